From an optimization exercise on the open Yosys and OpenROAD flow, aimed at small area; shortcuts taken in it are not production practice. Where RTL was checked, it was by simulation tests only, not by an equivalence proof against the original. The runs stand in the order in which they began. Some may have run side by side, so a run need not build on the results above it, and the first need not be the original design. The series may have gaps, and a smaller design here may also do less where the tests do not look. For run 3, only the layout was checked, not whether the RTL still works. Power figures rest on the tool's default switching activity, not on a simulated workload.

===== design/flow/constraint.sdc =====
create_clock -name core_clock -period 8.0 [get_ports {clk}]
set_input_delay 1.6000 -clock core_clock [delete_from_list [all_inputs] [get_ports {clk}]]
set_output_delay 1.6000 -clock core_clock [all_outputs]
set_load 0.01 [all_outputs]

===== design/flow/run.sh =====
#!/bin/bash
# synth_recipe.tcl (not shown) runs the flow's synth.tcl, then flattens the netlist and writes it again
# the make line also repeats each setting of config.mk as NAME=value (left out here)
make -C /OpenROAD-flow-scripts/flow DESIGN_CONFIG=/design/flow/config.mk WORK_HOME=/design/flow/orfs CLKGATE_MAP_FILE= SYNTH_SCRIPT=/design/flow/synth_recipe.tcl finish

===== design/flow/design.v =====
`timescale 1ns/1ps
module maxpool2x2_stream #(
  parameter int CH     = 6,
  parameter int DW     = 32,
  parameter int OW     = 8,
  parameter int IMG_W  = 28,
  parameter int IMG_H  = 28,
  parameter int QSHIFT = 8
) (
  input  logic             clk,
  input  logic             rst_n,
  input  logic             clear,
  input  logic             in_valid,
  output logic             in_ready,
  input  logic [CH*DW-1:0] in_data,
  output logic             out_valid,
  input  logic             out_ready,
  output logic [CH*OW-1:0] out_data,
  output logic             out_last
);
  localparam int HW  = IMG_W / 2;
  localparam int CW  = $clog2(IMG_W);
  localparam int RW  = $clog2(IMG_H);
  localparam int LIW = (HW > 1) ? $clog2(HW) : 1;
  localparam logic [CW-1:0] COL_LAST = CW'(IMG_W - 1);
  localparam logic [RW-1:0] ROW_LAST = RW'(IMG_H - 1);
  logic [CW-1:0]    col_q, col_d;
  logic [RW-1:0]    row_q, row_d;
  logic [CH*DW-1:0] hreg_q;
  logic [CH*DW-1:0] linebuf [HW];
  logic             out_valid_q;
  logic [CH*OW-1:0] out_data_q;
  logic             out_last_q;
  logic             accept, fill_wr, pool_ld;
  logic [LIW-1:0]   lb_idx;
  logic [CH*DW-1:0] lb_rd, hmax;
  logic [CH*OW-1:0] q_data;
  function automatic logic [DW-1:0] smax(input logic [DW-1:0] a, input logic [DW-1:0] b);
    smax = ($signed(a) > $signed(b)) ? a : b;
  endfunction
  function automatic logic [OW-1:0] quant(input logic [DW-1:0] m);
    logic [DW-1:0] q;
    q = m >> QSHIFT;
    if (m[DW-1])              quant = '0;
    else if ((q >> OW) != '0) quant = '1;
    else                      quant = q[OW-1:0];
  endfunction
  assign in_ready  = !clear && (!out_valid_q || out_ready);
  assign accept    = in_valid && in_ready;
  assign lb_idx    = LIW'(col_q >> 1);
  assign fill_wr   = accept && !row_q[0] && col_q[0];
  assign pool_ld   = accept &&  row_q[0] && col_q[0];
  assign lb_rd     = linebuf[lb_idx];
  assign out_valid = out_valid_q;
  assign out_data  = out_data_q;
  assign out_last  = out_last_q;
  always_comb begin
    col_d = col_q + 1'b1;
    row_d = row_q;
    if (col_q == COL_LAST) begin
      col_d = '0;
      row_d = (row_q == ROW_LAST) ? '0 : row_q + 1'b1;
    end
  end
  always_comb begin
    hmax   = '0;
    q_data = '0;
    for (int c = 0; c < CH; c++) begin
      hmax[c*DW +: DW]   = smax(hreg_q[c*DW +: DW], in_data[c*DW +: DW]);
      q_data[c*OW +: OW] = quant(smax(lb_rd[c*DW +: DW], hmax[c*DW +: DW]));
    end
  end
  always_ff @(posedge clk or negedge rst_n) begin
    if (!rst_n) begin
      col_q       <= '0;
      row_q       <= '0;
      hreg_q      <= '0;
      out_valid_q <= 1'b0;
      out_data_q  <= '0;
      out_last_q  <= 1'b0;
    end else if (clear) begin
      col_q       <= '0;
      row_q       <= '0;
      hreg_q      <= '0;
      out_valid_q <= 1'b0;
      out_last_q  <= 1'b0;
    end else begin
      if (accept) begin
        col_q <= col_d;
        row_q <= row_d;
        if (!col_q[0]) hreg_q <= in_data;
      end
      if (pool_ld) begin
        out_data_q  <= q_data;
        out_valid_q <= 1'b1;
        out_last_q  <= (row_q == ROW_LAST) && (col_q == COL_LAST);
      end else if (out_ready) begin
        out_valid_q <= 1'b0;
      end
    end
  end
  always_ff @(posedge clk) begin
    if (fill_wr) linebuf[lb_idx] <= hmax;
  end
endmodule

===== design/flow/config.mk =====
export PLATFORM = sky130hd
export DESIGN_NAME = maxpool2x2_stream
export DESIGN_NICKNAME = maxpool2x2_stream
export VERILOG_FILES = /design/flow/design.v
export SDC_FILE = /design/flow/constraint.sdc
export NUM_CORES = 4
export LEC_CHECK = 0
export CAP_MARGIN = 20
export CORE_MARGIN = 2
export CORE_UTILIZATION = 40
export SLEW_MARGIN = 20

==> out/metrics.yaml, run 1 <==
yosys:
  postSynth.asyncResetShare: 0.0857
  syn_area_um2: 125000
  yosysWarningCount: 1
  synth_edf_count: 2688
  synth_fp_nets: 7597
  synth_seq_area_share: 0.695
  yosysUniqueCellTypes: 75
  synth_area_per_cell_um2: 17.9
  synth_cells: 7014
  ys.flop_type: "edfxtp_1"
  synth-seq-cells: 2940
critical_path:
  cp.required_ns: 8.73
  path_class: "in2reg"
  critPathMaxFanout: 17
  critPathLaunchType: "input pin"
  cp.arrival_ns: 7.92
  regToRegSetupSlack_ns: 1.60
  crit_path_end_kind: "register"
global_route:
  grt_pass1_wl_um: 477000
  top_usage_layer: "met2"
  grt_pass1_vias: 69342
  grt.met1_usage: 0.275
  grt_max_degree: 168
  antenna_found_initial: 44
  met3_usage: 0.0248
  gr-total-overflow: 0
  grt_usage: 0.203
  groute.layer.met2.usage: 0.343
clock_tree:
  cts_setup_buffers: 0
  tritoncts: "done"
  cts_sinks: 2940
  clk_pin_slew_ns: 0.06
  clk-insertion-delay-late_ns: 0.93
  postCtsHoldBufs: 0
  htreeDepth: 5
  cts_buffer_depth: 4
  root_buffer: "clkbuf_16"
  post_cts_resized: 0
  cts_buffers: 321
route:
  ant_nets: 0
  vias_per_cell: 5.69
  vias: 67479
  drcViolationCount: 0
  routed_wl_um: 324000
  first_iter_violations: 5854
  routedWlPerCell_um: 27.3
  firstDrtPassIters: 5
floorplan:
  die_h_um: 564
  core-area_um2: 312000
  dieWidth_um: 564
  rows: 205
  boundaryPins: 248
  die-area_um2: 318000
  start_util: 0.402
sta:
  period_minus_slack_ns: 7.19
  drv_slew: 0
  timing.slew.headroom: 0.228
  grt_setup_unrepaired: "false"
  skew_ns: 0.0609
  post-route-period-util: 0.899
  max_freq_mhz: 139
  tightest_slew_ns: 1.16
  setup_viol: 0
  finalHoldViolations: 0
layout:
  multi_input_area_um2: 35200
  final-seq-area_um2: 87000
  fill_cells: 26277
  fin_cells: 11853
  syn_to_final_growth_pct: 14.8
  drive_above_1_share: 0.203
  layout.nets: 8028
  final_common_cell: "edfxtp_1"
  final_cell_mix: "2688 x edfxtp_1, 704 x mux4_2, 417 x inv_1"
placement:
  port_buffers: 247
  dp_cells: 11261
  dp_hpwl_um: 186000
  place_congestion: 0.858
pwr:
  vdd_ir_drop_max_v: 0.000189
  total_power_uw: 35500
  powerDensity_nw_per_um2: 247
  leakagePower_uw: 0.0488
flow_run:
  drv_cap: 0
hold_path:
  min_path_type: "reg2reg"
outcome:
  status: "complete, no violations"
==> layout make-up <==
class                           instances  share of cell area
Sequential cell                      2940               0.606
Multi-Input combinational cell       3330               0.245
Timing Repair Buffer                  434              0.0313
Antenna cell                            7            0.000122
Clock buffer                          414              0.0602
Inverter                              418              0.0109
Clock inverter                        170              0.0106
Tap cell                             4140              0.0360
==> path summary, 6_finish.rpt <==
kind / start / depth (start not counted) / to
min: out_data_q[8] / 2 / out_data_q[8]
max: in_data[26] / 22 / out_data_q[4]
max in group asynchronous: rst_n / 2 / out_data_q[10]
min reg2reg: out_data_q[8] / 2 / out_data_q[8]
max reg2reg: hreg_q[27] / 19 / out_data_q[4]
min in group asynchronous: rst_n / 1 / hreg_q[110]
==> state kept, by name (all words and copies together) (netlist names) <==
signal and cells:
col_q 5, hreg_q 192, linebuf 2688, out_data_q 48, out_last_q 1, out_valid_q 1, row_q 5
==> routing by layer <==
layer	part of all wire	vias to the layer above
li1	-	28974
met1	0.42	36024
met2	0.50	1961
met3	0.051	502
met4	0.029	18
met5	0.00035	-
==> Yosys cell counts (20+ instances only) <==
cell	instances	area, um^2
o31ai_1	20	150
mux4_2	704	15900
buf_4	35	263
a21o_1	41	308
o22ai_1	48	300
dfrtp_1	252	6310
buf_2	79	395
o21ai_0	272	1360
mux2_2	180	2030
buf_1	28	105
nor2b_1	24	150
inv_1	418	1570
nand2_1	394	1480
nand3_1	41	205
o211ai_1	54	405
a21oi_1	255	1280
a211oi_1	22	165
nand2b_1	124	776
mux2i_1	231	2310
clkbuf_1	170	638
nand4_1	85	532
edfxtp_1	2688	80700
ha_1	386	4830
nor4_1	79	494
nor2_1	120	450
nor3_1	24	120
==> power by group <==
group          internal [uW]  switching (uW)  leakage (uW)
registers              17400             115        0.0278
clock network           8210            6110       0.00496
logic                   1390            2240        0.0160
==> metrics by stage <==
stage | utilization | cell area (um^2) | hold slack, ns | TNS, ns | worst slack, ns
3_3_place_gp | 0.428 | 133000 | 0.476 | 0 | 0.317
2_1_floorplan | - | 125000 | 0.499 | -389.18 | -0.270
5_1_grt | 0.461 | 144000 | 0.526 | 0 | 0.546
4_1_cts | 0.461 | 144000 | 0.498 | 0 | 0.997
6_report | 0.461 | 144000 | 0.497 | 0 | 0.807
3_5_place_dp | 0.428 | 134000 | 0.481 | 0 | 0.0974
==> worst max-delay path: stages <==
cell and delay, ns:
clkdlybuf4s50_1 0.46, buf_4 0.18, inv_1 0.06, ha_1 0.30
nand4_1 0.45, nor4_1 0.49, nor3b_1 0.40, a21oi_1 0.17
a21boi_4 0.25, mux2_2 0.38, inv_1 0.08, ha_1 0.42
nand2_1 0.10, or4_1 0.65, nor4_1 0.32, buf_4 0.16
o31ai_1 0.06, nand3_1 0.12, mux2i_1 0.11, a21oi_1 0.67
or3_1 0.35, o211ai_1 0.12
==> logic make-up (layout without fill, tap and decap cells) <==
logic type,count (synthesis),after routing,synth area share
simple gates,970,970,0.0381
mux,1115,1115,0.161
other cells,0,7,0
fa+ha+maj,386,386,0.0386
compound gates,859,859,0.0421
flops,2940,2940,0.695
buf+inv,744,1436,0.0250
==> inputs of run 2 (changes only) <==
==> design/flow/design.v (replaced) <==
`timescale 1ns/1ps
module maxpool2x2_stream #(
  parameter int CH     = 6,
  parameter int DW     = 32,
  parameter int OW     = 8,
  parameter int IMG_W  = 28,
  parameter int IMG_H  = 28,
  parameter int QSHIFT = 8
) (
  input  logic             clk,
  input  logic             rst_n,
  input  logic             clear,
  input  logic             in_valid,
  output logic             in_ready,
  input  logic [CH*DW-1:0] in_data,
  output logic             out_valid,
  input  logic             out_ready,
  output logic [CH*OW-1:0] out_data,
  output logic             out_last
);
  localparam int HW = IMG_W / 2;
  localparam int CW = $clog2(IMG_W);
  localparam int RW = $clog2(IMG_H);
  localparam logic [CW-1:0] COL_LAST = CW'(IMG_W - 1);
  localparam logic [RW-1:0] ROW_LAST = RW'(IMG_H - 1);
  logic [CW-1:0]    col_q;
  logic [RW-1:0]    row_q;
  logic             out_valid_q;
  logic [CH*OW-1:0] ring [HW];
  logic             accept, odd, fill;
  logic [CH*OW-1:0] q_in, m;
  function automatic logic [OW-1:0] quant(input logic [DW-1:0] x);
    logic [DW-1:0] q;
    q = x >> QSHIFT;
    if (x[DW-1])              quant = '0;
    else if ((q >> OW) != '0) quant = '1;
    else                      quant = q[OW-1:0];
  endfunction
  assign in_ready  = !clear && (!out_valid_q || out_ready);
  assign accept    = in_valid && in_ready;
  assign odd       = col_q[0];
  assign fill      = !row_q[0];
  assign out_valid = out_valid_q;
  assign out_data  = ring[1];
  assign out_last  = (col_q == '0) && (row_q == '0);
  always_comb begin
    for (int c = 0; c < CH; c++) begin
      q_in[c*OW +: OW] = quant(in_data[c*DW +: DW]);
      m[c*OW +: OW]    = ((fill && !odd) || (q_in[c*OW +: OW] > ring[0][c*OW +: OW]))
                         ? q_in[c*OW +: OW] : ring[0][c*OW +: OW];
    end
  end
  always_ff @(posedge clk or negedge rst_n) begin
    if (!rst_n) begin
      col_q       <= '0;
      row_q       <= '0;
      out_valid_q <= 1'b0;
    end else if (clear) begin
      col_q       <= '0;
      row_q       <= '0;
      out_valid_q <= 1'b0;
    end else begin
      if (accept) begin
        if (col_q == COL_LAST) begin
          col_q <= '0;
          row_q <= (row_q == ROW_LAST) ? '0 : row_q + 1'b1;
        end else begin
          col_q <= col_q + 1'b1;
        end
      end
      if (accept && odd && !fill) out_valid_q <= 1'b1;
      else if (out_ready)         out_valid_q <= 1'b0;
    end
  end
  always_ff @(posedge clk) begin
    if (accept) begin
      if (odd) begin
        ring[0] <= ring[HW-1];
        ring[1] <= m;
        for (int i = 2; i < HW; i++) ring[i] <= ring[i-1];
      end else begin
        ring[0] <= m;
      end
    end
  end
endmodule
==> run 2 against run 1 <==
  * Still clean on timing, DRC and antenna
  * Synthesized cell count fell by 82%
  * First-iteration DRC count down 85%
  * Sequential share of layout area grew 8.4 points
  * Worst setup slack better by 2.3 ns
  * Area after synthesis down 81%
  * Clock skew shrank 0.044 ns
  * Via count down 83%
  * Utilization grew 3.2 points
  * Power down 78%
  * Fmax increased by 48%
  * Final area shrank 79%
  * Non-clock buffer count is 223 lower
  * Critical path type unchanged
  * Highest routed layer is now met4
==> out/metrics.yaml, run 2 <==
pwr:
  seq_power_share: 0.519  # +0.025
  total_power_uw: 7820  # -78%
  p_sw_uw: 1580  # -81%
  powerDensity_nw_per_um2: 264  # +6.7%
  vdd_ir_drop_max_v: 0.000164  # -13%
  intPower_uw: 6240  # -77%
  p_comb_frac: 0.044  # -0.058
  clkPwrFrac: 0.436  # +0.032
  swShare: 0.203  # -0.0359
  leakagePower_uw: 0.00994  # -80%
yosys:
  yosysWarningCount: 2  # +1
  synth_edf_count: 672  # -75%
  synth_area_leaders: "edfxtp_1 83%, ha_1 2.7%, mux2_2 2.0%"
  syn_area_um2: 24200  # -81%
  synth_area_per_cell_um2: 19.5  # +9.0%
  synth_top_area_frac: 0.834  # +0.189
  ys.flop_type: "edfxtp_1"
  synth_top_area_cell: "edfxtp_1"
  synth_fp_nets: 1493  # -80%
  synth_cells: 1244  # -82%
  yosysMostFrequentCell: "edfxtp_1"
  synth-seq-cells: 683  # -77%
  postSynth.asyncResetShare: 0.0161  # -0.0696
  yosysUniqueCellTypes: 47  # -37%
  synth_seq_area_share: 0.845  # +0.150
  synthTopCellsByCount: "672 x edfxtp_1, 123 x nor2_1, 57 x inv_1, 52 x ha_1, 42 x mux2_2"
sta:
  drv_slew: 0  # unchanged
  skew_ns: 0.0174  # -0.0435 ns
  grt_setup_unrepaired: "false"
  post-route-period-util: 0.608  # -0.291
  finalHoldViolations: 0  # unchanged
  timing.slew.headroom: 0.395  # +0.168
  period_minus_slack_ns: 4.86  # -2.33 ns
  tightest_slew_ns: 0.903  # -0.255 ns
  max_freq_mhz: 206  # +48%
  setup_viol: 0  # unchanged
  tns_ns: 0  # unchanged
clock_tree:
  clk_pin_slew_ns: 0.06  # about the same
  clk-insertion-delay-late_ns: 0.60  # -0.33 ns
  cts_setup_buffers: 0  # unchanged
  root_buffer: "clkbuf_16"
  htreeDepth: 3  # -2
  post_cts_resized: 0  # unchanged
  cts_sinks: 683  # -77%
  tritoncts: "done"
  postCtsHoldBufs: 0  # unchanged
  cts_buffer_depth: 3  # -1
  cts_buffers: 73  # -77%
hold_path:
  min_path_type: "reg2reg"
layout:
  syn_to_final_growth_pct: 22.6
  fill_cells: 5009  # -81%
  final_area_um2: 29700  # -79%
  fin_util: 0.494  # +0.0323
  regMostFlops: "ring"
  layout.nets: 1758  # -78%
  final_cell_mix: "672 x edfxtp_1, 199 x clkdlybuf4s50_1, 123 x nor2_1"
  largest_reg_flops: 672  # -75%
  final_common_cell: "edfxtp_1"
  drive_above_1_share: 0.114  # -0.0896
  largest_registers: "ring (672), col_q (5), row_q (5)"
route:
  routedWlPerCell_um: 17.9  # -35%
  ant_nets: 0  # unchanged
  vias_per_cell: 4.89  # -14%
  routed_wl_um: 42000  # -87%
  first_iter_violations: 883  # -85%
  drcViolationCount: 0  # unchanged
  firstDrtPassIters: 5  # unchanged
  vias: 11501  # -83%
critical_path:
  cp.required_ns: 8.34  # -0.39 ns
  critPathLaunchType: "input pin"
  crit_path_end_kind: "register"
  critPathMaxFanout: 10  # -7
  path_class: "in2reg"
  cp.arrival_ns: 5.20  # -2.72 ns
flow_run:
  drv_cap: 0  # unchanged
placement:
  placed_area_um2: 27200  # -80%
  place_congestion: 0.769  # -10%
  dp_hpwl_um: 24300  # -87%
  port_buffers: 199  # -19%
floorplan:
  start_util: 0.402  # +0.000632
  boundaryPins: 248  # unchanged
  die-area_um2: 62500  # -80%
  die_h_um: 250  # -56%
  dieWidth_um: 250  # -56%
  core-area_um2: 60100  # -81%
  rows: 90  # -56%
global_route:
  antenna_found_initial: 2  # -95%
  grt_pass1_wl_um: 65200  # -86%
  grt_max_degree: 136  # -19%
  grt_pass1_vias: 11681  # -83%
  grt_usage: 0.134  # -0.0686
  gr-total-overflow: 0  # unchanged
outcome:
  status: "complete, no violations"
-- run 2: cell count changes after synthesis, moves of 75 or more --
cell,previous run,this run
a21oi_1,255,40
buf_2,79,4
clkbuf_1,170,17
dfrtp_1,252,11
edfxtp_1,2688,672
ha_1,386,52
inv_1,418,57
mux2_2,180,42
mux2i_1,231,29
mux4_2,704,0
nand2_1,394,13
nand2b_1,124,0
o21ai_0,272,18
-- run 2: cell type report --
type | count | area [um^2] | share of cell area
antenna | 1 | 2.50 | 0.0000843
clock inverter | 49 | 532 | 0.0179
multi-input combinational | 483 | 3450 | 0.116
tap | 782 | 978 | 0.0330
clock buffer | 84 | 1910 | 0.0644
sequential | 683 | 20500 | 0.689
timing repair buffer | 211 | 2130 | 0.0718
inverter | 57 | 214 | 0.00721
-- run 2: worst paths after layout --
path	from	to	slack (ns)	depth (start not counted)
max	in_data[95]	ring[1][23]	3.14	12
min	ring[9][16]	ring[10][16]	0.41	0
max reg2reg	out_valid_q	ring[11][25]	4.98	5
min reg2reg	ring[9][16]	ring[10][16]	0.41	0
max in group asynchronous	rst_n	col_q[0]	6.23	1
min in group asynchronous	rst_n	out_valid_q	1.37	1
-- run 2: power by group through the flow --
stage	sequential, uW	combinational [uW]	clock, uW
after floorplan	4140	183	0
after global placement	4130	342	0
after detailed placement	4140	351	0
after CTS	4060	354	3540
after global routing	4070	385	3680
final	4060	346	3410
-- run 2: metal layers --
layer | GRT usage | up-vias | part of all wire
met3 | 0.0334 | 91 | 0.044
met5 | 0 | - | 0
li1 | - | 5375 | -
met2 | 0.197 | 239 | 0.44
met4 | 0.0515 | 0 | 0.031
met1 | 0.193 | 5796 | 0.48
-- run 2: through the flow --
step	hold slack [ns]	setup WS, ns	std cells
after floorplan	0.400	0.440	1244
after global placement	0.400	2.56	2216
after detailed placement	0.405	2.52	2216
after CTS	0.409	3.14	2349
after global routing	0.418	2.86	2350
final	0.413	3.14	2350
-- run 2: logic make-up (layout without fill, tap and decap cells) --
group                    count (synthesis)  count (layout)  share of synthesized area
buffers and inverters                   78             401                     0.0123
AND/OR/NAND/NOR                        234             234                     0.0469
AO/OA/AOI/OAI                          126             126                     0.0371
flip-flops                             683             683                      0.845
other                                    0               1                          0
adder cells (fa/ha/maj)                 52              52                     0.0269
multiplexers                            71              71                     0.0315
-- run 2: worst max-delay path, cell delays in order --
cell and delay [ns]:
clkdlybuf4s50_1 0.62, nor4_1 0.38, nand4_1 0.37, or2_0 0.34
nor2b_1 0.15, ha_1 0.31, nor2b_1 0.13, o211ai_1 0.16
a21oi_1 0.09, a211o_1 0.35, a21oi_4 0.32, mux2_2 0.39
==> inputs of run 3 (changes only) <==
--- a/design/flow/design.v
+++ b/design/flow/design.v
@@ -26,7 +26,7 @@
   logic [CW-1:0]    col_q;
   logic [RW-1:0]    row_q;
   logic             out_valid_q;
-  logic [CH*OW-1:0] ring [HW];
+  logic [HW-1:0][CH*OW-1:0] ring;
   logic             accept, odd, fill;
   logic [CH*OW-1:0] q_in, m;
   function automatic logic [OW-1:0] quant(input logic [DW-1:0] x);
==> design/flow/flow/run.sh (new file) <==
#!/bin/bash
# The standard layout, with smaller port buffers and a clock tree of smaller buffers
# and no dummy loads. Each ORFS step logs to orfs/logs/; make's own output goes to make.log.
set -euo pipefail
export BUFFER_PORTS_ARGS="-buffer_cell sky130_fd_sc_hd__buf_1"
export CTS_ARGS="-sink_clustering_enable -repair_clock_nets -dont_use_dummy_load -buf_list {sky130_fd_sc_hd__clkbuf_4 sky130_fd_sc_hd__clkbuf_8} -sink_clustering_size 20 -sink_clustering_max_diameter 60"
bash standard.sh > make.log 2>&1
==> design/flow/standard.sh (new file) <==
#!/bin/bash
# synth_recipe.tcl (not shown) runs the flow's synth.tcl, then flattens the netlist and writes it again
# the make line also repeats each setting of config.mk as NAME=value (left out here)
make -C /OpenROAD-flow-scripts/flow DESIGN_CONFIG=/design/flow/config.mk WORK_HOME=/design/flow/orfs CLKGATE_MAP_FILE= SYNTH_SCRIPT=/design/flow/synth_recipe.tcl "${@:-finish}"
removed: design/flow/run.sh
==> run 3 against run 2 <==
  * Still clean
  * Worst hold slack got worse by 0.039 ns
  * Combinational power shrank 14%
  * Clock power down 55%
  * Critical path depth decreased by 1
  * Fmax is 9.2% higher
  * Final area shrank 9.6%
  * Worst setup slack better by 0.41 ns
  * Wire length fell by 3.8%
  * Non-clock buffer count shrank 4
  * Power is 25% lower
==> out/metrics.yaml, run 3 <==
outcome:
  status: "complete, no violations"
clock_tree:
  root_buffer: "clkbuf_8"
  cts_setup_buffers: 0  # unchanged
  clk_pin_slew_ns: 0.11  # +0.05 ns
  clk-insertion-delay-late_ns: 0.64  # +0.04 ns
  cts_sinks: 683  # unchanged
  postCtsHoldBufs: 0  # unchanged
  cts_buffer_depth: 3  # unchanged
  cts_buffers: 47  # -36%
  post_cts_resized: 0  # unchanged
  tritoncts: "done"
  htreeDepth: 2  # -1
floorplan:
  die_h_um: 253  # +1.2%
  dieWidth_um: 253  # +1.2%
  rows: 91  # +1.1%
  core-area_um2: 61500  # +2.2%
  die-area_um2: 64000  # +2.4%
  start_util: 0.403  # +0.000944
  boundaryPins: 248  # unchanged
yosys:
  synthTopCellsByCount: "672 x edfxtp_1, 75 x inv_1, 65 x nand2_1, 61 x nor2_1, 52 x ha_1"
  synth_cells: 1300  # +4.5%
  synth_top_area_frac: 0.814  # -0.0202
  synth_edf_count: 672  # unchanged
  synth_area_leaders: "edfxtp_1 81%, ha_1 2.6%, buf_4 1.5%"
  syn_area_um2: 24800  # +2.5%
  synth_fp_nets: 1549  # +3.8%
  yosysWarningCount: 1  # -1
  ys.flop_type: "edfxtp_1"
  synth_area_per_cell_um2: 19.1  # -1.9%
  synth-seq-cells: 683  # unchanged
  synth_seq_area_share: 0.825  # -0.0205
  synth_top_area_cell: "edfxtp_1"
  yosysMostFrequentCell: "edfxtp_1"
  postSynth.asyncResetShare: 0.0161  # unchanged
  yosysUniqueCellTypes: 52  # +11%
layout:
  layout.nets: 1731  # -1.5%
  largest_registers: "ring (672), col_q (5), row_q (5)"
  final-seq-area_um2: 20500  # about the same
  diodes: 0  # -1
  syn_to_final_growth_pct: 8.14
  largest_reg_flops: 672  # unchanged
  multi_input_area_um2: 3580  # +3.7%
  final_area_um2: 26800  # -9.6%
  final_cell_mix: "672 x edfxtp_1, 199 x buf_1, 74 x inv_1"
  final_common_cell: "edfxtp_1"
  regMostFlops: "ring"
  fin_cells: 2270  # -3.4%
  drive_above_1_share: 0.0757  # -0.0379
  fill_cells: 5391  # +7.6%
pwr:
  seq_power_share: 0.690  # +0.171
  swShare: 0.208  # +0.00543
  clkPwrFrac: 0.259  # -0.177
  p_comb_frac: 0.051  # +0.007
  vdd_ir_drop_max_v: 0.000115  # -30%
  p_sw_uw: 1220  # -23%
  powerDensity_nw_per_um2: 219  # -17%
  intPower_uw: 4650  # -25%
  total_power_uw: 5880  # -25%
  leakagePower_uw: 0.00852  # -14%
route:
  vias_per_cell: 5.06  # +3.4%
  vias: 11483  # -0.16%
  routedWlPerCell_um: 17.8  # -0.37%
  firstDrtPassIters: 5  # unchanged
  routed_wl_um: 40400  # -3.8%
  ant_nets: 0  # unchanged
  first_iter_violations: 944  # +6.9%
  drcViolationCount: 0  # unchanged
critical_path:
  path_class: "in2reg"
  cp.arrival_ns: 4.79  # -0.41 ns
  cp.required_ns: 8.34  # about the same
  crit_chain: "buf_1 > nor4_1 > nand4_1 > o21bai_1 > inv_1 > ha_1 > nand4_1 > nor2_1 > a211o_1 > and3_1 > mux2i_1"
  crit_path_end_kind: "register"
  r2r-end: "ring[652]"
  regToRegSetupSlack_ns: 4.76  # -0.22 ns
  critPathLaunchType: "input pin"
  critPathSlowestCell: "and3_1"
  critPathMostFrequentCell: "nand4_1"
  critPathMaxFanout: 10  # unchanged
  r2r-start: "col_q[0]"
  cpPeakStageDelay_ns: 0.56  # -0.06 ns
  path_delay_family: "simple AND/OR/NAND/NOR gates"
  path_buf_inv: 2  # +1
  worst-r2r-cell-count: 4  # -1
global_route:
  antenna_found_initial: 0  # -2
  grt_usage: 0.126  # -0.00862
  grt_pass1_vias: 11250  # -3.7%
  grt_max_degree: 190  # +40%
  gr-total-overflow: 0  # unchanged
  grt_pass1_wl_um: 62400  # -4.3%
hold_path:
  min_delay_path_depth: 0  # unchanged
  min_path_type: "reg2reg"
  min_from: "ring[144]"
  hold_path_end: "ring[192]"
sta:
  grt_setup_unrepaired: "false"
  timing.slew.headroom: 0.347  # -0.0486
  skew_ns: 0.0584  # +0.0410 ns
  period_minus_slack_ns: 4.45  # -0.411 ns
  setup_viol: 0  # unchanged
  holdWs_ns: 0.373  # -0.0392 ns
  post-route-period-util: 0.556  # -0.0514
  tightest_slew_ns: 0.980  # +0.0763 ns
  max_freq_mhz: 225  # +9.2%
  drv_slew: 0  # unchanged
  finalHoldViolations: 0  # unchanged
  fin_ws_ns: 3.55  # +0.411 ns
placement:
  dp_hpwl_um: 24400  # +0.27%
  dpl_worst_slack_ns: 2.89  # +0.372 ns
  placed_area_um2: 26200  # -3.9%
  place_congestion: 0.775  # +0.82%
  port_buffers: 199  # unchanged
  dp_cells: 2223  # +0.32%
flow_run:
  drv_cap: 0  # unchanged
==> run 3: changes by cell type after synthesis, moves of 16 or more <==
cell / change
o21bai_1: +19
nand2_1: +52
a221o_1: -16
nor2_1: -62
a21oi_1: -20
buf_4: +50
o311ai_0: +22
a311o_1: +24
mux2_2: -21
inv_1: +18
o221ai_1: +24
==> run 3: cell families after synthesis <==
| kind of cell | synth area share |
|---|---|
| and+or+nand+nor | 0.0390 |
| buffers and inverters | 0.0320 |
| AOI/OAI and AO/OA | 0.0559 |
| DFF | 0.825 |
| adders and majority gates | 0.0262 |
| muxes | 0.0220 |
==> run 3: worst register-to-register path: cells and delay by family, from the launching register on <==
family | cells | cell delay, ns
buffers and inverters | 3 | 1.27
DFF | 1 | 0.80
and+or+nand+nor | 1 | 0.62
==> run 3: how the worst max path moves through the flow <==
stage,end,slack [ns],cells past startpoint,startpoint
after floorplan,ring[100],-3.51,4,out_ready
after global placement,ring[91],2.85,11,in_data[191]
after detailed placement,ring[91],2.89,11,in_data[191]
after CTS,ring[94],3.59,11,in_data[191]
after global routing,ring[92],3.22,11,in_data[191]
final,ring[94],3.55,11,in_data[191]
==> run 3: per-stage QoR <==
| stage | TNS, ns | utilization |
|---|---|---|
| 2_1_floorplan | -2192.86 | - |
| 3_3_place_gp | 0 | 0.426 |
| 3_5_place_dp | 0 | 0.426 |
| 4_1_cts | 0 | 0.436 |
| 5_1_grt | 0 | 0.436 |
| 6_report | 0 | 0.436 |
==> run 3: layer usage <==
| metal | share of wire | vias up | GRT usage |
|---|---|---|---|
| met3 | 0.058 | 63 | 0.0245 |
| li1 | - | 5368 | - |
| met4 | 0.022 | 0 | 0.0423 |
| met2 | 0.43 | 304 | 0.181 |
| met5 | 0 | - | 0 |
| met1 | 0.49 | 5748 | 0.190 |
==> run 3: cell type report <==
type                            instances  share of cell area
Inverter                               76              0.0106
Multi-Input combinational cell        467               0.134
Timing Repair Buffer                  207              0.0320
Clock buffer                           47              0.0241
Sequential cell                       683               0.763
Tap cell                              790              0.0369
==> run 3: power by group through the flow <==
stage	clock network, uW	logic, uW	registers (uW)
after global routing	1740	336	4070
after CTS	1620	305	4060
after detailed placement	0	302	4140
final	1520	298	4060
after global placement	0	295	4130
after floorplan	0	211	4150
==> inputs of run 4 (changes only) <==
--- a/design/flow/design.v
+++ b/design/flow/design.v
@@ -43,10 +43,15 @@
   assign out_valid = out_valid_q;
   assign out_data  = ring[1];
   assign out_last  = (col_q == '0) && (row_q == '0);
+  function automatic logic gt_u(input logic [OW-1:0] a, input logic [OW-1:0] b);
+    gt_u = 1'b0;
+    for (int i = 0; i < OW; i++) gt_u = (a[i] & ~b[i]) | ((a[i] | ~b[i]) & gt_u);
+  endfunction
   always_comb begin
     for (int c = 0; c < CH; c++) begin
       q_in[c*OW +: OW] = quant(in_data[c*DW +: DW]);
-      m[c*OW +: OW]    = ((fill && !odd) || (q_in[c*OW +: OW] > ring[0][c*OW +: OW]))
+      m[c*OW +: OW]    = ((fill && !odd) ||
+                          (!in_data[c*DW + DW-1] && (((in_data[c*DW +: DW-1] >> (QSHIFT + OW)) != '0) || gt_u(in_data[c*DW+QSHIFT +: OW], ring[0][c*OW +: OW]))))
                          ? q_in[c*OW +: OW] : ring[0][c*OW +: OW];
     end
   end
==> design/flow/flow/run.sh (replaced) <==
#!/bin/bash
# Own layout flow: the standard synthesis, then the combinational logic re-mapped for
# area (registers kept exactly as synthesised), then the standard ORFS layout with smaller
# port buffers and a clock tree of smaller buffers without dummy loads.
# Logs: make_synth.log, reopt.log, make_layout.log here; each ORFS step in orfs/logs/.
set -euo pipefail
here=$(pwd)
flowdir=$here/flow
res=$here/orfs/results/$FLOW_PLATFORM/maxpool2x2_stream/base
platdir=$FLOW_HOME/platforms/$FLOW_PLATFORM

export BUFFER_PORTS_ARGS="-buffer_cell sky130_fd_sc_hd__buf_1"
export CTS_ARGS="-sink_clustering_enable -repair_clock_nets -dont_use_dummy_load -buf_list {sky130_fd_sc_hd__clkbuf_4} -sink_clustering_size 12 -sink_clustering_max_diameter 40"

bash standard.sh synth > make_synth.log 2>&1

cp $res/1_2_yosys.v $here/standard_synth.v
export REOPT_IN=$here/standard_synth.v
export REOPT_OUT=$here/reopt.v
export REOPT_ABC=$flowdir/area.abc
export REOPT_LIB=$platdir/lib/sky130_fd_sc_hd__tt_025C_1v80.lib
export REOPT_TOP=$FLOW_TOP
export REOPT_SEQ="$(grep -o 'sky130_fd_sc_hd__[a-z0-9_]*' $REOPT_IN | sort -u | grep -E '__(df|edf|sdf|dl)' | tr '\n' ' ')"
export REOPT_DONT_USE="$(sed -n '/DONT_USE_CELLS += /,/^$/p' $platdir/config.mk | grep -o 'sky130_fd_sc_hd__[a-z0-9_]*' | tr '\n' ' ')"
yosys -c $flowdir/reopt.tcl > reopt.log 2>&1

cp $here/reopt.v $res/1_2_yosys.v
rm -f $res/1_synth.odb $res/1_synth.sdc
bash standard.sh > make_layout.log 2>&1
==> design/flow/flow/area.abc (new file) <==
strash
dc2
dch -f
amap
strash
dc2
dch -f
amap
strash
dch -f
amap
topo
dnsize -c
==> design/flow/flow/reopt.tcl (new file) <==
# Re-map the combinational logic of the standard synthesis netlist for area, keeping every
# register instance (name, cell type and connections) exactly as the standard synthesis made it.
# Env: REOPT_IN, REOPT_OUT, REOPT_ABC, REOPT_LIB, REOPT_DONT_USE, REOPT_TOP
yosys read_liberty -ignore_miss_func $::env(REOPT_LIB)
yosys read_verilog $::env(REOPT_IN)
yosys hierarchy -top $::env(REOPT_TOP)
# every cell type in the netlist that has state stays a black box instance
set seq {}
foreach c [split $::env(REOPT_SEQ) " "] { if {$c ne ""} { lappend seq $c } }
foreach c $seq { yosys setattr -mod -set keep_hierarchy 1 $c }
yosys flatten
yosys rename -hide {w:*.*}
yosys opt_clean -purge
yosys stat
set du {}
foreach c [split $::env(REOPT_DONT_USE) " "] { if {$c ne ""} { lappend du -dont_use $c } }
yosys abc -liberty $::env(REOPT_LIB) -script $::env(REOPT_ABC) {*}$du
yosys setundef -zero
yosys splitnets
yosys opt_clean -purge
yosys hilomap -singleton -hicell sky130_fd_sc_hd__conb_1 HI -locell sky130_fd_sc_hd__conb_1 LO
yosys insbuf -buf sky130_fd_sc_hd__buf_4 A X
yosys opt_clean -purge
foreach c $seq { yosys blackbox $c }
yosys hierarchy -top $::env(REOPT_TOP)
yosys stat -liberty $::env(REOPT_LIB)
yosys write_verilog -noattr -nohex -nodec $::env(REOPT_OUT)
--- a/design/flow/config.mk
+++ b/design/flow/config.mk
@@ -7,5 +7,6 @@
 export LEC_CHECK = 0
 export CAP_MARGIN = 20
 export CORE_MARGIN = 2
-export CORE_UTILIZATION = 40
+export CORE_UTILIZATION = 65
+export PLACE_DENSITY = 0.75
 export SLEW_MARGIN = 20
==> run 4 against run 3 <==
  * Register-to-register slack worse by 0.97 ns
  * Die area is 42% lower
  * Combinational power is 25% lower
  * Clock skew is 0.023 ns higher
  * Wire length is 11% lower
  * Sequential power hardly changed
  * Final area is 7.3% lower
  * Critical endpoint is now out_last
  * Largest cell class unchanged
==> out/metrics.yaml, run 4 <==
pwr:
  powerDensity_nw_per_um2: 227  # +3.8%
  leakagePower_uw: 0.00765  # -10%
  vdd_ir_drop_max_v: 0.000172  # +49%
clock_tree:
  cts_sinks: 683  # unchanged
  postCtsHoldBufs: 0  # unchanged
  cts_buffer_depth: 3  # unchanged
  cts_setup_buffers: 0  # unchanged
  clk-insertion-delay-late_ns: 0.76  # +0.12 ns
  post_cts_resized: 0  # unchanged
  root_buffer: "clkbuf_4"
  htreeDepth: 3  # +1
  tritoncts: "done"
  cts_buffers: 77  # +64%
  clk_pin_slew_ns: 0.10  # about the same
route:
  vias: 10954  # -4.6%
  routed_wl_um: 35800  # -11%
  vias_per_cell: 5.85  # +16%
  routedWlPerCell_um: 19.1  # +7.6%
  drcViolationCount: 0  # unchanged
  first_iter_violations: 905  # -4.1%
  ant_nets: 0  # unchanged
  firstDrtPassIters: 5  # unchanged
critical_path:
  r2r-start: "col_q[0]"
  critPathLaunchType: "register"
  cp.arrival_ns: 2.95  # -1.84 ns
  regToRegSetupSlack_ns: 3.79  # -0.97 ns
  crit_path_end_kind: "output pin"
  critPathLaunch: "row_q[0]"
  path_buf_inv: 4  # +2
  crit_chain: "nor2_1 > buf_4 > clkinv_1 > buf_4 > nor4_1 > buf_1"
  path_class: "reg2out"
  cpPeakStageDelay_ns: 0.50  # -0.06 ns
  critPathMaxFanout: 6  # -4
  critPathSlowestCell: "nor2_1"
  path_delay_family: "buffers and inverters"
  cp.required_ns: 6.40  # -1.94 ns
  critPathMostFrequentCell: "buf_4"
sta:
  drv_slew: 0  # unchanged
  max_freq_mhz: 220  # -2.1%
  post-route-period-util: 0.569  # +0.0122
  fin_ws_ns: 3.45  # -0.0978 ns
  holdWs_ns: 0.360  # -0.0132 ns
  skew_ns: 0.0812  # +0.0228 ns
  grt_setup_unrepaired: "false"
  period_minus_slack_ns: 4.55  # +0.0978 ns
  finalHoldViolations: 0  # unchanged
  tightest_slew_ns: 1.08  # +0.102 ns
  timing.slew.headroom: 0.279  # -0.0679
  setup_viol: 0  # unchanged
floorplan:
  rows: 69  # -24%
  dieWidth_um: 193  # -24%
  start_util: 0.657  # +0.253
  die_h_um: 193  # -24%
  boundaryPins: 248  # unchanged
  core-area_um2: 35300  # -43%
  die-area_um2: 37200  # -42%
yosys:
  synth_area_per_cell_um2: 19.8  # +3.8%
  synth_cells: 1171  # -9.9%
  syn_area_um2: 23200  # -6.5%
  synth_fp_nets: 1368  # -12%
  yosysWarningCount: 1  # unchanged
layout:
  syn_to_final_growth_pct: 7.25
  layout.nets: 1607  # -7.2%
  fin_cells: 1872  # -18%
  final_cell_mix: "672 x edfxtp_1, 199 x buf_1, 77 x clkbuf_4"
  regMostFlops: "ring"
  largest_reg_flops: 672  # unchanged
  final_common_cell: "edfxtp_1"
  fill_cells: 2191  # -59%
  drive_above_1_share: 0.0653  # -0.0103
  largest_registers: "ring (672), col_q (5), row_q (5)"
global_route:
  grt_usage: 0.192  # +0.0667
  antenna_found_initial: 3  # +3
  grt_pass1_wl_um: 53500  # -14%
  grt_max_degree: 212  # +12%
  gr-total-overflow: 0  # unchanged
  grt_pass1_vias: 10310  # -8.4%
hold_path:
  min_from: "ring[177]"
  min_path_type: "reg2reg"
placement:
  dp_hpwl_um: 21000  # -14%
  dpl_worst_slack_ns: 3.45  # +0.560 ns
  place_congestion: 0.844  # +8.8%
  port_buffers: 199  # unchanged
  dp_cells: 1792  # -19%
flow_run:
  drv_cap: 0  # unchanged
outcome:
  status: "complete, no violations"
run 4: final timing paths:
path,cells past startpoint,end
max,6,out_last
min,0,ring[225]
max reg2reg,4,ring[292]
min reg2reg,0,ring[225]
max in group asynchronous,1,col_q[1]
min in group asynchronous,1,row_q[3]
run 4: metal layers:
metal / GRT usage / wire length [um]
met5: 0 / 11
met4: 0.0752 / 964
met3: 0.0444 / 2250
met2: 0.280 / 16200
met1: 0.289 / 16400
run 4: report_power, final:
group	switching [uW]	internal [uW]
combinational	151	71.5
clock	958	445
sequential	26.6	4000
total	1140	4520
run 4: through the flow:
step           total power (uW)  utilization  setup TNS (ns)  area, um^2
4_1_cts                    5740        0.704               0       24900
5_1_grt                    5900        0.704               0       24900
6_report                   5660        0.704               0       24900
3_3_place_gp               4320        0.688               0       24300
3_5_place_dp               4330        0.688               0       24300
2_1_floorplan              4280            -        -5628.48       23200
run 4: area by class of cell:
class                           instances  area [um^2]  area share
Sequential cell                       683        20500       0.822
Clock buffer                           77          578      0.0232
Antenna cell                            3         7.51    0.000302
Multi-Input combinational cell        371         2150      0.0865
Inverter                               69          260      0.0105
Timing Repair Buffer                  208          843      0.0339
Tap cell                              461          577      0.0232
==> inputs of run 5 (changes only) <==
--- a/design/flow/flow/run.sh
+++ b/design/flow/flow/run.sh
@@ -10,7 +10,7 @@
 platdir=$FLOW_HOME/platforms/$FLOW_PLATFORM
 
 export BUFFER_PORTS_ARGS="-buffer_cell sky130_fd_sc_hd__buf_1"
-export CTS_ARGS="-sink_clustering_enable -repair_clock_nets -dont_use_dummy_load -buf_list {sky130_fd_sc_hd__clkbuf_4} -sink_clustering_size 12 -sink_clustering_max_diameter 40"
+export CTS_ARGS="-sink_clustering_enable -repair_clock_nets -dont_use_dummy_load -buf_list {sky130_fd_sc_hd__clkbuf_4 sky130_fd_sc_hd__clkbuf_8} -sink_clustering_size 20 -sink_clustering_max_diameter 60"
 
 bash standard.sh synth > make_synth.log 2>&1
 
==> run 5 against run 4 <==
  * Clock power about the same
  * Sequential cell count unchanged
  * Die area unchanged
  * Worst hold slack improved by 0.026 ns
  * Utilization about the same
  * Non-clock buffer count unchanged
  * Final area about the same
  * First-iteration DRC count decreased by 9.3%
  * Final cell count decreased by 2.0%
  * Via count decreased by 2.5%
  * Clock skew decreased by 0.030 ns
  * Sequential power about the same
  * Largest power group unchanged
==> out/metrics.yaml, run 5 <==
clock_tree:
  post_cts_resized: 0  # unchanged
  clk_pin_slew_ns: 0.11  # about the same
  postCtsHoldBufs: 0  # unchanged
  root_buffer: "clkbuf_8"
  tritoncts: "done"
  clk-insertion-delay-late_ns: 0.58  # -0.18 ns
  cts_sinks: 683  # unchanged
  cts_buffers: 42  # -45%
  cts_setup_buffers: 0  # unchanged
  cts_buffer_depth: 3  # unchanged
  htreeDepth: 2  # -1
layout:
  drive_above_1_share: 0.0415  # -0.0238
  final_area_um2: 24900  # about the same
  final_common_cell: "edfxtp_1"
  layout.nets: 1572  # -2.2%
  largest_reg_flops: 672  # unchanged
  syn_to_final_growth_pct: 7.22  # about the same
  fin_util: 0.704  # about the same
  largest_registers: "ring (672), col_q (5), row_q (5)"
  diodes: 0  # -3
  final_cell_mix: "672 x edfxtp_1, 199 x buf_1, 75 x nor2_1"
  regMostFlops: "ring"
hold_path:
  min_delay_path_depth: 0  # unchanged
  min_from: "ring[253]"
  min_path_type: "reg2reg"
route:
  drcViolationCount: 0  # unchanged
  routedWlPerCell_um: 19.0  # -0.72%
  routed_wl_um: 34800  # -2.7%
  first_iter_violations: 821  # -9.3%
  vias_per_cell: 5.82  # -0.47%
  ant_nets: 0  # unchanged
  firstDrtPassIters: 5  # unchanged
  vias: 10681  # -2.5%
sta:
  grt_setup_unrepaired: "false"
  drv_slew: 0  # unchanged
  post-route-period-util: 0.543  # -0.0253
  finalHoldViolations: 0  # unchanged
  timing.slew.headroom: 0.221  # -0.0576
  tightest_slew_ns: 1.17  # +0.0864 ns
  max_freq_mhz: 230  # +4.7%
  holdWs_ns: 0.387  # +0.0262 ns
  skew_ns: 0.0516  # -0.0296 ns
  setup_viol: 0  # unchanged
  period_minus_slack_ns: 4.35  # -0.202 ns
floorplan:
  die_h_um: 193  # unchanged
  die-area_um2: 37200  # unchanged
  dieWidth_um: 193  # unchanged
  boundaryPins: 248  # unchanged
  rows: 69  # unchanged
  core-area_um2: 35300  # unchanged
  start_util: 0.657  # unchanged
critical_path:
  critPathMostFrequentCell: "buf_4"
  cp.required_ns: 6.40  # about the same
  critPathMaxFanout: 6  # unchanged
  r2r-start: "col_q[0]"
  path_delay_family: "buffers and inverters"
  crit_chain: "nor2_1 > buf_4 > clkinv_1 > buf_4 > nor4_1 > buf_1"
  path_buf_inv: 4  # unchanged
  crit_cells: 6  # unchanged
  critPathLaunchType: "register"
  crit_path_end_kind: "output pin"
  critPathSlowestCell: "nor2_1"
  critPathLaunch: "row_q[0]"
  path_class: "reg2out"
  cp.arrival_ns: 2.75  # -0.20 ns
  worst-r2r-cell-count: 4  # unchanged
  cpPeakStageDelay_ns: 0.49  # about the same
yosys:
  synth_fp_nets: 1368  # unchanged
  yosysWarningCount: 1  # unchanged
  synth_cells: 1171  # unchanged
  synth_area_per_cell_um2: 19.8  # unchanged
  syn_area_um2: 23200  # unchanged
placement:
  place_congestion: 0.844  # unchanged
  placed_area_um2: 24300  # unchanged
  port_buffers: 199  # unchanged
  dp_hpwl_um: 21000  # unchanged
global_route:
  grt_usage: 0.185  # -0.00754
  antenna_found_initial: 1  # -2
  grt.met1_usage: 0.284  # -0.00545
  met3_usage: 0.0298  # -0.0145
  top_usage_layer: "met1"
  groute.layer.met2.usage: 0.277  # -0.00276
  gr-total-overflow: 0  # unchanged
  grt_pass1_wl_um: 52000  # -2.8%
  grt_pass1_vias: 10018  # -2.8%
  grt_max_degree: 212  # unchanged
flow_run:
  drv_cap: 0  # unchanged
pwr:
  total_power_uw: 5640  # -0.30%
  powerDensity_nw_per_um2: 227  # -0.26%
  vdd_ir_drop_max_v: 0.000178  # +3.4%
  leakagePower_uw: 0.00760  # -0.68%
outcome:
  status: "complete, no violations"
## run 5: power breakdown
group / switching (uW) / leakage (uW) / internal [uW]
logic: 151 / 0.00102 / 71.5
registers: 26.5 / 0.00627 / 4000
clock network: 912 / 0.000302 / 476
## run 5: through the flow
step,setup TNS [ns],cells,setup WS [ns]
floorplan,-5628.48,1171,-9.02
global placement,0,1792,3.81
detailed placement,0,1792,3.45
CTS,0,1834,3.57
global route,0,1834,3.51
finish,0,1834,3.65
## run 5: final timing paths
path,end,slack (ns)
worst min register to register,ring[301],0.39
worst min-delay path,ring[301],0.39
max in group asynchronous,col_q[0],6.58
worst max-delay path,out_last,3.65
min in group asynchronous,col_q[1],0.99
worst max register to register,ring[579],3.81
## run 5: worst register-to-register path, stage by stage (launching register included)
cell and delay, ns:
dfrtp_2 0.38, buf_4 0.58, clkinv_2 0.84, nor3_4 1.00, buf_12 0.67
## run 5: final cells by class
cell class	instances	area (um^2)
Fill cell	2157	10400
Timing Repair Buffer	208	843
Sequential cell	683	20500
Clock buffer	42	578
Multi-Input combinational cell	371	2150
Inverter	69	260
Tap cell	461	577
## run 5: layer usage
layer / part of all wire / vias to the layer above
met5: 0.00037 / -
met4: 0.023 / 2
met3: 0.056 / 73
met2: 0.46 / 362
met1: 0.46 / 5313
li1: - / 4931
==> inputs of run 6 (changes only) <==
==> design/flow/flow/area.abc (replaced) <==
strash
&get -n
&deepsyn -T 20
&put
dch -f
amap
strash
dch -f
amap
topo
dnsize -c
==> run 6 against run 5 <==
  * Die area fell by 1.3%
  * Worst hold slack better by 0.028 ns
  * Combinational power is 3% lower
  * Critical path depth did not move
  * Power barely moved
  * First-iteration DRC count rose by 6.6%
  * Count of clock-buffer cells in the layout shrank 1
  * Clock skew fell by 0.0081 ns
  * Critical endpoint unchanged
  * Largest power group unchanged
==> out/metrics.yaml, run 6 <==
route:
  first_iter_violations: 875  # +6.6%
  vias: 10181  # -4.7%
  firstDrtPassIters: 5  # unchanged
  routed_wl_um: 34800  # -0.24%
  routedWlPerCell_um: 19.9  # +5.0%
  ant_nets: 0  # unchanged
  drcViolationCount: 0  # unchanged
  vias_per_cell: 5.84  # +0.30%
floorplan:
  die_h_um: 192  # -0.66%
  core-area_um2: 34600  # -1.9%
  start_util: 0.661  # +0.00390
  rows: 68  # -1.4%
  dieWidth_um: 192  # -0.66%
  boundaryPins: 248  # unchanged
  die-area_um2: 36700  # -1.3%
placement:
  place_congestion: 0.866  # +2.7%
  dp_hpwl_um: 20200  # -3.9%
  port_buffers: 199  # unchanged
sta:
  skew_ns: 0.0435  # -0.00813 ns
  period_minus_slack_ns: 4.65  # +0.307 ns
  setup_viol: 0  # unchanged
  timing.slew.headroom: 0.280  # +0.0583
  grt_setup_unrepaired: "false"
  finalHoldViolations: 0  # unchanged
  max_freq_mhz: 215  # -6.6%
  post-route-period-util: 0.582  # +0.0384
  holdWs_ns: 0.415  # +0.0282 ns
  tightest_slew_ns: 1.08  # -0.0875 ns
  drv_slew: 0  # unchanged
clock_tree:
  postCtsHoldBufs: 0  # unchanged
  cts_buffers: 41  # -2.4%
  cts_setup_buffers: 0  # unchanged
  cts_buffer_depth: 3  # unchanged
  clk-insertion-delay-late_ns: 0.58  # about the same
  cts_sinks: 683  # unchanged
  tritoncts: "done"
  htreeDepth: 2  # unchanged
  root_buffer: "clkbuf_8"
  clk_pin_slew_ns: 0.11  # about the same
  post_cts_resized: 0  # unchanged
critical_path:
  crit_cells: 6  # unchanged
  crit_path_end_kind: "output pin"
  critPathLaunchType: "register"
  r2r-end: "ring[611]"
  cp.arrival_ns: 3.05  # +0.30 ns
  r2r-start: "col_q[0]"
  critPathLaunch: "col_q[0]"
  crit_path_end: "out_last"
  worst-r2r-cell-count: 7  # +3
  critPathMaxFanout: 52  # +46
  crit_chain: "buf_4 > nor2_1 > buf_4 > clkinv_1 > nor3_1 > buf_1"
  path_buf_inv: 4  # unchanged
  regToRegSetupSlack_ns: 3.40  # -0.41 ns
  critPathSlowestCell: "nor2_1"
  critPathMostFrequentCell: "buf_4"
  path_class: "reg2out"
  cpPeakStageDelay_ns: 0.57  # +0.08 ns
  cp.required_ns: 6.40  # about the same
  path_delay_family: "buffers and inverters"
layout:
  syn_to_final_growth_pct: 7.26  # about the same
  regMostFlops: "ring"
  final_cell_mix: "672 x edfxtp_1, 199 x buf_1, 66 x clkinv_1"
  final_common_cell: "edfxtp_1"
  largest_registers: "ring (672), col_q (5), row_q (5)"
  largest_reg_flops: 672  # unchanged
  layout.nets: 1486  # -5.5%
  drive_above_1_share: 0.0443  # +0.00277
yosys:
  syn_area_um2: 22900  # -1.3%
  yosysWarningCount: 1  # unchanged
  synth_fp_nets: 1284  # -6.1%
  synth_area_per_cell_um2: 21.0  # +6.3%
  synth_cells: 1087  # -7.2%
global_route:
  grt_max_degree: 214  # +0.94%
  gr-total-overflow: 0  # unchanged
  grt_pass1_wl_um: 51800  # -0.34%
  antenna_found_initial: 0  # -1
  grt_usage: 0.187  # +0.00210
  grt_pass1_vias: 9777  # -2.4%
pwr:
  clkPwrFrac: 0.246  # about the same
  swShare: 0.195  # +0.00174
  seq_power_share: 0.715  # about the same
  powerDensity_nw_per_um2: 230  # +1.3%
  intPower_uw: 4540  # -0.28%
  vdd_ir_drop_max_v: 0.000185  # +4.2%
  leakagePower_uw: 0.00743  # -2.2%
  total_power_uw: 5640  # about the same
  p_comb_frac: 0.039  # about the same
  p_sw_uw: 1100  # +0.84%
hold_path:
  min_from: "ring[590]"
  min_path_type: "reg2reg"
flow_run:
  drv_cap: 0  # unchanged
outcome:
  status: "complete, no violations"
-- run 6: power groups by stage --
stage	logic, uW	clock network (uW)	registers [uW]
6_report	217	1390	4030
5_1_grt	242	1570	4040
3_3_place_gp	205	0	4110
3_5_place_dp	217	0	4110
4_1_cts	218	1450	4030
2_1_floorplan	130	0	4130
-- run 6: layout make-up --
cell class,count,area (um^2)
sequential,683,20500
clock buffer,41,564
fill,2029,10100
timing repair buffer,207,845
tap,455,569
antenna,1,2.50
inverter,68,258
multi-input combinational,288,1850
-- run 6: worst min path at each step --
stage	endpoint	cells after the start
4_1_cts	ring[638]	0
3_5_place_dp	ring[166]	0
6_report	ring[638]	0
3_3_place_gp	ring[174]	0
2_1_floorplan	ring[144]	0
5_1_grt	ring[638]	0
-- run 6: per-layer routing --
layer	GRT usage	wire, um	vias up
li1	-	-	4634
met1	0.287	16100	5132
met4	0.0568	904	0
met5	0	0	-
met2	0.287	16100	330
met3	0.0270	1670	85
-- run 6: through the flow --
step	worst slack [ns]	utilization	TNS [ns]	area, um^2	cells
after floorplan	-3.66	-	-2282.44	22900	1087
after global placement	3.43	0.692	0	24000	1701
after detailed placement	3.33	0.692	0	24000	1701
after CTS	3.21	0.709	0	24500	1742
after global routing	2.96	0.709	0	24500	1742
final	3.35	0.709	0	24500	1743
==> inputs of run 7 (changes only) <==
--- a/design/flow/flow/run.sh
+++ b/design/flow/flow/run.sh
@@ -10,7 +10,7 @@
 platdir=$FLOW_HOME/platforms/$FLOW_PLATFORM
 
 export BUFFER_PORTS_ARGS="-buffer_cell sky130_fd_sc_hd__buf_1"
-export CTS_ARGS="-sink_clustering_enable -repair_clock_nets -dont_use_dummy_load -buf_list {sky130_fd_sc_hd__clkbuf_4 sky130_fd_sc_hd__clkbuf_8} -sink_clustering_size 20 -sink_clustering_max_diameter 60"
+export CTS_ARGS="-sink_clustering_enable -repair_clock_nets -dont_use_dummy_load -buf_list {sky130_fd_sc_hd__clkbuf_8 sky130_fd_sc_hd__clkbuf_16} -sink_clustering_size 32 -sink_clustering_max_diameter 50"
 
 bash standard.sh synth > make_synth.log 2>&1
 
==> run 7 against run 6 <==
  * Still clean
  * Power is 12% higher
  * Register-to-register slack worse by 0.05 ns
  * Wire length is 0.46% higher
  * Via count hardly changed
  * Final cell count is 0.29% higher
  * Sequential cell count stayed put
  * Utilization is 1.7 points higher
  * Die area stayed put
  * Global-route usage is 0.33 points higher
  * Final area is 2.4% higher
  * Worst hold slack worse by 0.039 ns
  * Critical endpoint is now ring[670]
==> out/metrics.yaml, run 7 <==
global_route:
  top_usage_layer: "met2"
  gr-total-overflow: 0  # unchanged
  grt.met1_usage: 0.287  # +0.000604
  grt_max_degree: 214  # unchanged
  groute.layer.met2.usage: 0.289  # +0.00208
  grt_pass1_vias: 9788  # +0.11%
  antenna_found_initial: 0  # unchanged
  grt_pass1_wl_um: 52000  # +0.41%
  grt_usage: 0.190  # +0.00334
  met3_usage: 0.0298  # +0.00274
clock_tree:
  cts_setup_buffers: 0  # unchanged
  postCtsHoldBufs: 0  # unchanged
  cts_buffer_depth: 3  # unchanged
  cts_buffers: 46  # +12%
  post_cts_resized: 0  # unchanged
  htreeDepth: 2  # unchanged
  cts_sinks: 683  # unchanged
  clk-insertion-delay-late_ns: 0.58  # about the same
  clk_pin_slew_ns: 0.10  # about the same
  tritoncts: "done"
  root_buffer: "clkbuf_16"
critical_path:
  cp.arrival_ns: 4.81  # +1.76 ns
  cp.required_ns: 8.16  # +1.76 ns
  crit_chain: "buf_4 > clkinv_2 > nor2_4 > clkinv_2 > nor2_4 > buf_12 > buf_12"
  path_class: "reg2reg"
  critPathLaunchType: "register"
  cpPeakStageDelay_ns: 0.96  # +0.39 ns
  crit_path_end_kind: "register"
  critPathSlowestCell: "clkinv_2"
  path_buf_inv: 5  # +1
  critPathMaxFanout: 177  # +240%
  path_delay_family: "buffers and inverters"
layout:
  final_cell_mix: "672 x edfxtp_1, 199 x buf_1, 66 x clkinv_1"
  syn_to_final_growth_pct: 9.83
  largest_registers: "ring (672), col_q (5), row_q (5)"
  fin_util: 0.726  # +0.0169
  final_common_cell: "edfxtp_1"
  drive_above_1_share: 0.0480  # +0.00370
  final-seq-area_um2: 20500  # unchanged
  final_area_um2: 25100  # +2.4%
  largest_reg_flops: 672  # unchanged
  fin_cells: 1748  # +0.29%
  regMostFlops: "ring"
  layout.nets: 1491  # +0.34%
  fill_cells: 1970  # -2.9%
  multi_input_area_um2: 1850  # unchanged
floorplan:
  start_util: 0.661  # unchanged
  dieWidth_um: 192  # unchanged
  rows: 68  # unchanged
  core-area_um2: 34600  # unchanged
  die-area_um2: 36700  # unchanged
  die_h_um: 192  # unchanged
  boundaryPins: 248  # unchanged
sta:
  period_minus_slack_ns: 4.65  # -0.00631 ns
  max_freq_mhz: 215  # +0.14%
  timing.slew.headroom: 0.297  # +0.0169
  skew_ns: 0.0471  # +0.00359 ns
  setup_viol: 0  # unchanged
  post-route-period-util: 0.581  # -0.000789
  drv_slew: 0  # unchanged
  fin_ws_ns: 3.35  # +0.00631 ns
  finalHoldViolations: 0  # unchanged
  tightest_slew_ns: 1.06  # -0.0254 ns
  grt_setup_unrepaired: "false"
pwr:
  leakagePower_uw: 0.00771  # +3.7%
  total_power_uw: 6280  # +12%
  vdd_ir_drop_max_v: 0.000232  # +25%
  powerDensity_nw_per_um2: 250  # +8.9%
route:
  ant_nets: 0  # unchanged
  firstDrtPassIters: 5  # unchanged
  routed_wl_um: 34900  # +0.46%
  vias: 10175  # -0.059%
  drcViolationCount: 0  # unchanged
  routedWlPerCell_um: 20.0  # +0.17%
  vias_per_cell: 5.82  # -0.34%
  first_iter_violations: 892  # +1.9%
yosys:
  yosysWarningCount: 1  # unchanged
  synth_cells: 1087  # unchanged
  synth_fp_nets: 1284  # unchanged
  syn_area_um2: 22900  # unchanged
  synth_area_per_cell_um2: 21.0  # unchanged
placement:
  dpl_worst_slack_ns: 3.33  # unchanged
  placed_area_um2: 24000  # unchanged
  port_buffers: 199  # unchanged
  dp_cells: 1701  # unchanged
  dp_hpwl_um: 20200  # unchanged
  place_congestion: 0.866  # unchanged
outcome:
  status: "complete, no violations"
hold_path:
  min_path_type: "reg2reg"
flow_run:
  drv_cap: 0  # unchanged
## run 7: cell types whose count changed in the layout (fill, tap and decap cells not counted), sizes merged
cell	change
clkbuf	+5
## run 7: final timing paths
check | start | endpoint | slack [ns] | depth (start not counted)
worst max-delay path | col_q[0] | ring[670] | 3.35 | 7
worst min-delay path | ring[574] | ring[622] | 0.38 | 0
worst max register to register | col_q[0] | ring[670] | 3.35 | 7
worst min register to register | ring[574] | ring[622] | 0.38 | 0
max in group asynchronous | rst_n | col_q[0] | 6.56 | 1
min in group asynchronous | rst_n | row_q[4] | 1.03 | 1
## run 7: layout make-up
class | instances | area share
tap | 455 | 0.0227
inverter | 68 | 0.0103
clock buffer | 46 | 0.0458
multi-input combinational | 288 | 0.0735
timing repair buffer | 207 | 0.0336
sequential | 683 | 0.814
antenna | 1 | 0.0000996
## run 7: power breakdown
part | switching, uW | internal [uW] | total, uW
registers | 30.2 | 4000 | 4030
logic | 146 | 70.8 | 217
clock network | 1020 | 1020 | 2030
total | 1190 | 5090 | 6280
## run 7: through the flow
stage,setup TNS (ns),hold WS [ns]
3_3_place_gp,0,0.401
4_1_cts,0,0.379
6_report,0,0.376
2_1_floorplan,-2282.44,0.400
5_1_grt,0,0.390
3_5_place_dp,0,0.405
## run 7: routing by layer
metal  vias up  routed length, um
met5         -                  0
met4         0                834
met3        62               1710
met2       316              16500
met1      5128              15900
li1       4669                  -
==> inputs of run 8 (changes only) <==
--- a/design/flow/flow/run.sh
+++ b/design/flow/flow/run.sh
@@ -10,7 +10,7 @@
 platdir=$FLOW_HOME/platforms/$FLOW_PLATFORM
 
 export BUFFER_PORTS_ARGS="-buffer_cell sky130_fd_sc_hd__buf_1"
-export CTS_ARGS="-sink_clustering_enable -repair_clock_nets -dont_use_dummy_load -buf_list {sky130_fd_sc_hd__clkbuf_8 sky130_fd_sc_hd__clkbuf_16} -sink_clustering_size 32 -sink_clustering_max_diameter 50"
+export CTS_ARGS="-sink_clustering_enable -repair_clock_nets -dont_use_dummy_load -buf_list {sky130_fd_sc_hd__clkbuf_4 sky130_fd_sc_hd__clkbuf_8} -sink_clustering_size 20 -sink_clustering_max_diameter 60"
 
 bash standard.sh synth > make_synth.log 2>&1
 
==> design/flow/flow/area.abc (replaced) <==
strash
&get -n
&deepsyn -T 60
&put
dch -f
amap
strash
dch -f
amap
topo
dnsize -c
--- a/design/flow/config.mk
+++ b/design/flow/config.mk
@@ -7,6 +7,6 @@
 export LEC_CHECK = 0
 export CAP_MARGIN = 20
 export CORE_MARGIN = 2
-export CORE_UTILIZATION = 65
-export PLACE_DENSITY = 0.75
+export CORE_UTILIZATION = 70
+export PLACE_DENSITY = 0.8
 export SLEW_MARGIN = 20
==> run 8 against run 7 <==
  * Still clean on timing, DRC and antenna
  * Worst setup slack gained 0.090 ns
  * Critical path depth decreased by 1
  * First-iteration DRC count shrank 7.4%
  * Utilization grew 3.4 points
  * Non-clock buffer count increased by 1
  * Area after synthesis stayed put
==> out/metrics.yaml, run 8 <==
outcome:
  status: "complete, no violations"
sta:
  period_minus_slack_ns: 4.56  # -0.0901 ns
  grt_setup_unrepaired: "false"
  post-route-period-util: 0.570  # -0.0113
  tns_ns: 0  # unchanged
  max_freq_mhz: 219  # +2.0%
  fin_ws_ns: 3.44  # +0.0901 ns
  setup_viol: 0  # unchanged
  timing.slew.headroom: 0.334  # +0.0378
  tightest_slew_ns: 0.998  # -0.0567 ns
  finalHoldViolations: 0  # unchanged
  holdWs_ns: 0.382  # +0.00549 ns
  skew_ns: 0.0400  # -0.00715 ns
  drv_slew: 0  # unchanged
layout:
  syn_to_final_growth_pct: 7.41
  layout.nets: 1488  # -0.20%
  regMostFlops: "ring"
  final_common_cell: "edfxtp_1"
  final_cell_mix: "672 x edfxtp_1, 199 x buf_1, 66 x clkinv_1"
  diodes: 0  # -1
  fin_util: 0.759  # +0.0335
  largest_registers: "ring (672), col_q (5), row_q (5)"
  drive_above_1_share: 0.0458  # -0.00222
  largest_reg_flops: 672  # unchanged
  final_area_um2: 24600  # -2.2%
placement:
  port_buffers: 199  # unchanged
  dpl_worst_slack_ns: 3.62  # +0.291 ns
  placed_area_um2: 23900  # -0.15%
  dp_hpwl_um: 19500  # -3.5%
  place_congestion: 0.853  # -1.5%
clock_tree:
  post_cts_resized: 0  # unchanged
  clk-insertion-delay-late_ns: 0.57  # about the same
  tritoncts: "done"
  clk_pin_slew_ns: 0.11  # about the same
  cts_setup_buffers: 0  # unchanged
  cts_buffers: 42  # -8.7%
  cts_buffer_depth: 3  # unchanged
  root_buffer: "clkbuf_8"
  cts_sinks: 683  # unchanged
  postCtsHoldBufs: 0  # unchanged
  htreeDepth: 2  # unchanged
critical_path:
  cp.arrival_ns: 2.96  # -1.85 ns
  cp.required_ns: 6.40  # -1.76 ns
  critPathMostFrequentCell: "buf_4"
  critPathMaxFanout: 52  # -71%
  critPathSlowestCell: "nor2_1"
  critPathLaunchType: "register"
  path_class: "reg2out"
  path_buf_inv: 4  # -1
  cpPeakStageDelay_ns: 0.54  # -0.42 ns
  crit_path_end_kind: "output pin"
  crit_chain: "buf_4 > nor2_1 > buf_4 > clkinv_1 > nor3_1 > buf_1"
  path_delay_family: "buffers and inverters"
route:
  ant_nets: 0  # unchanged
  routedWlPerCell_um: 19.3  # -3.3%
  drcViolationCount: 0  # unchanged
  firstDrtPassIters: 6  # +1
  vias: 10144  # -0.30%
  first_iter_violations: 826  # -7.4%
  vias_per_cell: 5.86  # +0.67%
  routed_wl_um: 33400  # -4.2%
pwr:
  clkPwrFrac: 0.246  # -0.078
  swShare: 0.192  # +0.00250
  powerDensity_nw_per_um2: 229  # -8.3%
  p_sw_uw: 1080  # -9.2%
  intPower_uw: 4550  # -11%
  p_comb_frac: 0.038  # +0.004
  leakagePower_uw: 0.00746  # -3.2%
  vdd_ir_drop_max_v: 0.000165  # -29%
  seq_power_share: 0.716  # +0.074
global_route:
  gr-total-overflow: 0  # unchanged
  antenna_found_initial: 1  # +1
  grt_max_degree: 223  # +4.2%
  grt_usage: 0.191  # +0.00133
  grt_pass1_vias: 9557  # -2.4%
  grt_pass1_wl_um: 49400  # -5.0%
yosys:
  yosysWarningCount: 1  # unchanged
  synth_area_per_cell_um2: 21.0  # unchanged
  syn_area_um2: 22900  # unchanged
  synth_cells: 1087  # unchanged
  synth_fp_nets: 1284  # unchanged
floorplan:
  boundaryPins: 248  # unchanged
  dieWidth_um: 185  # -3.6%
  die-area_um2: 34100  # -7.0%
  die_h_um: 185  # -3.6%
  start_util: 0.707  # +0.0461
  rows: 66  # -2.9%
  core-area_um2: 32400  # -6.5%
hold_path:
  min_path_type: "reg2reg"
flow_run:
  drv_cap: 0  # unchanged
[run 8: cell types whose count changed in the layout (fill, tap and decap cells not counted), sizes merged]
cell / change
buf: +1
clkbuf: -4
diode: -1
[run 8: layout make-up]
type / instances / area [um^2]
timing repair buffer: 208 / 883
sequential: 683 / 20500
clock buffer: 42 / 578
fill: 1797 / 7800
multi-input combinational: 288 / 1850
inverter: 68 / 258
tap: 442 / 553
[run 8: per-layer routing]
metal | wire (um) | GRT usage | vias up
met5 | 13 | 0 | -
met3 | 1640 | 0.0293 | 84
li1 | - | - | 4641
met4 | 1040 | 0.0695 | 2
met1 | 15500 | 0.295 | 5094
met2 | 15200 | 0.288 | 323
[run 8: stage by stage]
stage / total power (uW) / instances
6_report: 5630 / 1731
5_1_grt: 5840 / 1731
4_1_cts: 5700 / 1729
3_5_place_dp: 4330 / 1687
3_3_place_gp: 4310 / 1687
2_1_floorplan: 4260 / 1087
[run 8: power by group through the flow]
stage          logic, uW  registers, uW  clock network, uW
6_report             216           4030               1390
5_1_grt              240           4040               1560
4_1_cts              215           4030               1450
3_5_place_dp         214           4110                  0
3_3_place_gp         204           4110                  0
2_1_floorplan        130           4130                  0
[run 8: worst paths after layout]
check                           from   endpoint  slack [ns]  cells after the start
max reg2reg                 col_q[0]  ring[325]        3.90                      7
max                         col_q[0]   out_last        3.44                      6
min reg2reg                ring[421]  ring[469]        0.38                      0
min in group asynchronous      rst_n   row_q[1]        1.00                      1
min                        ring[421]  ring[469]        0.38                      0
max in group asynchronous      rst_n   col_q[0]        6.57                      1
==> inputs of run 9 (changes only) <==
--- a/design/flow/flow/run.sh
+++ b/design/flow/flow/run.sh
@@ -10,7 +10,7 @@
 platdir=$FLOW_HOME/platforms/$FLOW_PLATFORM
 
 export BUFFER_PORTS_ARGS="-buffer_cell sky130_fd_sc_hd__buf_1"
-export CTS_ARGS="-sink_clustering_enable -repair_clock_nets -dont_use_dummy_load -buf_list {sky130_fd_sc_hd__clkbuf_4 sky130_fd_sc_hd__clkbuf_8} -sink_clustering_size 20 -sink_clustering_max_diameter 60"
+export CTS_ARGS="-sink_clustering_enable -repair_clock_nets -dont_use_dummy_load -buf_list {sky130_fd_sc_hd__clkbuf_8 sky130_fd_sc_hd__clkbuf_16} -sink_clustering_buffer sky130_fd_sc_hd__clkbuf_16 -root_buf sky130_fd_sc_hd__clkbuf_8 -sink_clustering_size 40 -sink_clustering_max_diameter 60"
 
 bash standard.sh synth > make_synth.log 2>&1
 
==> design/flow/flow/area.abc (replaced) <==
strash
&get -n
&deepsyn -T 20
&put
dch -f
amap
strash
dch -f
amap
topo
dnsize -c
--- a/design/flow/config.mk
+++ b/design/flow/config.mk
@@ -7,6 +7,6 @@
 export LEC_CHECK = 0
 export CAP_MARGIN = 20
 export CORE_MARGIN = 2
-export CORE_UTILIZATION = 70
-export PLACE_DENSITY = 0.8
+export CORE_UTILIZATION = 65
+export PLACE_DENSITY = 0.75
 export SLEW_MARGIN = 20
==> run 9 against run 8 <==
  * Still clean
  * Synthesized cell count stayed put
  * Wire length is 4.3% higher
  * Non-clock buffer count is 1 lower
  * Critical endpoint is now ring[231]
==> out/metrics.yaml, run 9 <==
outcome:
  status: "complete, no violations"
floorplan:
  die-area_um2: 36700  # +7.5%
  rows: 68  # +3.0%
  dieWidth_um: 192  # +3.7%
  core-area_um2: 34600  # +7.0%
  boundaryPins: 248  # unchanged
  start_util: 0.661  # -0.0461
  die_h_um: 192  # +3.7%
route:
  vias_per_cell: 5.85  # -0.14%
  routed_wl_um: 34900  # +4.3%
  vias: 10171  # +0.27%
  first_iter_violations: 924  # +12%
  routedWlPerCell_um: 20.1  # +3.9%
  ant_nets: 0  # unchanged
  drcViolationCount: 0  # unchanged
  firstDrtPassIters: 5  # -1
sta:
  grt_setup_unrepaired: "false"
  tightest_slew_ns: 1.07  # +0.0713 ns
  post-route-period-util: 0.584  # +0.0141
  period_minus_slack_ns: 4.67  # +0.112 ns
  finalHoldViolations: 0  # unchanged
  timing.slew.headroom: 0.287  # -0.0475
  max_freq_mhz: 214  # -2.4%
  drv_slew: 0  # unchanged
  skew_ns: 0.0427  # +0.00274 ns
  tns_ns: 0  # unchanged
  setup_viol: 0  # unchanged
pwr:
  leakagePower_uw: 0.00757  # +1.5%
  vdd_ir_drop_max_v: 0.000202  # +22%
  clkPwrFrac: 0.289  # +0.043
  p_sw_uw: 1140  # +4.9%
  powerDensity_nw_per_um2: 241  # +4.9%
  p_comb_frac: 0.036  # -0.002
  swShare: 0.190  # -0.00215
  seq_power_share: 0.675  # -0.041
  intPower_uw: 4840  # +6.4%
placement:
  place_congestion: 0.866  # +1.5%
  dp_hpwl_um: 20200  # +3.6%
  dp_cells: 1701  # +0.83%
  port_buffers: 199  # unchanged
yosys:
  yosysWarningCount: 1  # unchanged
  synth_fp_nets: 1284  # unchanged
  syn_area_um2: 22900  # unchanged
  synth_cells: 1087  # unchanged
  synth_area_per_cell_um2: 21.0  # unchanged
layout:
  final_cell_mix: "672 x edfxtp_1, 199 x buf_1, 66 x clkinv_1"
  layout.nets: 1482  # -0.40%
  largest_reg_flops: 672  # unchanged
  syn_to_final_growth_pct: 8.59
  diodes: 0  # unchanged
  fin_cells: 1738  # +0.40%
  drive_above_1_share: 0.0413  # -0.00446
  regMostFlops: "ring"
  final_common_cell: "edfxtp_1"
  largest_registers: "ring (672), col_q (5), row_q (5)"
critical_path:
  cp.required_ns: 8.20  # +1.80 ns
  crit_path_end_kind: "register"
  path_class: "reg2reg"
  critPathMaxFanout: 177  # +240%
  crit_chain: "buf_4 > clkinv_2 > nor2_4 > clkinv_2 > nor2_4 > buf_12 > buf_12"
  path_delay_family: "buffers and inverters"
  cpPeakStageDelay_ns: 0.97  # +0.43 ns
  critPathLaunchType: "register"
  cp.arrival_ns: 4.87  # +1.91 ns
  path_buf_inv: 5  # +1
  critPathSlowestCell: "clkinv_2"
clock_tree:
  cts_sinks: 683  # unchanged
  tritoncts: "done"
  clk-insertion-delay-late_ns: 0.60  # +0.03 ns
  postCtsHoldBufs: 0  # unchanged
  cts_setup_buffers: 0  # unchanged
  clk_pin_slew_ns: 0.11  # about the same
  root_buffer: "clkbuf_8"
  htreeDepth: 2  # unchanged
  cts_buffers: 37  # -12%
  cts_buffer_depth: 3  # unchanged
  post_cts_resized: 0  # unchanged
flow_run:
  drv_cap: 0  # unchanged
hold_path:
  min_path_type: "reg2reg"
global_route:
  antenna_found_initial: 0  # -1
  grt_pass1_wl_um: 52100  # +5.5%
  gr-total-overflow: 0  # unchanged
  grt_max_degree: 214  # -4.0%
  grt_pass1_vias: 9828  # +2.8%
  grt_usage: 0.188  # -0.00328
run 9: power by group through the flow:
stage	sequential [uW]	combinational, uW	clock [uW]
3_5_place_dp	4110	217	0
2_1_floorplan	4130	130	0
3_3_place_gp	4110	205	0
6_report	4030	217	1720
5_1_grt	4040	242	1900
4_1_cts	4030	219	1790
run 9: layout make-up:
type | count | area, um^2
multi-input combinational | 288 | 1850
clock buffer | 37 | 870
sequential | 683 | 20500
inverter | 68 | 258
fill | 1998 | 9780
timing repair buffer | 207 | 845
tap | 455 | 569
run 9: through the flow:
stage / util / setup slack [ns] / area (um^2) / hold WS, ns / total power (uW)
after floorplan: - / -3.66 / 22900 / 0.400 / 4260
after global placement: 0.692 / 3.43 / 24000 / 0.401 / 4310
after detailed placement: 0.692 / 3.33 / 24000 / 0.405 / 4330
after CTS: 0.717 / 3.18 / 24800 / 0.369 / 6040
after global routing: 0.717 / 2.93 / 24800 / 0.380 / 6180
final: 0.717 / 3.33 / 24800 / 0.371 / 5970
run 9: worst paths after layout:
path                            from   endpoint  slack (ns)  depth (start not counted)
max in group asynchronous      rst_n   col_q[0]        6.59                          1
max                         col_q[0]  ring[231]        3.33                          7
min                        ring[355]  ring[403]        0.37                          0
min in group asynchronous      rst_n   col_q[1]        0.99                          1
min reg2reg                ring[355]  ring[403]        0.37                          0
max reg2reg                 col_q[0]  ring[231]        3.33                          7
run 9: worst reg2reg max path, delay by kind of cell, from the launching register on:
kind	cells	cell delay, ns
AND/OR/NAND/NOR	2	1.04
flip-flops	1	0.34
buffers and inverters	5	2.69
run 9: per-layer routing:
layer | part of all wire | routed length, um | up-vias | track usage
li1 | - | - | 4641 | -
met2 | 0.47 | 16500 | 326 | 0.294
met3 | 0.047 | 1650 | 68 | 0.0274
met1 | 0.46 | 16000 | 5136 | 0.285
met4 | 0.022 | 751 | 0 | 0.0527
met5 | 0 | 0 | - | 0

[re-timing with driven ports]
In the flow no input, the clock included, has a driving cell. The finished layouts below were timed again as built, in two steps.
Step 1, drivers: a clkbuf_16 drives clk and a buf_2 each remaining input, both assumed.
Step 2, shift: input delay + t, output delay - t, t = (earliest + latest rising clock arrival at the registers) / 2. This alone moves slack from input paths to output paths.
Slacks: ideal ports / drivers / drivers and shift; pairs: ideal ports / drivers.
run | shift t [ns] | setup slack, ns | worst slew at a driven data input, ns
run 1 | 1.000 | 0.807 / 0.891 / -0.110 | 0.28
run 2 | 0.647 | 3.137 / 3.167 / 2.519 | 0.10
run 3 | 0.665 | 3.549 / 3.565 / 2.900 | 0.07
run 4 | 0.764 | 3.451 / 3.400 / 3.376 | 0.10
run 5 | 0.603 | 3.653 / 3.605 / 3.327 | 0.10
run 6 | 0.602 | 3.346 / 3.298 / 3.397 | 0.08
run 7 | 0.612 | 3.353 / 3.353 / 3.353 | 0.08
run 8 | 0.599 | 3.443 / 3.394 / 3.552 | 0.04
run 9 | 0.631 | 3.330 / 3.330 / 3.330 | 0.08
With both steps, setup timing fails in run 1, where it was met with ideal ports. For run 1, which loses most, drivers alone change the setup slack by +0.084 ns; drivers and shift together by -0.917 ns.
